Source: an optimization exercise on an open RTL-to-GDS flow (aim: small area, a short achievable clock period and few clock cycles per item). Production flows keep margins and buffers that such runs may drop. Function was checked by simulation only, so behaviour that the tests miss may differ from the original. Order is by start time. A run may have started before the one above it ended, and the first run may already hold edits. Some runs may be left out. An edit can pass the tests and still lose a function that they never use.

[design/flow/run.sh]
#!/bin/bash
# synth_recipe.tcl (not shown) runs the flow's synth.tcl, then flattens the netlist and writes it again
# the make line also repeats each setting of config.mk as NAME=value (left out here)
make -C /OpenROAD-flow-scripts/flow DESIGN_CONFIG=/design/flow/config.mk WORK_HOME=/design/flow/orfs CLKGATE_MAP_FILE= SYNTH_SCRIPT=/design/flow/synth_recipe.tcl finish
[design/flow/config.mk]
export PLATFORM = sky130hd
export DESIGN_NAME = gyro_quaternion_integrator
export DESIGN_NICKNAME = gyro_quaternion_integrator
export VERILOG_FILES = /design/flow/design.v
export SDC_FILE = /design/flow/constraint.sdc
export NUM_CORES = 4
export LEC_CHECK = 0
export CAP_MARGIN = 20
export CORE_MARGIN = 2
export CORE_UTILIZATION = 40
export SLEW_MARGIN = 20
[design/flow/constraint.sdc]
create_clock -name core_clock -period 12.0 [get_ports {clock}]
set_input_delay 2.4000 -clock core_clock [delete_from_list [all_inputs] [get_ports {clock}]]
set_output_delay 2.4000 -clock core_clock [all_outputs]
set_load 0.01 [all_outputs]
[design/flow/design.v]
package gqi_pkg;
   localparam int QUAT_FRAC = 30;
   localparam int H_FRAC    = 24;
   localparam int DIV_NUM_W = 32 + QUAT_FRAC;
   localparam logic [31:0] STEP_RESET = 32'd374806;
   localparam logic [15:0] CONF_DONE  = 16'd62259;
   localparam logic [31:0] NORM_MIN   =
      32'((((64'd1 << QUAT_FRAC) + 64'd5000) / 64'd10000));
   localparam logic signed [31:0] QUAT_ONE = 32'sd1 <<< QUAT_FRAC;
   typedef struct packed {
      logic start;
      logic is_sqrt;
   } gqi_cmd_type;
   typedef struct packed {
      logic [1:0] h_sel;
      logic [1:0] q_sel;
      logic       neg;
   } gqi_term_type;
   function automatic gqi_term_type term_of(input logic [1:0] k, input logic [1:0] t);
      gqi_term_type r;
      r = '0;
      case ({k, t})
         4'b00_00: r = {2'd0, 2'd1, 1'b1};
         4'b00_01: r = {2'd1, 2'd2, 1'b1};
         4'b00_10: r = {2'd2, 2'd3, 1'b1};
         4'b01_00: r = {2'd0, 2'd0, 1'b0};
         4'b01_01: r = {2'd2, 2'd2, 1'b0};
         4'b01_10: r = {2'd1, 2'd3, 1'b1};
         4'b10_00: r = {2'd1, 2'd0, 1'b0};
         4'b10_01: r = {2'd2, 2'd1, 1'b1};
         4'b10_10: r = {2'd0, 2'd3, 1'b0};
         4'b11_00: r = {2'd2, 2'd0, 1'b0};
         4'b11_01: r = {2'd1, 2'd1, 1'b0};
         4'b11_10: r = {2'd0, 2'd2, 1'b1};
         default:  r = '0;
      endcase
      term_of = r;
   endfunction
endpackage
module gqi_iter (
   input  logic                clock,
   input  logic                reset,
   input  gqi_pkg::gqi_cmd_type cmd,
   input  logic [63:0]         opa,
   input  logic [31:0]         den,
   output logic                done,
   output logic [31:0]         result
);
   logic [5:0]  count_ff, count_in;
   logic        sqrt_ff, sqrt_in;
   logic        done_ff, done_in;
   logic [33:0] rem_ff, rem_in;
   logic [31:0] res_ff, res_in;
   logic [63:0] sh_ff, sh_in;
   logic [31:0] den_ff, den_in;
   logic [33:0] op_a, op_b;
   logic [34:0] diff;
   logic        ge;
   always_comb begin
      if (sqrt_ff) begin
         op_a = {rem_ff[31:0], sh_ff[63:62]};
         op_b = {res_ff, 2'b01};
      end else begin
         op_a = {1'b0, rem_ff[31:0], sh_ff[63]};
         op_b = {2'b00, den_ff};
      end
      diff = {1'b0, op_a} - {1'b0, op_b};
      ge   = ~diff[34];
   end
   always_comb begin
      count_in = count_ff;
      sqrt_in  = sqrt_ff;
      done_in  = 1'b0;
      rem_in   = rem_ff;
      res_in   = res_ff;
      sh_in    = sh_ff;
      den_in   = den_ff;
      if (cmd.start) begin
         sqrt_in = cmd.is_sqrt;
         res_in  = '0;
         den_in  = den;
         if (cmd.is_sqrt) begin
            count_in = 6'd32;
            rem_in   = '0;
            sh_in    = opa;
         end else begin
            count_in = 6'd31;
            rem_in   = 34'(opa[gqi_pkg::DIV_NUM_W-1:31]);
            sh_in    = {opa[30:0], 33'b0};
         end
      end else if (count_ff != '0) begin
         count_in = count_ff - 6'd1;
         rem_in   = ge ? diff[33:0] : op_a;
         res_in   = {res_ff[30:0], ge};
         sh_in    = sqrt_ff ? {sh_ff[61:0], 2'b00} : {sh_ff[62:0], 1'b0};
         done_in  = (count_ff == 6'd1);
      end
   end
   always_ff @(posedge clock) begin
      if (reset) begin
         count_ff <= '0;
         done_ff  <= 1'b0;
         sqrt_ff  <= 1'b0;
      end else begin
         count_ff <= count_in;
         done_ff  <= done_in;
         sqrt_ff  <= sqrt_in;
      end
      rem_ff <= rem_in;
      res_ff <= res_in;
      sh_ff  <= sh_in;
      den_ff <= den_in;
   end
   assign done   = done_ff;
   assign result = res_ff;
endmodule
module gyro_quaternion_integrator (
   input  logic               clock,
   input  logic               reset,
   input  logic               req_valid,
   output logic               req_stall,
   input  logic signed [31:0] req_rate_x,
   input  logic signed [31:0] req_rate_y,
   input  logic signed [31:0] req_rate_z,
   input  logic               req_accel_ok,
   input  logic               req_gyro_ok,
   input  logic               req_mag_ok,
   output logic               rsp_valid,
   input  logic               rsp_stall,
   output logic signed [31:0] rsp_quat_w,
   output logic signed [31:0] rsp_quat_x,
   output logic signed [31:0] rsp_quat_y,
   output logic signed [31:0] rsp_quat_z,
   output logic [15:0]        rsp_confidence,
   output logic               rsp_applied,
   input  logic               csr_wr_en,
   input  logic [31:0]        csr_wr_data
);
   localparam logic [3:0] S_IDLE      = 4'd0;
   localparam logic [3:0] S_HMUL      = 4'd1;
   localparam logic [3:0] S_QMUL      = 4'd2;
   localparam logic [3:0] S_SQUARE    = 4'd3;
   localparam logic [3:0] S_SQRT_GO   = 4'd4;
   localparam logic [3:0] S_SQRT_WAIT = 4'd5;
   localparam logic [3:0] S_DIV_GO    = 4'd6;
   localparam logic [3:0] S_DIV_WAIT  = 4'd7;
   localparam logic [3:0] S_DONE      = 4'd8;
   localparam logic signed [40:0] H_LIM = 41'sd1 <<< 30;
   localparam logic signed [41:0] Q_LIM = 42'sd2147483647;
   logic [3:0]  state_ff, state_in;
   logic [1:0]  cnt_ff, cnt_in;
   logic [1:0]  t_ff, t_in;
   logic        ph_ff, ph_in;
   logic [31:0] sf_ff, sf_in;
   logic        upd_ff, upd_in;
   logic [2:0][31:0] rate_ff;
   logic [2:0][31:0] rate_in;
   logic [2:0][31:0] h_ff;
   logic [2:0][31:0] h_in;
   logic [3:0][31:0] q_ff;
   logic [3:0][31:0] q_in;
   logic [3:0][31:0] n_ff;
   logic [3:0][31:0] n_in;
   logic signed [65:0] acc_ff, acc_in;
   logic signed [64:0] prod_ff;
   logic [63:0]        sumsq_ff, sumsq_in;
   logic [31:0]        norm_ff, norm_in;
   logic               rsp_valid_ff, rsp_valid_in;
   logic [3:0][31:0] rsp_q_ff;
   logic [3:0][31:0] rsp_q_in;
   logic [15:0]        rsp_conf_ff, rsp_conf_in;
   logic               rsp_app_ff, rsp_app_in;
   logic signed [31:0] mul_a;
   logic signed [32:0] mul_b;
   logic signed [64:0] mul_p;
   gqi_pkg::gqi_term_type term;
   logic signed [64:0] h_rnd;
   logic signed [40:0] h_sh;
   logic signed [31:0] h_sat;
   logic signed [65:0] base, addend, sum, q_rnd;
   logic signed [41:0] q_sh;
   logic signed [31:0] n_sat;
   logic [30:0]                     mag;
   logic [gqi_pkg::DIV_NUM_W-1:0]   div_num;
   gqi_pkg::gqi_cmd_type            cmd;
   logic                            it_done;
   logic [31:0]                     it_res;
   logic                            req_take;
   gqi_iter u_iter (
      .clock  (clock),
      .reset  (reset),
      .cmd    (cmd),
      .opa    ((state_ff == S_SQRT_GO) ? sumsq_ff : 64'(div_num)),
      .den    (norm_ff),
      .done   (it_done),
      .result (it_res)
   );
   assign req_stall = (state_ff != S_IDLE) | rsp_valid_ff;
   assign req_take  = req_valid & ~req_stall;
   always_comb begin
      term  = gqi_pkg::term_of(cnt_ff, t_ff);
      mul_a = '0;
      mul_b = '0;
      case (state_ff)
         S_HMUL: begin
            mul_a = $signed(rate_ff[cnt_ff]);
            mul_b = {1'b0, sf_ff};
         end
         S_QMUL: begin
            mul_a = $signed(h_ff[term.h_sel]);
            mul_b = 33'($signed(q_ff[term.q_sel]));
         end
         S_SQUARE: begin
            mul_a = n_ff[cnt_ff];
            mul_b = 33'($signed(n_ff[cnt_ff]));
         end
         default: begin
            mul_a = '0;
            mul_b = '0;
         end
      endcase
      mul_p = mul_a * mul_b;
   end
   always_comb begin
      h_rnd = prod_ff + (65'sd1 <<< (gqi_pkg::H_FRAC - 1));
      h_sh  = h_rnd[64:gqi_pkg::H_FRAC];
      if (h_sh > H_LIM)
         h_sat = 32'(H_LIM);
      else if (h_sh < -H_LIM)
         h_sat = 32'(-H_LIM);
      else
         h_sat = 32'(h_sh);
      base   = (t_ff == 2'd0) ? (66'($signed(q_ff[cnt_ff])) <<< gqi_pkg::H_FRAC) : acc_ff;
      addend = term.neg ? -(66'(prod_ff)) : 66'(prod_ff);
      sum    = base + addend;
      q_rnd  = sum + (66'sd1 <<< (gqi_pkg::H_FRAC - 1));
      q_sh   = q_rnd[65:gqi_pkg::H_FRAC];
      if (q_sh > Q_LIM)
         n_sat = 32'(Q_LIM);
      else if (q_sh < -Q_LIM)
         n_sat = 32'(-Q_LIM);
      else
         n_sat = 32'(q_sh);
      mag     = n_ff[cnt_ff][31] ? 31'(-n_ff[cnt_ff]) : n_ff[cnt_ff][30:0];
      div_num = (gqi_pkg::DIV_NUM_W'(mag) << gqi_pkg::QUAT_FRAC)
              + gqi_pkg::DIV_NUM_W'(norm_ff >> 1);
   end
   always_comb begin
      state_in     = state_ff;
      cnt_in       = cnt_ff;
      t_in         = t_ff;
      ph_in        = ph_ff;
      sf_in        = csr_wr_en ? csr_wr_data : sf_ff;
      upd_in       = upd_ff;
      rate_in      = rate_ff;
      h_in         = h_ff;
      q_in         = q_ff;
      n_in         = n_ff;
      acc_in       = acc_ff;
      sumsq_in     = sumsq_ff;
      norm_in      = norm_ff;
      rsp_valid_in = rsp_valid_ff & rsp_stall;
      rsp_q_in     = rsp_q_ff;
      rsp_conf_in  = rsp_conf_ff;
      rsp_app_in   = rsp_app_ff;
      cmd          = '0;
      case (state_ff)
         S_IDLE: begin
            if (req_take) begin
               rate_in[0] = req_rate_x;
               rate_in[1] = req_rate_y;
               rate_in[2] = req_rate_z;
               cnt_in     = '0;
               t_in       = '0;
               ph_in      = 1'b0;
               if (req_accel_ok & req_gyro_ok & req_mag_ok) begin
                  state_in = S_HMUL;
               end else begin
                  rsp_valid_in = 1'b1;
                  rsp_q_in     = q_ff;
                  rsp_conf_in  = upd_ff ? gqi_pkg::CONF_DONE : 16'd0;
                  rsp_app_in   = 1'b0;
               end
            end
         end
         S_HMUL: begin
            ph_in = ~ph_ff;
            if (ph_ff) begin
               h_in[cnt_ff] = h_sat;
               if (cnt_ff == 2'd2) begin
                  cnt_in   = '0;
                  state_in = S_QMUL;
               end else begin
                  cnt_in = cnt_ff + 2'd1;
               end
            end
         end
         S_QMUL: begin
            ph_in = ~ph_ff;
            if (ph_ff) begin
               acc_in = sum;
               if (t_ff == 2'd2) begin
                  n_in[cnt_ff] = n_sat;
                  t_in         = '0;
                  cnt_in       = cnt_ff + 2'd1;
                  if (cnt_ff == 2'd3)
                     state_in = S_SQUARE;
               end else begin
                  t_in = t_ff + 2'd1;
               end
            end
         end
         S_SQUARE: begin
            ph_in = ~ph_ff;
            if (ph_ff) begin
               sumsq_in = ((cnt_ff == 2'd0) ? 64'd0 : sumsq_ff) + prod_ff[63:0];
               cnt_in   = cnt_ff + 2'd1;
               if (cnt_ff == 2'd3)
                  state_in = S_SQRT_GO;
            end
         end
         S_SQRT_GO: begin
            cmd      = {1'b1, 1'b1};
            state_in = S_SQRT_WAIT;
         end
         S_SQRT_WAIT: begin
            if (it_done) begin
               norm_in = it_res;
               cnt_in  = '0;
               if (it_res > gqi_pkg::NORM_MIN) begin
                  state_in = S_DIV_GO;
               end else begin
                  q_in     = n_ff;
                  state_in = S_DONE;
               end
            end
         end
         S_DIV_GO: begin
            cmd      = {1'b1, 1'b0};
            state_in = S_DIV_WAIT;
         end
         S_DIV_WAIT: begin
            if (it_done) begin
               q_in[cnt_ff] = n_ff[cnt_ff][31] ? -it_res : it_res;
               cnt_in       = cnt_ff + 2'd1;
               state_in     = (cnt_ff == 2'd3) ? S_DONE : S_DIV_GO;
            end
         end
         S_DONE: begin
            upd_in       = 1'b1;
            rsp_valid_in = 1'b1;
            rsp_q_in     = q_ff;
            rsp_conf_in  = gqi_pkg::CONF_DONE;
            rsp_app_in   = 1'b1;
            state_in     = S_IDLE;
         end
         default: begin
            state_in = S_IDLE;
         end
      endcase
   end
   always_ff @(posedge clock) begin
      if (reset) begin
         state_ff     <= S_IDLE;
         cnt_ff       <= '0;
         t_ff         <= '0;
         ph_ff        <= 1'b0;
         sf_ff        <= gqi_pkg::STEP_RESET;
         upd_ff       <= 1'b0;
         q_ff[0]      <= gqi_pkg::QUAT_ONE;
         q_ff[1]      <= '0;
         q_ff[2]      <= '0;
         q_ff[3]      <= '0;
         rsp_valid_ff <= 1'b0;
      end else begin
         state_ff     <= state_in;
         cnt_ff       <= cnt_in;
         t_ff         <= t_in;
         ph_ff        <= ph_in;
         sf_ff        <= sf_in;
         upd_ff       <= upd_in;
         q_ff         <= q_in;
         rsp_valid_ff <= rsp_valid_in;
      end
      rate_ff     <= rate_in;
      h_ff        <= h_in;
      n_ff        <= n_in;
      acc_ff      <= acc_in;
      prod_ff     <= mul_p;
      sumsq_ff    <= sumsq_in;
      norm_ff     <= norm_in;
      rsp_q_ff    <= rsp_q_in;
      rsp_conf_ff <= rsp_conf_in;
      rsp_app_ff  <= rsp_app_in;
   end
   assign rsp_valid      = rsp_valid_ff;
   assign rsp_quat_w     = rsp_q_ff[0];
   assign rsp_quat_x     = rsp_q_ff[1];
   assign rsp_quat_y     = rsp_q_ff[2];
   assign rsp_quat_z     = rsp_q_ff[3];
   assign rsp_confidence = rsp_conf_ff;
   assign rsp_applied    = rsp_app_ff;
endmodule
==> run notes, run 1 <==
Post-CTS Repair Setup Buffers 0; xor/xnor share of the synthesized area 3.672%; average routed wire per standard cell 27.34 um; reg2reg setup slack 1000 ps; CTS Hold Bufs 0; drt total wl 367500 um; Arr. time, crit path 11690 ps; Most common cell on crit path fa_1; #FFs+latches synth 1016; CP endpoint kind register; simple-gate area share of the yosys netlist 14.26%; Reg clk slew, reported paths 70 ps; Setup-failing EPs final 0; pin count of the biggest net entering global routing 97; Max Clk Rate 90.89 MHz; CP max FO 43; hpwl dp 289700 um; CP Class reg -> reg; worst-margin pin slew 1218 ps; synthesized-area fraction occupied by adder cells 27.92%; skew final 89.05 ps; CTS Root Cell clkbuf_16; final std cells w/o fill 13440; total grt overflow 0; H-tree levels 3; Pre-antenna DRT Iters 6; mux contribution to synthesized area 5.306%; final-report hold violation count 0; HP Class reg -> reg; layout cell share with drive strength beyond 1 7.886%; full die area 0.2454 mm2; Fin Hold WS 426.0 ps; number of synthesized flops with an enable pin 740; clock buffer count from CTS 114; Initial Util 40.19%; DRC violations left 0; all-layer global routing usage 29.69%; placed cells 13210; synthesized area 0.09658 mm2; GPL Wtd Cong 1.014; core footprint 0.2403 mm2; fillers 22850; fin nets 11770; end of the critical path prod_ff[61]; Max-Cap Viols 0; CTS tree done; FFs w/ async S/R, synth 0%; Synthesis Warnings 2; Top Ports 283; antenna violations before repair 26; final antenna-violating net count 0; first-pass GRT wire length 536500 um; reg2reg path depth 39; Cell variety after synth 105; Synth Area per Inst 9.614 um2; via-per-instance ratio 5.936; setup TNS 0 ps; Startpoint Class register; CTS resizes 0; Die H 495.4 um; P&R area growth vs syn 11.69%; Port-buffer cells 276; Synth Instances 10050; vias in the first global route 78980; worst r2r src cnt_ff[0]; max incr delay on CP 650 ps; drt first-iter violations 9465; FF-to-FF End prod_ff[61]; Seq/Total Area, Yosys 28.73%; Max Slew Vio Count 0; Compound-Gate Fraction of Synth Area 12.67%; worst skew pair latency 840 ps; via count 79770; commonest non-fill, non-tap cell in the layout inv_1; largest family of logic cells by synthesized area adder cells; Core Rows 180; Most used DFF post-synth edfxtp_1; WP data required 12690 ps; outcome no timing/DRC/antenna violations; die width 495.4 um; shortest period the worst path allows 11000 ps; most frequent cells in the layout 1236 x inv_1, 1115 x fa_1, 1102 x nand2_1; CP max stage cell mux4_2; Crit. Startpoint cnt_ff[0]; Max clock buf depth 3; clk sink count 1016; final worst path period share 91.68%; unrepaired setup endpoints after global routing false; Relative slew margins 17.92%
==> critical path, delay by kind of cell (launching register included) <==
kind	cells	cell delay (ps)
and+or+nand+nor	4	640
AOI/OAI and AO/OA	14	3200
DFF	1	450
xor gates and xnor gates	1	160
muxes	1	650
adders and majority gates	9	4340
buffers and inverters	10	1390
==> per-stage QoR <==
stage               worst slack [ps]  utilization [%]  cell area (um2)
floorplan                      919.7                -            96600
global route                   586.9            44.88           107900
finish                         997.9            44.89           107900
global placement                1183            43.12           103600
detailed placement              1135            43.13           103600
CTS                             1045            44.85           107800
==> state kept, by name (all words and copies together) (netlist names), 2 cells and up <==
name	cells
u_iter.den_ff	32
prod_ff	65
acc_ff	66
norm_ff	32
u_iter.sh_ff	64
cnt_ff	2
sf_ff	32
sumsq_ff	64
u_iter.res_ff	32
h_ff	96
u_iter.rem_ff	32
q_ff	128
rate_ff	96
u_iter.count_ff	6
state_ff	4
rsp_q_ff	128
n_ff	128
t_ff	2
==> worst min-delay path by stage <==
stage / from / end / slack [ps] / cells past startpoint
after floorplan: norm_ff[0] / u_iter.den_ff[0] / 400 / 0
after global placement: norm_ff[0] / u_iter.den_ff[0] / 400 / 0
after detailed placement: norm_ff[0] / u_iter.den_ff[0] / 410 / 0
after CTS: norm_ff[21] / u_iter.den_ff[21] / 430 / 0
after global routing: norm_ff[0] / u_iter.den_ff[0] / 430 / 0
final: norm_ff[0] / u_iter.den_ff[0] / 430 / 0
==> cell type report <==
type	instances	area (um2)	share of cell area, %
diodes	8	20.02	0.01856
clock buffers	140	3137	2.908
clock inverters	78	1016	0.9418
inverters	1246	4688	4.346
multi-input cells	7179	62040	57.51
flip-flops and latches	1016	27760	25.74
well taps	3185	3985	3.694
repair buffers	587	5224	4.843
==> metal layers <==
metal	share of wire (%)	vias to the layer above	track usage [%]
met2	43	4592	43.60
li1	-	34210	-
met4	6.3	8	15.62
met5	0.068	-	0
met3	11	862	8.048
met1	40	40100	39.94
==> cell usage after synthesis, drive strengths merged, types with 20 or more instances <==
library cell / number / area, um2
or2: 21 / 131.4
nand3b: 47 / 352.8
o21a: 35 / 270.3
edfxtp: 740 / 22220
o31ai: 46 / 345.3
mux2: 69 / 780.7
ha: 371 / 4642
mux2i: 218 / 2182
or4: 21 / 157.7
nor4: 56 / 386.6
nor2b: 165 / 1032
and2: 37 / 234.0
a211oi: 97 / 733.2
and4: 25 / 221.5
or3: 36 / 230.2
fa: 1115 / 22320
nand2b: 73 / 456.7
inv: 1241 / 4658
clkbuf: 500 / 1877
o22ai: 34 / 212.7
a21o: 111 / 833.3
o21ai: 390 / 1952
nand2: 1104 / 4144
o211ai: 55 / 412.9
xnor2: 254 / 2232
nand3: 98 / 495.5
a221o: 109 / 1091
o21bai: 33 / 247.7
a221oi: 101 / 908.4
and3: 70 / 437.9
xor2: 150 / 1314
a31oi: 20 / 125.1
mux4: 96 / 2162
nand4: 68 / 431.7
dfxtp: 276 / 5525
a21oi: 536 / 2713
a22oi: 51 / 382.9
buf: 110 / 631.9
o2bb2ai: 95 / 832.1
nor2: 1028 / 3859
nor3: 185 / 937.2
==> cell families (layout without fill, tap and decap cells) <==
kind of cell	Yosys count	in the layout
AOI/OAI and AO/OA	1840	1840
buffers and inverters	1856	2051
muxes	383	383
and+or+nand+nor	3060	3060
xor gates and xnor gates	404	404
other	1	14
adders and majority gates	1486	1486
DFF	1016	1016
Testbench counts, summed over its fixed seeds: cycles 314,595, items 1,600.
Power of run 1 is not shown: the default activity estimate is doubtful for this run.
==> run 2: changes to the inputs <==
==> design/flow/design.v (replaced) <==
package gqi_pkg;
   localparam int QUAT_FRAC = 30;
   localparam int H_FRAC    = 24;
   localparam logic [31:0] STEP_RESET = 32'd374806;
   localparam logic [15:0] CONF_DONE  = 16'd62259;
   localparam logic [31:0] NORM_MIN   =
      32'((((64'd1 << QUAT_FRAC) + 64'd5000) / 64'd10000));
   localparam logic signed [31:0] QUAT_ONE = 32'sd1 <<< QUAT_FRAC;
   localparam logic [2:0] T_H  = 3'd0;   
   localparam logic [2:0] T_QF = 3'd1;   
   localparam logic [2:0] T_QM = 3'd2;   
   localparam logic [2:0] T_QL = 3'd3;   
   localparam logic [2:0] T_SF = 3'd4;   
   localparam logic [2:0] T_SM = 3'd5;   
endpackage
module gqi_mul (
   input  logic signed [31:0] a,
   input  logic signed [32:0] b,
   input  logic               neg,
   output logic [63:0]        ps,
   output logic [63:0]        pc
);
   localparam int NR = 18;
   logic [33:0] bx;
   logic [63:0] rows [NR];
   assign bx = {b[32], b};
   always_comb begin
      logic b2, b1, b0, one, two, sgn;
      logic [32:0] sel;
      logic [33:0] r;
      logic [63:0] k;
      logic [NR-1:0] sg;
      k = '0;
      for (int i = 0; i < NR; i++) rows[i] = '0;
      for (int i = 0; i < 17; i++) begin
         b2  = bx[2*i+1];
         b1  = bx[2*i];
         b0  = (i == 0) ? 1'b0 : bx[2*i-1];
         one = b1 ^ b0;
         two = (b2 & ~b1 & ~b0) | (~b2 & b1 & b0);
         sgn = b2 ^ neg;
         sel = ({33{one}} & {a[31], a}) | ({33{two}} & {a, 1'b0});
         r   = {sel[32], sel} ^ {34{sgn}};
         rows[i] = rows[i] | (64'({~r[33], r[32:0]}) << (2*i));
         if (i < 16) rows[i+1] = rows[i+1] | (64'(sgn) << (2*i));
         else        k = k | (64'(sgn) << (2*i));
         if (2*i + 33 < 64) k = k - (64'd1 << (2*i + 33));
      end
      rows[17] = k;
   end
   function automatic logic [127:0] csa(input logic [63:0] x, input logic [63:0] y,
                                        input logic [63:0] z);
      logic [63:0] s, c;
      s = x ^ y ^ z;
      c = ((x & y) | (x & z) | (y & z)) << 1;
      csa = {c, s};
   endfunction
   logic [63:0] l1 [12];
   logic [63:0] l2 [8];
   logic [63:0] l3 [6];
   logic [63:0] l4 [4];
   logic [63:0] l5 [3];
   always_comb begin
      for (int g = 0; g < 6; g++) {l1[2*g+1], l1[2*g]} = csa(rows[3*g], rows[3*g+1], rows[3*g+2]);
      for (int g = 0; g < 4; g++) {l2[2*g+1], l2[2*g]} = csa(l1[3*g], l1[3*g+1], l1[3*g+2]);
      for (int g = 0; g < 2; g++) {l3[2*g+1], l3[2*g]} = csa(l2[3*g], l2[3*g+1], l2[3*g+2]);
      l3[4] = l2[6];
      l3[5] = l2[7];
      for (int g = 0; g < 2; g++) {l4[2*g+1], l4[2*g]} = csa(l3[3*g], l3[3*g+1], l3[3*g+2]);
      {l5[1], l5[0]} = csa(l4[0], l4[1], l4[2]);
      l5[2] = l4[3];
      {pc, ps} = csa(l5[0], l5[1], l5[2]);
   end
endmodule
module gyro_quaternion_integrator (
   input  logic               clock,
   input  logic               reset,
   input  logic               req_valid,
   output logic               req_stall,
   input  logic signed [31:0] req_rate_x,
   input  logic signed [31:0] req_rate_y,
   input  logic signed [31:0] req_rate_z,
   input  logic               req_accel_ok,
   input  logic               req_gyro_ok,
   input  logic               req_mag_ok,
   output logic               rsp_valid,
   input  logic               rsp_stall,
   output logic signed [31:0] rsp_quat_w,
   output logic signed [31:0] rsp_quat_x,
   output logic signed [31:0] rsp_quat_y,
   output logic signed [31:0] rsp_quat_z,
   output logic [15:0]        rsp_confidence,
   output logic               rsp_applied,
   input  logic               csr_wr_en,
   input  logic [31:0]        csr_wr_data
);
   localparam int KS = 2;              
   localparam int KD = 2;              
   localparam int NS = 32 / KS;        
   localparam int ND = 32 / KD;        
   localparam logic [2:0] M_IDLE  = 3'd0;
   localparam logic [2:0] M_ISSUE = 3'd1;
   localparam logic [2:0] M_WSQ   = 3'd2;
   localparam logic [2:0] M_SQRT  = 3'd3;
   localparam logic [2:0] M_DIV   = 3'd4;
   localparam logic [2:0] M_FIN   = 3'd5;
   logic [2:0]  m_st;
   logic [3:0]  icnt;
   logic [3:0]  scnt;
   logic        tiny;
   logic        slot_full, slot_hdone;
   logic [1:0]  hcnt;
   logic [1:0]  skip_cnt;
   logic [31:0] sf;
   logic        upd;
   logic        rsp_v, rsp_app;
   logic [2:0][31:0] h;       
   logic [3:0][31:0] q;       
   logic [3:0][31:0] n;       
   logic [3:0][31:0] rem;     
   logic [3:0]       sgn;     
   logic [63:0]      acc;     
   logic [32:0]      srem;    
   logic [31:0]      root;    
   logic signed [31:0] op_a;
   logic signed [32:0] op_b;
   logic               op_neg;
   logic               v1, v2;
   logic [2:0]         t1, t2;
   logic [1:0]         x1, x2;
   logic [63:0]        ps_ff, pc_ff;
   logic [63:0]        ps, pc;
   gqi_mul u_mul (.a(op_a), .b(op_b), .neg(op_neg), .ps(ps), .pc(pc));
   logic take, rsp_free, all_ok;
   assign req_stall = slot_full | (skip_cnt == 2'd3);
   assign take      = req_valid & ~req_stall;
   assign all_ok    = req_accel_ok & req_gyro_ok & req_mag_ok;
   assign rsp_free  = ~rsp_v | ~rsp_stall;
   logic        iss_v;
   logic [2:0]  iss_t;
   logic [1:0]  iss_x;
   logic signed [31:0] iss_a;
   logic signed [32:0] iss_b;
   logic        iss_neg;
   logic        h_issue;
   logic [1:0] tab_h, tab_q, tab_k;
   logic       tab_n;
   logic [1:0] tab_t;
   always_comb begin
      tab_h = 2'd0; tab_q = 2'd0; tab_n = 1'b0; tab_k = 2'd0; tab_t = 2'd0;
      case (icnt)
         4'd0:  begin tab_h = 2'd0; tab_q = 2'd1; tab_n = 1'b1; tab_k = 2'd0; tab_t = 2'd0; end
         4'd1:  begin tab_h = 2'd1; tab_q = 2'd2; tab_n = 1'b1; tab_k = 2'd0; tab_t = 2'd1; end
         4'd2:  begin tab_h = 2'd2; tab_q = 2'd3; tab_n = 1'b1; tab_k = 2'd0; tab_t = 2'd2; end
         4'd3:  begin tab_h = 2'd0; tab_q = 2'd0; tab_n = 1'b0; tab_k = 2'd1; tab_t = 2'd0; end
         4'd4:  begin tab_h = 2'd2; tab_q = 2'd2; tab_n = 1'b0; tab_k = 2'd1; tab_t = 2'd1; end
         4'd5:  begin tab_h = 2'd1; tab_q = 2'd3; tab_n = 1'b1; tab_k = 2'd1; tab_t = 2'd2; end
         4'd6:  begin tab_h = 2'd1; tab_q = 2'd0; tab_n = 1'b0; tab_k = 2'd2; tab_t = 2'd0; end
         4'd7:  begin tab_h = 2'd2; tab_q = 2'd1; tab_n = 1'b1; tab_k = 2'd2; tab_t = 2'd1; end
         4'd8:  begin tab_h = 2'd0; tab_q = 2'd3; tab_n = 1'b0; tab_k = 2'd2; tab_t = 2'd2; end
         4'd9:  begin tab_h = 2'd2; tab_q = 2'd0; tab_n = 1'b0; tab_k = 2'd3; tab_t = 2'd0; end
         4'd10: begin tab_h = 2'd1; tab_q = 2'd1; tab_n = 1'b0; tab_k = 2'd3; tab_t = 2'd1; end
         4'd11: begin tab_h = 2'd0; tab_q = 2'd2; tab_n = 1'b1; tab_k = 2'd3; tab_t = 2'd2; end
         default: begin tab_k = icnt[1:0]; end
      endcase
   end
   always_comb begin
      h_issue = (m_st != M_ISSUE) & slot_full & ~slot_hdone & (hcnt != 2'd3);
      iss_v   = 1'b0;
      iss_t   = gqi_pkg::T_H;
      iss_x   = 2'd0;
      iss_a   = '0;
      iss_b   = '0;
      iss_neg = 1'b0;
      if (m_st == M_ISSUE) begin
         iss_v = 1'b1;
         iss_x = tab_k;
         if (!icnt[3] || icnt[3:2] == 2'b10) begin
            iss_a   = h[tab_h];
            iss_b   = 33'($signed(q[tab_q]));
            iss_neg = tab_n;
            iss_t   = (tab_t == 2'd0) ? gqi_pkg::T_QF : (tab_t == 2'd1) ? gqi_pkg::T_QM : gqi_pkg::T_QL;
         end else begin
            iss_a   = n[icnt[1:0]];
            iss_b   = 33'($signed(n[icnt[1:0]]));
            iss_t   = (icnt[1:0] == 2'd0) ? gqi_pkg::T_SF : gqi_pkg::T_SM;
         end
      end else if (h_issue) begin
         iss_v = 1'b1;
         iss_x = hcnt;
         iss_a = h[hcnt];
         iss_b = {1'b0, sf};
         iss_t = gqi_pkg::T_H;
      end
   end
   logic [63:0] wb_base, wb_sum;
   logic [63:0] ws, wc;
   logic signed [39:0] wb_sh;
   logic [31:0] h_sat, n_sat;
   always_comb begin
      case (t2)
         gqi_pkg::T_H:     wb_base = 64'd1 << (gqi_pkg::H_FRAC - 1);
         gqi_pkg::T_QF:    wb_base = (64'($signed(q[x2])) << gqi_pkg::H_FRAC) | (64'd1 << (gqi_pkg::H_FRAC - 1));
         gqi_pkg::T_SF:    wb_base = '0;
         default: wb_base = acc;
      endcase
      ws     = wb_base ^ ps_ff ^ pc_ff;
      wc     = ((wb_base & ps_ff) | (wb_base & pc_ff) | (ps_ff & pc_ff)) << 1;
      wb_sum = ws + wc;
      wb_sh  = wb_sum[63:gqi_pkg::H_FRAC];
      if (wb_sh > 40'sd1073741824)
         h_sat = 32'sd1073741824;
      else if (wb_sh < -40'sd1073741824)
         h_sat = -32'sd1073741824;
      else
         h_sat = wb_sh[31:0];
      if (wb_sh > 40'sd2147483647)
         n_sat = 32'sd2147483647;
      else if (wb_sh < -40'sd2147483647)
         n_sat = -32'sd2147483647;
      else
         n_sat = wb_sh[31:0];
   end
   logic [32:0] sq_rem_nx;
   logic [31:0] sq_root_nx;
   logic [63:0] sq_x_nx;
   always_comb begin
      logic [34:0] t, d;
      logic [32:0] r;
      logic [31:0] rt;
      logic [63:0] x;
      r  = srem;
      rt = root;
      x  = acc;
      for (int i = 0; i < KS; i++) begin
         t  = {r, x[63:62]};
         d  = t - {1'b0, rt, 2'b01};
         x  = {x[61:0], 2'b00};
         if (!d[34]) begin
            r  = d[32:0];
            rt = {rt[30:0], 1'b1};
         end else begin
            r  = t[32:0];
            rt = {rt[30:0], 1'b0};
         end
      end
      sq_rem_nx  = r;
      sq_root_nx = rt;
      sq_x_nx    = x;
   end
   logic [3:0][31:0] dv_rem_nx;
   logic [3:0][31:0] dv_q_nx;
   always_comb begin
      logic [32:0] t, d;
      logic [31:0] r, qq;
      for (int k = 0; k < 4; k++) begin
         r  = rem[k];
         qq = n[k];
         for (int i = 0; i < KD; i++) begin
            t  = {r, qq[31]};
            d  = t - {1'b0, root};
            if (!d[32]) begin
               r  = d[31:0];
               qq = {qq[30:0], 1'b1};
            end else begin
               r  = t[31:0];
               qq = {qq[30:0], 1'b0};
            end
         end
         dv_rem_nx[k] = r;
         dv_q_nx[k]   = qq;
      end
   end
   logic [3:0][31:0] n_abs;
   logic [3:0][31:0] q_fin;
   always_comb begin
      logic [30:0] mag;
      logic        f;
      for (int k = 0; k < 4; k++) begin
         n_abs[k] = n[k][31] ? -n[k] : n[k];
         if (tiny) begin
            mag = {rem[k][29:0], n[k][31]};
            f   = 1'b0;
         end else begin
            mag = n[k][31:1];
            f   = n[k][0];
         end
         q_fin[k] = ({1'b0, mag} ^ {32{sgn[k]}}) + 32'(f ^ sgn[k]);
      end
   end
   always_ff @(posedge clock) begin
      op_a   <= iss_a;
      op_b   <= iss_b;
      op_neg <= iss_neg;
      t1     <= iss_t;
      x1     <= iss_x;
      ps_ff  <= ps;
      pc_ff  <= pc;
      t2     <= t1;
      x2     <= x1;
      if (csr_wr_en) sf <= csr_wr_data;
      if (!slot_full) begin
         h[0] <= req_rate_x;
         h[1] <= req_rate_y;
         h[2] <= req_rate_z;
      end
      if (v2) begin
         case (t2)
            gqi_pkg::T_H:  h[x2] <= h_sat;
            gqi_pkg::T_QL: n[x2] <= n_sat;
            default: acc <= wb_sum;
         endcase
      end
      case (m_st)
         M_ISSUE: begin
            icnt <= icnt + 4'd1;
            if (icnt == 4'd15) m_st <= M_WSQ;
         end
         M_WSQ: begin
            if (v2 && t2 == gqi_pkg::T_SM && x2 == 2'd3) begin
               m_st <= M_SQRT;
               scnt <= '0;
               srem <= '0;
               root <= '0;
               for (int k = 0; k < 4; k++) begin
                  rem[k] <= {1'b0, n_abs[k][31:1]};
                  n[k]   <= {n_abs[k][0], 31'b0};
                  sgn[k] <= n[k][31];
               end
            end
         end
         M_SQRT: begin
            srem <= sq_rem_nx;
            root <= sq_root_nx;
            acc  <= sq_x_nx;
            scnt <= scnt + 4'd1;
            if (scnt == 4'(NS - 1)) begin
               m_st <= M_DIV;
               scnt <= '0;
            end
         end
         M_DIV: begin
            if (scnt == '0 && root <= gqi_pkg::NORM_MIN) begin
               tiny <= 1'b1;
               m_st <= M_FIN;
            end else begin
               rem  <= dv_rem_nx;
               n    <= dv_q_nx;
               scnt <= scnt + 4'd1;
               if (scnt == 4'(ND - 1)) m_st <= M_FIN;
            end
         end
         default: ;
      endcase
      if (reset) begin
         m_st       <= M_IDLE;
         icnt       <= '0;
         scnt       <= '0;
         tiny       <= 1'b0;
         slot_full  <= 1'b0;
         slot_hdone <= 1'b0;
         hcnt       <= '0;
         skip_cnt   <= '0;
         sf         <= gqi_pkg::STEP_RESET;
         upd        <= 1'b0;
         rsp_v      <= 1'b0;
         rsp_app    <= 1'b0;
         v1         <= 1'b0;
         v2         <= 1'b0;
         q[0]       <= gqi_pkg::QUAT_ONE;
         q[1]       <= '0;
         q[2]       <= '0;
         q[3]       <= '0;
      end else begin
         v1 <= iss_v;
         v2 <= v1;
         if (rsp_v && !rsp_stall) rsp_v <= 1'b0;
         if (h_issue) hcnt <= hcnt + 2'd1;
         if (v2 && t2 == gqi_pkg::T_H && x2 == 2'd2) slot_hdone <= 1'b1;
         if (take) begin
            if (all_ok) begin
               slot_full  <= 1'b1;
               slot_hdone <= 1'b0;
               hcnt       <= '0;
            end
         end
         case (m_st)
            M_IDLE: begin
               if (skip_cnt != 2'd0) begin
                  if (rsp_free) begin
                     rsp_v   <= 1'b1;
                     rsp_app <= 1'b0;
                  end
               end else if (slot_full && slot_hdone) begin
                  m_st <= M_ISSUE;
                  icnt <= '0;
               end
            end
            M_ISSUE: begin
               if (icnt == 4'd11) begin
                  slot_full  <= 1'b0;
                  slot_hdone <= 1'b0;
               end
            end
            M_FIN: begin
               if (rsp_free) begin
                  q       <= q_fin;
                  upd     <= 1'b1;
                  rsp_v   <= 1'b1;
                  rsp_app <= 1'b1;
                  tiny    <= 1'b0;
                  m_st    <= M_IDLE;
               end
            end
            default: ;
         endcase
         skip_cnt <= skip_cnt + 2'(take & ~all_ok)
                   - 2'(m_st == M_IDLE && skip_cnt != 2'd0 && rsp_free);
      end
   end
   assign rsp_valid      = rsp_v;
   assign rsp_quat_w     = q[0];
   assign rsp_quat_x     = q[1];
   assign rsp_quat_y     = q[2];
   assign rsp_quat_z     = q[3];
   assign rsp_confidence = upd ? gqi_pkg::CONF_DONE : 16'd0;
   assign rsp_applied    = rsp_app;
endmodule
==> run 2 against run 1 <==
- first-iteration DRC count is 3.1% higher
- register-to-register slack better by 1200 ps
- worst setup slack better by 1200 ps
- clock-buffer cell count is 17 higher
- synthesized cell count is 6.8% higher
- final area is 5.2% lower
- critical path type unchanged
- critical endpoint is now rem[34]
==> run notes, run 2 <==
commonest cells in the netlist 872 x inv_1, 780 x nand2_1, 707 x a21oi_1, 703 x clkbuf_1, 650 x xnor2_1; worst-margin pin slew 1245 ps (+26.88 ps); CP max FO 50 (+16%); Cell variety after synth 98 (-6.7%); Top Ports 283 (unchanged); Pre-antenna DRT Iters 8 (+2); WP data required 12480 ps (-210 ps); CTS Hold Bufs 0 (unchanged); setup TNS 0 ps (unchanged); Arr. time, crit path 10300 ps (-1390 ps); first-pass GRT wire length 591700 um (+10%); worst skew pair latency 840 ps (about the same); CTS tree done; average routed wire per standard cell 29.91 um (+9.4%); post-route cell area 0.1023 mm2 (-5.2%); die width 483.8 um (-2.3%); Max-Cap Viols 0 (unchanged); shortest period the worst path allows 9812 ps (-1190 ps); CTS resizes 0 (unchanged); final-report hold violation count 0 (unchanged); area of placed instances 0.09809 mm2 (-5.3%); final worst path period share 81.77% (-9.9 points); vias in the first global route 83730 (+6.0%); antenna violations before repair 31 (+19%); via-per-instance ratio 6.287 (+5.9%); GPL Wtd Cong 1.091 (+7.6%); Max clock buf depth 3 (unchanged); pin count of the biggest net entering global routing 119 (+23%); Max Clk Rate 101.9 MHz (+12%); FFs w/ async S/R, synth 0% (unchanged); top-area cell type share of the netlist area 13.22% (-9.9 points); drt first-iter violations 9760 (+3.1%); drt total wl 409800 um (+12%); Seq/Total Area, Yosys 21.60% (-7.1 points); full die area 0.2341 mm2 (-4.6%); post-synth top area cell dfxtp_1; largest family of logic cells by synthesized area compound AO/OA/AOI/OAI gates; skew final 82.40 ps (-6.643 ps); most frequent cells in the layout 871 x inv_1, 776 x nand2_1, 704 x a21oi_1; Die H 483.8 um (-2.3%); mux contribution to synthesized area 7.396% (+2.1 points); HP Class reg -> reg; Reg clk slew, reported paths 60 ps (about the same); Synth Area per Inst 8.582 um2 (-11%); Port-buffer cells 276 (unchanged); Synthesis Warnings 8 (+6); CP Class reg -> reg; Area contributors post-synth dfxtp_1 13%, fa_1 11%, edfxtp_1 8.4%, ha_1 7.8%, xnor2_1 6.2%; xor/xnor share of the synthesized area 12.08% (+8.4 points); final antenna-violating net count 0 (unchanged); hpwl dp 314000 um (+8.4%); outcome no timing/DRC/antenna violations; max incr delay on CP 760 ps (+110 ps); simple-gate area share of the yosys netlist 11.69% (-2.6 points); Max Slew Vio Count 0 (unchanged); Core Rows 176 (-2.2%); core footprint 0.2295 mm2 (-4.5%); fin nets 11800 (+0.29%); clock buffer count from CTS 108 (-5.3%); Most common cell on crit path a21oi_1; Setup-failing EPs final 0 (unchanged); via count 86140 (+8.0%); Compound-Gate Fraction of Synth Area 20.93% (+8.3 points); Most used DFF post-synth dfxtp_1; Relative slew margins 16.99% (-0.93 points); CP endpoint kind register; #FFs+latches synth 865 (-15%); synthesized-area fraction occupied by adder cells 19.24% (-8.7 points); total grt overflow 0 (unchanged); largest registers n: 128 flops, q: 128 flops, rem: 128 flops; dominant cell by count in the synthesized netlist inv_1; clk sink count 865 (-15%); P&R area growth vs syn 11.11%; DRC violations left 0 (unchanged); CTS Root Cell clkbuf_16; Initial Util 40.13% (-0.061 points); H-tree levels 3 (unchanged); synthesized area 0.09208 mm2 (-4.7%); Startpoint Class register; CP max stage cell edfxtp_1; number of synthesized flops with an enable pin 257 (-65%); Post-CTS Repair Setup Buffers 0 (unchanged); fillers 22300 (-2.4%); commonest non-fill, non-tap cell in the layout inv_1; Synth Instances 10730 (+6.8%); layout cell share with drive strength beyond 1 7.910% (+0.024 points); unrepaired setup endpoints after global routing false; all-layer global routing usage 34.04% (+4.4 points)
-- run 2: layer usage --
metal | up-vias | track usage [%] | share of wire (%)
met1 | 42500 | 41.72 | 38
li1 | 37540 | - | -
met3 | 1329 | 8.749 | 9.7
met2 | 4750 | 51.87 | 44
met4 | 22 | 24.43 | 8.7
met5 | - | 0.1225 | 0.037
-- run 2: layout make-up --
class	instances	area (um2)	share of cell area (%)
clock inverter	47	726.9	0.7105
timing repair buffer	542	4771	4.663
antenna	17	42.54	0.04158
tap	3026	3786	3.701
sequential	865	19920	19.47
multi-input combinational	8171	66470	64.96
inverter	876	3293	3.219
clock buffer	157	3307	3.232
-- run 2: final timing paths --
| kind | cells past startpoint | slack, ps | start | end |
|---|---|---|---|---|
| worst max register to register | 33 | 2190 | root[1] | rem[34] |
| worst min register to register | 0 | 320 | x1[1] | x2[1] |
| worst min-delay path | 0 | 320 | x1[1] | x2[1] |
| worst max-delay path | 33 | 2190 | root[1] | rem[34] |
-- run 2: cell families (layout without fill, tap and decap cells) --
family / Yosys count / in the layout
adder cells (fa/ha/maj): 1100 / 1100
buffers and inverters: 1698 / 1622
multiplexers: 542 / 542
XOR/XNOR: 1270 / 1270
AO/OA/AOI/OAI: 2944 / 2944
other: 1 / 23
flip-flops: 865 / 865
AND/OR/NAND/NOR: 2309 / 2309
-- run 2: per-stage QoR --
step	hold slack (ps)	std cells	setup WS [ps]	util, %
floorplan	309.6	10730	4226	-
global placement	311.1	13480	2405	42.75
detailed placement	314.3	13480	2337	42.75
CTS	327.7	13680	2258	44.51
global route	332.9	13690	1491	44.57
finish	321.9	13700	2188	44.59
-- run 2: critical path, delay by kind of cell (launching register included) --
family / cells / cell delay (ps)
mux: 1 / 260
simple gates: 6 / 890
xor+xnor: 2 / 300
compound gates: 17 / 4430
fa+ha+maj: 2 / 870
buf+inv: 5 / 1890
flops: 1 / 760
Testbench counts for the RTL of run 2, summed over its fixed seeds: cycles 79,125, items 1,600.
Power of run 2 is not shown: the default activity estimate is doubtful for this run.
==> run 3: changes to the inputs <==
==> design/flow/design.v (replaced) <==
package gqi_pkg;
   localparam int QUAT_FRAC = 30;
   localparam int H_FRAC    = 24;
   localparam logic [31:0] STEP_RESET = 32'd374806;
   localparam logic [15:0] CONF_DONE  = 16'd62259;
   localparam logic [31:0] NORM_MIN   =
      32'((((64'd1 << QUAT_FRAC) + 64'd5000) / 64'd10000));
   localparam logic signed [31:0] QUAT_ONE = 32'sd1 <<< QUAT_FRAC;
   localparam logic [2:0] T_H  = 3'd0;   
   localparam logic [2:0] T_QF = 3'd1;   
   localparam logic [2:0] T_QM = 3'd2;   
   localparam logic [2:0] T_QL = 3'd3;   
   localparam logic [2:0] T_SF = 3'd4;   
   localparam logic [2:0] T_SM = 3'd5;   
endpackage
module gqi_benc (
   input  logic signed [32:0] b,
   input  logic               neg,
   output logic [10:0]        m1,
   output logic [10:0]        m2,
   output logic [10:0]        m3,
   output logic [10:0]        m4,
   output logic [10:0]        sgn
);
   always_comb begin
      logic [3:0] g;
      for (int i = 0; i < 11; i++) begin
         g = {b[3*i+2], b[3*i+1], b[3*i], (i == 0) ? 1'b0 : b[3*i-1]};
         m1[i]  = (g == 4'b0001) | (g == 4'b0010) | (g == 4'b1101) | (g == 4'b1110);
         m2[i]  = (g == 4'b0011) | (g == 4'b0100) | (g == 4'b1011) | (g == 4'b1100);
         m3[i]  = (g == 4'b0101) | (g == 4'b0110) | (g == 4'b1001) | (g == 4'b1010);
         m4[i]  = (g == 4'b0111) | (g == 4'b1000);
         sgn[i] = g[3] ^ neg;
      end
   end
endmodule
module gqi_mul (
   input  logic signed [31:0] a,
   input  logic signed [33:0] a3,
   input  logic [10:0]        m1,
   input  logic [10:0]        m2,
   input  logic [10:0]        m3,
   input  logic [10:0]        m4,
   input  logic [10:0]        sgn,
   input  logic [63:0]        c,
   output logic [63:0]        ps,
   output logic [63:0]        pc
);
   localparam int NR = 13;
   logic [63:0] rows [NR];
   always_comb begin
      logic [33:0] sel;
      logic [34:0] r;
      logic [63:0] k;
      k = '0;
      for (int i = 0; i < NR; i++) rows[i] = '0;
      for (int i = 0; i < 11; i++) begin
         sel = ({34{m1[i]}} & {{2{a[31]}}, a}) | ({34{m2[i]}} & {a[31], a, 1'b0}) |
               ({34{m3[i]}} & a3) | ({34{m4[i]}} & {a, 2'b00});
         r   = {sel[33], sel} ^ {35{sgn[i]}};
         rows[i] = rows[i] | (64'({~r[34], r[33:0]}) << (3*i));
         if (i < 10) rows[i+1] = rows[i+1] | (64'(sgn[i]) << (3*i));
         else        k = k | (64'(sgn[i]) << (3*i));
         if (3*i + 34 < 64) k = k - (64'd1 << (3*i + 34));
      end
      rows[11] = k;
      rows[12] = c;
   end
   function automatic logic [127:0] csa(input logic [63:0] x, input logic [63:0] y,
                                        input logic [63:0] z);
      logic [63:0] s, cy;
      s  = x ^ y ^ z;
      cy = ((x & y) | (x & z) | (y & z)) << 1;
      csa = {cy, s};
   endfunction
   logic [63:0] l1 [9];
   logic [63:0] l2 [6];
   logic [63:0] l3 [4];
   logic [63:0] l4 [3];
   always_comb begin
      for (int g = 0; g < 4; g++) {l1[2*g+1], l1[2*g]} = csa(rows[3*g], rows[3*g+1], rows[3*g+2]);
      l1[8] = rows[12];
      for (int g = 0; g < 3; g++) {l2[2*g+1], l2[2*g]} = csa(l1[3*g], l1[3*g+1], l1[3*g+2]);
      for (int g = 0; g < 2; g++) {l3[2*g+1], l3[2*g]} = csa(l2[3*g], l2[3*g+1], l2[3*g+2]);
      {l4[1], l4[0]} = csa(l3[0], l3[1], l3[2]);
      l4[2] = l3[3];
      {pc, ps} = csa(l4[0], l4[1], l4[2]);
   end
endmodule
module gqi_add #(parameter int W = 34, parameter int L = 6) (
   input  logic [W-1:0] a,
   input  logic [W-1:0] b,
   input  logic         ci,
   output logic [W-1:0] s,
   output logic         co
);
   logic [W-1:0] g [L+1];
   logic [W-1:0] p [L+1];
   always_comb begin
      g[0] = a & b;
      p[0] = a ^ b;
      for (int l = 0; l < L; l++) begin
         for (int i = 0; i < W; i++) begin
            if (i >= (1 << l)) begin
               g[l+1][i] = g[l][i] | (p[l][i] & g[l][i - (1 << l)]);
               p[l+1][i] = p[l][i] & p[l][i - (1 << l)];
            end else begin
               g[l+1][i] = g[l][i] | (p[l][i] & ci);
               p[l+1][i] = 1'b0;
            end
         end
      end
   end
   always_comb begin
      s[0] = p[0][0] ^ ci;
      for (int i = 1; i < W; i++) s[i] = p[0][i] ^ g[L][i-1];
      co = g[L][W-1];
   end
endmodule
module gyro_quaternion_integrator (
   input  logic               clock,
   input  logic               reset,
   input  logic               req_valid,
   output logic               req_stall,
   input  logic signed [31:0] req_rate_x,
   input  logic signed [31:0] req_rate_y,
   input  logic signed [31:0] req_rate_z,
   input  logic               req_accel_ok,
   input  logic               req_gyro_ok,
   input  logic               req_mag_ok,
   output logic               rsp_valid,
   input  logic               rsp_stall,
   output logic signed [31:0] rsp_quat_w,
   output logic signed [31:0] rsp_quat_x,
   output logic signed [31:0] rsp_quat_y,
   output logic signed [31:0] rsp_quat_z,
   output logic [15:0]        rsp_confidence,
   output logic               rsp_applied,
   input  logic               csr_wr_en,
   input  logic [31:0]        csr_wr_data
);
   localparam int NS = 15;             
   localparam int ND = 16;             
   localparam logic [2:0] M_IDLE  = 3'd0;
   localparam logic [2:0] M_ISSUE = 3'd1;
   localparam logic [2:0] M_WSQ   = 3'd2;
   localparam logic [2:0] M_SQRT  = 3'd3;
   localparam logic [2:0] M_DIV   = 3'd4;
   localparam logic [2:0] M_FIN   = 3'd5;
   logic [2:0]  m_st;
   logic [3:0]  icnt;
   logic [3:0]  scnt;
   logic        tiny;
   logic        slot_full, slot_hdone;
   logic [1:0]  hcnt;
   logic [1:0]  skip_cnt;
   logic [31:0] sf;
   logic        upd;
   logic        rsp_v, rsp_app;
   logic [2:0][31:0] h;       
   logic [3:0][31:0] q;       
   logic [3:0][31:0] n;       
   logic [3:0][31:0] rem;     
   logic [32:0]      srem;    
   logic [33:0]      r3;      
   logic [3:0]       sgn;     
   logic [63:0]      acc;     
   logic [31:0]      root;    
   logic [31:0]      dvd;     
   logic [33:0]      dvd3;    
   logic signed [31:0] op_a;
   logic signed [33:0] op_a3;                     
   logic [10:0]        op_m1, op_m2, op_m3, op_m4, op_sgn;    
   logic [10:0]        iss_m1, iss_m2, iss_m3, iss_m4, iss_sgn;
   logic [1:0]         op_cs;     
   logic [63:0]        op_c;
   logic               v1, v2;
   logic [2:0]         t1, t2;
   logic [1:0]         x1, x2;
   logic               w_wacc;             
   logic [3:0]         w_n;                
   logic [2:0]         w_h;                
   logic signed [39:0] wsum;               
   logic [3:0]         w3_n;
   logic [2:0]         w3_h;
   logic [63:0]        ps_ff, pc_ff;
   logic [63:0]        ps, pc;
   assign op_c = (op_cs == 2'd2) ? ((64'($signed(q[x1])) << gqi_pkg::H_FRAC) | (64'd1 << (gqi_pkg::H_FRAC - 1))) :
                 (op_cs == 2'd1) ? (64'd1 << (gqi_pkg::H_FRAC - 1)) : 64'd0;
   gqi_mul  u_mul  (.a(op_a), .a3(op_a3), .m1(op_m1), .m2(op_m2), .m3(op_m3), .m4(op_m4),
                    .sgn(op_sgn), .c(op_c), .ps(ps), .pc(pc));
   logic take, rsp_free, all_ok;
   assign req_stall = slot_full | (skip_cnt == 2'd3);
   assign take      = req_valid & ~req_stall;
   assign all_ok    = req_accel_ok & req_gyro_ok & req_mag_ok;
   assign rsp_free  = ~rsp_v | ~rsp_stall;
   logic        iss_v;
   logic [2:0]  iss_t;
   logic [1:0]  iss_x;
   logic signed [31:0] iss_a;
   logic signed [32:0] iss_b;
   logic        iss_neg;
   logic [1:0]  iss_cs;
   logic        h_issue;
   logic [1:0] tab_h, tab_q, tab_k;
   logic       tab_n;
   logic [1:0] tab_t;
   always_comb begin
      tab_h = 2'd0; tab_q = 2'd0; tab_n = 1'b0; tab_k = 2'd0; tab_t = 2'd0;
      case (icnt)
         4'd0:  begin tab_h = 2'd0; tab_q = 2'd1; tab_n = 1'b1; tab_k = 2'd0; tab_t = 2'd0; end
         4'd1:  begin tab_h = 2'd1; tab_q = 2'd2; tab_n = 1'b1; tab_k = 2'd0; tab_t = 2'd1; end
         4'd2:  begin tab_h = 2'd2; tab_q = 2'd3; tab_n = 1'b1; tab_k = 2'd0; tab_t = 2'd2; end
         4'd3:  begin tab_h = 2'd0; tab_q = 2'd0; tab_n = 1'b0; tab_k = 2'd1; tab_t = 2'd0; end
         4'd4:  begin tab_h = 2'd2; tab_q = 2'd2; tab_n = 1'b0; tab_k = 2'd1; tab_t = 2'd1; end
         4'd5:  begin tab_h = 2'd1; tab_q = 2'd3; tab_n = 1'b1; tab_k = 2'd1; tab_t = 2'd2; end
         4'd6:  begin tab_h = 2'd1; tab_q = 2'd0; tab_n = 1'b0; tab_k = 2'd2; tab_t = 2'd0; end
         4'd7:  begin tab_h = 2'd2; tab_q = 2'd1; tab_n = 1'b1; tab_k = 2'd2; tab_t = 2'd1; end
         4'd8:  begin tab_h = 2'd0; tab_q = 2'd3; tab_n = 1'b0; tab_k = 2'd2; tab_t = 2'd2; end
         4'd9:  begin tab_h = 2'd2; tab_q = 2'd0; tab_n = 1'b0; tab_k = 2'd3; tab_t = 2'd0; end
         4'd10: begin tab_h = 2'd1; tab_q = 2'd1; tab_n = 1'b0; tab_k = 2'd3; tab_t = 2'd1; end
         4'd11: begin tab_h = 2'd0; tab_q = 2'd2; tab_n = 1'b1; tab_k = 2'd3; tab_t = 2'd2; end
         default: begin tab_k = icnt[1:0]; end
      endcase
   end
   logic start0;
   logic [3:0][31:0] q_fin;
   assign start0 = slot_full & slot_hdone & (skip_cnt == 2'd0) &
                   ((m_st == M_IDLE) | ((m_st == M_FIN) & ~rsp_v));
   logic [6:0] asel, asel_nx;
   function automatic logic [6:0] a_of(input logic [3:0] i);
      case (i)
         4'd0, 4'd3, 4'd8, 4'd11: a_of = 7'b0000001;
         4'd1, 4'd5, 4'd6, 4'd10: a_of = 7'b0000010;
         4'd2, 4'd4, 4'd7, 4'd9:  a_of = 7'b0000100;
         4'd12:                   a_of = 7'b0001000;
         4'd13:                   a_of = 7'b0010000;
         4'd14:                   a_of = 7'b0100000;
         default:                 a_of = 7'b1000000;
      endcase
   endfunction
   logic [1:0] hcnt_nx;
   logic       issue_nx;
   assign hcnt_nx  = ((take & all_ok) | w3_h[2]) ? 2'd0 : h_issue ? hcnt + 2'd1 : hcnt;
   assign issue_nx = start0 | ((m_st == M_ISSUE) & (icnt != 4'd15));
   always_comb begin
      if (issue_nx)
         asel_nx = a_of(start0 ? 4'd1 : icnt + 4'd1);
      else
         asel_nx = (hcnt_nx == 2'd1) ? 7'b0000010 : (hcnt_nx == 2'd2) ? 7'b0000100 : 7'b0000001;
      iss_a = ({32{asel[0]}} & h[0]) | ({32{asel[1]}} & h[1]) | ({32{asel[2]}} & h[2]) |
              ({32{asel[3]}} & n[0]) | ({32{asel[4]}} & n[1]) | ({32{asel[5]}} & n[2]) |
              ({32{asel[6]}} & n[3]);
   end
   always_comb begin
      h_issue = ((m_st == M_IDLE) | (m_st == M_DIV) | (m_st == M_FIN)) &
                slot_full & ~slot_hdone & (hcnt != 2'd3);
      iss_v   = 1'b0;
      iss_t   = gqi_pkg::T_H;
      iss_x   = 2'd0;
      iss_b   = '0;
      iss_neg = 1'b0;
      iss_cs  = 2'd0;
      if (m_st == M_ISSUE) begin
         iss_v = 1'b1;
         iss_x = tab_k;
         if (!icnt[3] || icnt[3:2] == 2'b10) begin
            iss_b   = 33'($signed(q[tab_q]));
            iss_neg = tab_n;
            iss_t   = (tab_t == 2'd0) ? gqi_pkg::T_QF : (tab_t == 2'd1) ? gqi_pkg::T_QM : gqi_pkg::T_QL;
            iss_cs  = (tab_t == 2'd0) ? 2'd2 : 2'd0;
         end else begin
            iss_b   = 33'($signed(n[icnt[1:0]]));
            iss_t   = (icnt[1:0] == 2'd0) ? gqi_pkg::T_SF : gqi_pkg::T_SM;
         end
      end else if (start0) begin
         iss_v   = 1'b1;
         iss_x   = 2'd0;
         iss_b   = 33'($signed((m_st == M_FIN) ? q_fin[1] : q[1]));
         iss_neg = 1'b1;
         iss_t   = gqi_pkg::T_QF;
         iss_cs  = 2'd2;
      end else if (h_issue) begin
         iss_v = 1'b1;
         iss_x = hcnt;
         iss_b = {1'b0, sf};
         iss_t = gqi_pkg::T_H;
         iss_cs = 2'd1;
      end
   end
   logic [33:0] iss_a3;
   gqi_add #(34) u_a3 (.a(34'(iss_a)), .b(34'(iss_a) << 1), .ci(1'b0), .s(iss_a3), .co());
   gqi_benc u_benc (.b(iss_b), .neg(iss_neg), .m1(iss_m1), .m2(iss_m2), .m3(iss_m3), .m4(iss_m4),
                    .sgn(iss_sgn));
   logic [63:0] wb_base, wb_sum;
   logic [63:0] ws, wc;
   logic signed [39:0] wb_sh;
   logic [31:0] h_sat, n_sat;
   always_comb begin
      wb_base = acc;
      ws     = wb_base ^ ps_ff ^ pc_ff;
      wc     = ((wb_base & ps_ff) | (wb_base & pc_ff) | (ps_ff & pc_ff)) << 1;
      wb_sum = ws + wc;
      wb_sh  = wsum;
      if (wb_sh > 40'sd1073741824)
         h_sat = 32'sd1073741824;
      else if (wb_sh < -40'sd1073741824)
         h_sat = -32'sd1073741824;
      else
         h_sat = wb_sh[31:0];
      if (wb_sh > 40'sd2147483647)
         n_sat = 32'sd2147483647;
      else if (wb_sh < -40'sd2147483647)
         n_sat = -32'sd2147483647;
      else
         n_sat = wb_sh[31:0];
   end
   logic        sq_last;
   logic [32:0] sq_rem_nx;
   logic [31:0] sq_root_nx;
   logic [33:0] sq_r3_nx, sq_d3_nx;
   logic [63:0] sq_x_nx;
   assign sq_last = (scnt == 4'(NS - 1));
   always_comb begin
      logic [36:0] t, e1, e2, e3;
      logic [33:0] pm, pp;
      t  = {srem, acc[63:60]};
      e1 = t - {2'b00, root, 3'b001};
      e2 = t - {1'b0, root, 4'b0100};
      e3 = t - {r3, 3'b001};
      pm = r3 - 34'd1;
      pp = r3 + 34'd1;
      sq_x_nx = {acc[59:0], 4'b0000};
      if (!e3[36]) begin
         sq_rem_nx  = e3[32:0];
         sq_root_nx = {root[29:0], 2'd3};
         sq_r3_nx   = {pp[31:0], 2'b10};
         sq_d3_nx   = {pp[31:0], 2'b01};
      end else if (!e2[36]) begin
         sq_rem_nx  = e2[32:0];
         sq_root_nx = {root[29:0], 2'd2};
         sq_r3_nx   = {r3[31:0], 2'b11};
         sq_d3_nx   = {r3[31:0], 2'b10};
      end else if (!e1[36]) begin
         sq_rem_nx  = e1[32:0];
         sq_root_nx = {root[29:0], 2'd1};
         sq_r3_nx   = {r3[31:0], 2'b00};
         sq_d3_nx   = {pm[31:0], 2'b11};
      end else begin
         sq_rem_nx  = t[32:0];
         sq_root_nx = {root[29:0], 2'd0};
         sq_r3_nx   = {pm[31:0], 2'b01};
         sq_d3_nx   = {pm[31:0], 2'b00};
      end
   end
   logic [4:0]  sq0_rem;
   logic [3:0]  sq0_root;
   always_comb begin
      logic [8:0] t, e1, e2, e3;
      logic [4:0] r;
      logic [3:0] rt;
      r  = '0;
      rt = '0;
      for (int i = 0; i < 2; i++) begin
         t  = {1'b0, r[3:0], acc[63-4*i -: 4]};
         e1 = t - 9'({rt, 3'b001});
         e2 = t - 9'({rt, 4'b0100});
         e3 = t - 9'(24 * rt + 9);
         if (!e3[8])      begin r = e3[4:0]; rt = {rt[1:0], 2'd3}; end
         else if (!e2[8]) begin r = e2[4:0]; rt = {rt[1:0], 2'd2}; end
         else if (!e1[8]) begin r = e1[4:0]; rt = {rt[1:0], 2'd1}; end
         else             begin r = t[4:0];  rt = {rt[1:0], 2'd0}; end
      end
      sq0_rem  = r;
      sq0_root = rt;
   end
   logic [3:0][31:0] dv_rem_nx;
   logic [3:0][31:0] dv_q_nx;
   always_comb begin
      logic [34:0] t, e1, e2, e3;
      for (int k = 0; k < 4; k++) begin
         t  = {1'b0, rem[k], n[k][31:30]};
         e1 = t - {3'b000, dvd};
         e2 = t - {2'b00, dvd, 1'b0};
         e3 = t - {1'b0, dvd3};
         if (!e3[34]) begin
            dv_rem_nx[k] = e3[31:0];
            dv_q_nx[k]   = {n[k][29:0], 2'd3};
         end else if (!e2[34]) begin
            dv_rem_nx[k] = e2[31:0];
            dv_q_nx[k]   = {n[k][29:0], 2'd2};
         end else if (!e1[34]) begin
            dv_rem_nx[k] = e1[31:0];
            dv_q_nx[k]   = {n[k][29:0], 2'd1};
         end else begin
            dv_rem_nx[k] = t[31:0];
            dv_q_nx[k]   = {n[k][29:0], 2'd0};
         end
      end
   end
   logic [31:0] cv_n, cv_abs;
   assign cv_n   = n[scnt[1:0]];
   assign cv_abs = cv_n[31] ? -cv_n : cv_n;
   always_comb begin
      for (int k = 0; k < 4; k++)
         q_fin[k] = ({1'b0, n[k][31:1]} ^ {32{sgn[k]}}) + 32'(n[k][0] ^ sgn[k]);
   end
   always_ff @(posedge clock) begin
      op_a   <= iss_a;
      asel   <= asel_nx;
      op_a3  <= iss_a3;
      op_m1  <= iss_m1;
      op_m2  <= iss_m2;
      op_m3  <= iss_m3;
      op_m4  <= iss_m4;
      op_sgn <= iss_sgn;
      op_cs  <= iss_cs;
      t1     <= iss_t;
      x1     <= iss_x;
      ps_ff  <= ps;
      pc_ff  <= pc;
      t2     <= t1;
      x2     <= x1;
      w_wacc <= v1 & (t1 != gqi_pkg::T_H);
      for (int k = 0; k < 4; k++) w_n[k] <= v1 & (t1 == gqi_pkg::T_QL) & (x1 == 2'(k));
      for (int k = 0; k < 3; k++) w_h[k] <= v1 & (t1 == gqi_pkg::T_H) & (x1 == 2'(k));
      if (csr_wr_en) sf <= csr_wr_data;
      if (!slot_full) begin
         h[0] <= req_rate_x;
         h[1] <= req_rate_y;
         h[2] <= req_rate_z;
      end
      if (v2 && w_wacc) acc <= (w_n != 4'd0) ? 64'd0 : wb_sum;
      wsum <= wb_sum[63:gqi_pkg::H_FRAC];
      w3_n <= v2 ? w_n : 4'd0;
      w3_h <= v2 ? w_h : 3'd0;
      for (int k = 0; k < 3; k++) if (w3_h[k]) h[k] <= h_sat;
      for (int k = 0; k < 4; k++) if (w3_n[k]) n[k] <= n_sat;
      case (m_st)
         M_ISSUE: begin
            icnt <= icnt + 4'd1;
            if (icnt == 4'd15) m_st <= M_WSQ;
         end
         M_WSQ: begin
            if (v2 && t2 == gqi_pkg::T_SM && x2 == 2'd3) begin
               m_st <= M_SQRT;
               scnt <= '0;
               srem <= '0;
               root <= '0;
               r3   <= 34'd1;
            end
         end
         M_SQRT: begin
            if (scnt == 4'd0) begin
               srem <= 33'(sq0_rem);
               root <= 32'(sq0_root);
               r3   <= 34'(3 * sq0_root + 1);
               acc  <= {acc[55:0], 8'b0};
            end else begin
               srem <= sq_rem_nx;
               root <= sq_root_nx;
               r3   <= sq_r3_nx;
               acc  <= sq_x_nx;
            end
            scnt <= scnt + 4'd1;
            if (scnt[3:2] == 2'b00) begin
               sgn[scnt[1:0]] <= cv_n[31];
               rem[scnt[1:0]] <= {1'b0, cv_abs[31:1]};
               n[scnt[1:0]]   <= {cv_abs[0], 31'b0};
            end
            if (scnt == 4'd0) tiny <= (acc < 64'd11529390625);
            if (sq_last) begin
               scnt <= '0;
               dvd  <= sq_root_nx;
               dvd3 <= sq_d3_nx;
               if (tiny) begin
                  m_st <= M_FIN;
                  for (int k = 0; k < 4; k++) n[k] <= {rem[k][29:0], n[k][31], 1'b0};
               end else begin
                  m_st <= M_DIV;
               end
            end
         end
         M_DIV: begin
            rem  <= dv_rem_nx;
            n    <= dv_q_nx;
            scnt <= scnt + 4'd1;
            if (scnt == 4'(ND - 1)) m_st <= M_FIN;
         end
         default: ;
      endcase
      if (reset) begin
         m_st       <= M_IDLE;
         icnt       <= '0;
         scnt       <= '0;
         tiny       <= 1'b0;
         slot_full  <= 1'b0;
         slot_hdone <= 1'b0;
         hcnt       <= '0;
         skip_cnt   <= '0;
         sf         <= gqi_pkg::STEP_RESET;
         acc        <= '0;
         upd        <= 1'b0;
         rsp_v      <= 1'b0;
         rsp_app    <= 1'b0;
         v1         <= 1'b0;
         v2         <= 1'b0;
         w_wacc     <= 1'b0;
         w_n        <= '0;
         w_h        <= '0;
         w3_n       <= '0;
         w3_h       <= '0;
         q[0]       <= gqi_pkg::QUAT_ONE;
         q[1]       <= '0;
         q[2]       <= '0;
         q[3]       <= '0;
      end else begin
         v1 <= iss_v;
         v2 <= v1;
         if (rsp_v && !rsp_stall) rsp_v <= 1'b0;
         hcnt <= hcnt_nx;
         if (w3_h[2]) slot_hdone <= 1'b1;
         if (take) begin
            if (all_ok) begin
               slot_full  <= 1'b1;
               slot_hdone <= 1'b0;
            end
         end
         case (m_st)
            M_IDLE: begin
               if (skip_cnt != 2'd0) begin
                  if (rsp_free) begin
                     rsp_v   <= 1'b1;
                     rsp_app <= 1'b0;
                  end
               end
            end
            M_ISSUE: begin
               if (icnt == 4'd11) begin
                  slot_full  <= 1'b0;
                  slot_hdone <= 1'b0;
               end
            end
            M_FIN: begin
               if (!rsp_v) begin
                  q       <= q_fin;
                  upd     <= 1'b1;
                  rsp_v   <= 1'b1;
                  rsp_app <= 1'b1;
                  m_st    <= M_IDLE;
               end
            end
            default: ;
         endcase
         if (start0) begin
            m_st <= M_ISSUE;
            icnt <= 4'd1;
         end
         skip_cnt <= skip_cnt + 2'(take & ~all_ok)
                   - 2'(m_st == M_IDLE && skip_cnt != 2'd0 && rsp_free);
      end
   end
   assign rsp_valid      = rsp_v;
   assign rsp_quat_w     = q[0];
   assign rsp_quat_x     = q[1];
   assign rsp_quat_y     = q[2];
   assign rsp_quat_z     = q[3];
   assign rsp_confidence = upd ? gqi_pkg::CONF_DONE : 16'd0;
   assign rsp_applied    = rsp_app;
endmodule
--- a/design/flow/config.mk
+++ b/design/flow/config.mk
@@ -8,4 +8,4 @@
 export CAP_MARGIN = 20
 export CORE_MARGIN = 2
 export CORE_UTILIZATION = 40
-export SLEW_MARGIN = 20
+export SLEW_MARGIN = 60
==> run 3 against run 2 <==
- worst setup slack better by 4000 ps
- flip-flop and latch count is 216 higher
- core utilization is 0.68 points higher
- final cell count is 17% higher
- die area is 15% higher
- via count is 24% higher
- area after synthesis is 15% higher
- highest routed layer unchanged
==> run notes, run 3 <==
clk sink count 1081 (+25%); core footprint 0.2649 mm2 (+15%); Max-Cap Viols 0 (unchanged); WP data required 12550 ps (+70 ps); end of the critical path rem[61]; pin count of the biggest net entering global routing 89 (-25%); Max Slew Vio Count 0 (unchanged); Max Clk Rate 172.3 MHz (+69%); Die H 519.6 um (+7.4%); worst skew pair latency 870 ps (+30 ps); via count 107000 (+24%); total grt overflow 0 (unchanged); Crit. Startpoint n[62]; final-report hold violation count 0 (unchanged); reg2reg setup slack 6200 ps (+4010 ps); die width 519.6 um (+7.4%); layout cell share with drive strength beyond 1 9.981% (+2.1 points); CP endpoint kind register; Area contributors post-synth dfxtp_1 13%, edfxtp_1 11%, ha_1 9.3%, fa_1 7.2%, xnor2_1 6.0%; full die area 0.2700 mm2 (+15%); vias in the first global route 100100 (+20%); final worst path period share 48.36% (-33 points); #FFs+latches synth 1081 (+25%); DRC violations left 0 (unchanged); fillers 25560 (+15%); Max clock buf depth 3 (unchanged); setup slack at placement 6333 ps (+3996 ps); Startpoint Class register; FF-to-FF End rem[61]; Initial Util 40.15% (about the same); Critical Path, Cell by Cell inv_1 -> ha_1 -> fa_1 -> nand2b_1 -> a21oi_1 -> o31ai_1 -> a211oi_1 -> nor2_1 -> o31ai_1 -> a21boi_0 -> o31a_1 -> a31oi_4 -> buf_6 -> nand2_1 -> o21ai_0 -> a21oi_1; CP max stage cell dfxtp_1; GPL Wtd Cong 1.074 (-1.5%); multi-input gate area in the final layout 0.07556 mm2 (+14%); Relative slew margins 51.03% (+34 points); Top Ports 283 (unchanged); first-pass GRT wire length 739000 um (+25%); skew final 70.24 ps (-12.17 ps); Synthesis Warnings 11 (+3); Synth Area per Inst 8.469 um2 (-1.3%); drt total wl 521000 um (+27%); top-area cell type share of the netlist area 12.97% (-0.25 points); worst-margin pin slew 734.6 ps (-510.6 ps); Core Rows 189 (+7.4%); worst r2r src n[62]; Worst Path Buf+Inv 2 (-3); shortest period the worst path allows 5804 ps (-4009 ps); Stages on worst setup path 16 (-52%); all-layer global routing usage 37.21% (+3.2 points); drt first-iter violations 15940 (+63%); clock buffer count from CTS 141 (+31%); Post-CTS Repair Setup Buffers 0 (unchanged); CTS Root Cell clkbuf_16; final antenna-violating net count 0 (unchanged); CP Class reg -> reg; unrepaired setup endpoints after global routing false; hpwl dp 387100 um (+23%); Seq/Total Area, Yosys 24.04% (+2.4 points); H-tree levels 4 (+1); synthesized area 0.1063 mm2 (+15%); post-synth top area cell dfxtp_1; HP Class reg -> reg; Cell variety after synth 106 (+8.2%); fin nets 13640 (+16%); Most used DFF post-synth dfxtp_1; outcome no timing/DRC/antenna violations; P&R area growth vs syn 12.74%; commonest cells in the netlist 1061 x a21oi_1, 954 x nand2_1, 878 x clkbuf_1, 797 x o21ai_0, 788 x ha_1; commonest non-fill, non-tap cell in the layout a21oi_1; CTS resizes 0 (unchanged); CTS tree done; Setup-failing EPs final 0 (unchanged); average routed wire per standard cell 32.53 um (+8.8%); register area 0.02588 mm2 (+30%); CP max FO 53 (+6.0%); Pre-antenna DRT Iters 13 (+5); largest registers n: 128 flops, q: 128 flops, rem: 128 flops; Port-buffer cells 276 (unchanged); via-per-instance ratio 6.679 (+6.2%); FFs w/ async S/R, synth 0% (unchanged); reg2reg path depth 16 (-52%); setup TNS 0 ps (unchanged); dominant cell by count in the synthesized netlist a21oi_1; antenna violations before repair 49 (+58%); Reg clk slew, reported paths 60 ps (about the same); Arr. time, crit path 6350 ps (-3950 ps); number of synthesized flops with an enable pin 392 (+53%); CTS Hold Bufs 0 (unchanged); CP delay by family, top compound AO/OA/AOI/OAI gates; most frequent cells in the layout 1024 x a21oi_1, 942 x nand2_1, 786 x ha_1; Synth Instances 12560 (+17%); max incr delay on CP 700 ps (-60 ps); PnR worst setup slack 6196 ps (+4009 ps)
==> run 3: cell count changes in the layout (fill, tap and decap cells not counted), moves of 109 or more <==
cell,delta
fa_1,-146
inv_1,-176
a22o_1,+325
a221oi_1,+411
o21ai_0,+232
a21o_1,+149
nand2_1,+166
a22oi_1,-315
ha_1,+213
edfxtp_1,+135
xor2_1,-172
nor2_1,+109
mux2i_1,-254
a21oi_1,+320
==> run 3: area by class of cell <==
class,count,share of cell area (%)
Antenna cell,26,0.05426
Clock buffer,183,3.343
Clock inverter,78,0.9976
Inverter,715,2.240
Multi-Input combinational cell,9760,63.02
Sequential cell,1081,21.58
Tap cell,3533,3.687
Timing Repair Buffer,637,5.074
==> run 3: metrics by stage <==
step,hold WS [ps],cells,instance area [um2],utilization [%]
finish,358.9,16010,119900,45.27
floorplan,329.0,12560,106400,-
global placement,360.9,15620,112100,42.33
CTS,361.2,15950,119100,44.98
detailed placement,364.5,15690,113900,43.01
global route,376.7,15990,119900,45.25
==> run 3: metal layers <==
layer / global-route usage (%) / part of all wire [%] / up-vias
met5: 0.07020 / 0.036 / -
met4: 25.87 / 8.5 / 28
met3: 11.06 / 12 / 1804
met2: 54.55 / 42 / 7511
met1: 46.76 / 38 / 51900
li1: - / - / 45710
==> run 3: worst min path at each step <==
stage,depth (start not counted),startpoint,endpoint
final,0,t1[2],t2[2]
after CTS,0,t1[2],t2[2]
after global routing,0,t1[2],t2[2]
after global placement,0,t1[2],t2[2]
after detailed placement,0,t1[2],t2[2]
after floorplan,0,x1[0],x2[0]
==> run 3: cell families (layout without fill, tap and decap cells) <==
group           after synthesis  after routing  synth area share, %
fa+ha+maj                  1169           1169                16.44
mux                         273            273                3.813
other cells                   1             32             0.003526
xor+xnor                   1162           1162                9.584
buf+inv                    1722           1613                6.159
simple gates               2877           2877                12.64
compound gates             4273           4273                27.32
flops                      1081           1081                24.04
Testbench counts for the RTL of run 3, summed over its fixed seeds: cycles 74,660, items 1,600.
Power of run 3 is not shown: the default activity estimate is doubtful for this run.
==> run 4: changes to the inputs <==
--- a/design/flow/config.mk
+++ b/design/flow/config.mk
@@ -8,4 +8,4 @@
 export CAP_MARGIN = 20
 export CORE_MARGIN = 2
 export CORE_UTILIZATION = 40
-export SLEW_MARGIN = 60
+export SLEW_MARGIN = 20
==> run 4 against run 3 <==
- hold slack gained 36 ps
- core utilization shrank 1.0 points
- first-iteration DRC count shrank 2.0%
- still clean on timing, DRC and antenna
- clock skew grew 27 ps
- critical endpoint is now q[94]
- highest routed layer unchanged
- clock-buffer cell count grew 18
- via count shrank 0.50%
==> run notes, run 4 <==
via count 106400 (-0.50%); worst skew pair latency 880 ps (about the same); fillers 25860 (+1.2%); worst r2r src sgn[2]; drt first-iter violations 15620 (-2.0%); Initial Util 40.15% (unchanged); CTS tree done; #FFs+latches synth 1081 (unchanged); outcome no timing/DRC/antenna violations; WP data required 12710 ps (+160 ps); full die area 0.2700 mm2 (unchanged); CTS Root Cell clkbuf_16; average routed wire per standard cell 32.80 um (+0.83%); setup TNS 0 ps (unchanged); Max-Cap Viols 0 (unchanged); first-pass GRT wire length 739000 um (about the same); Max Clk Rate 164.1 MHz (-4.8%); Max Slew Vio Count 0 (unchanged); reg2reg setup slack 5900 ps (-290 ps); synthesized area 0.1063 mm2 (unchanged); Post-CTS Repair Setup Buffers 0 (unchanged); register area 0.02566 mm2 (-0.86%); PnR worst setup slack 5904 ps (-291.9 ps); multi-input gate area in the final layout 0.07469 mm2 (-1.2%); commonest cells in the netlist 1061 x a21oi_1, 954 x nand2_1, 878 x clkbuf_1, 797 x o21ai_0, 788 x ha_1; vias in the first global route 99480 (-0.58%); DRC violations left 0 (unchanged); CTS resizes 0 (unchanged); worst-margin pin slew 1306 ps (+571.7 ps); top-area cell type share of the netlist area 12.97% (unchanged); all-layer global routing usage 37.14% (-0.073 points); Pre-antenna DRT Iters 10 (-3); setup slack at placement 6299 ps (-33.69 ps); clk sink count 1081 (unchanged); Area contributors post-synth dfxtp_1 13%, edfxtp_1 11%, ha_1 9.3%, fa_1 7.2%, xnor2_1 6.0%; Crit. Startpoint sgn[2]; Arr. time, crit path 6810 ps (+460 ps); Reg clk slew, reported paths 60 ps (about the same); Setup-failing EPs final 0 (unchanged); Synthesis Warnings 11 (unchanged); FF-to-FF End q[94]; Die H 519.6 um (unchanged); total grt overflow 0 (unchanged); Port-buffer cells 276 (unchanged); final antenna-violating net count 0 (unchanged); final worst path period share 50.80% (+2.4 points); fin nets 13550 (-0.67%); clock buffer count from CTS 149 (+5.7%); Cell variety after synth 106 (unchanged); layout cell share with drive strength beyond 1 7.477% (-2.5 points); reg2reg path depth 17 (+1); via-per-instance ratio 6.686 (about the same); Most used DFF post-synth dfxtp_1; skew final 97.44 ps (+27.20 ps); number of synthesized flops with an enable pin 392 (unchanged); post-synth top area cell dfxtp_1; Synth Instances 12560 (unchanged); CP Class reg -> reg; pin count of the biggest net entering global routing 139 (+56%); Hold Path Depth 0 (unchanged); Top Ports 283 (unchanged); core footprint 0.2649 mm2 (unchanged); H-tree levels 4 (unchanged); Startpoint Class register; CP max FO 54 (+1.9%); CTS Hold Bufs 0 (unchanged); CP endpoint kind register; GPL Wtd Cong 1.074 (unchanged); largest registers n: 128 flops, q: 128 flops, rem: 128 flops; dominant cell by count in the synthesized netlist a21oi_1; HP Class reg -> reg; commonest non-fill, non-tap cell in the layout a21oi_1; most frequent cells in the layout 1048 x a21oi_1, 950 x nand2_1, 793 x o21ai_0; Core Rows 189 (unchanged); Max clock buf depth 4 (+1); hpwl dp 384200 um (-0.75%); antenna violations before repair 52 (+6.1%); unrepaired setup endpoints after global routing false; final-report hold violation count 0 (unchanged); P&R area growth vs syn 10.19%; Synth Area per Inst 8.469 um2 (unchanged); drt total wl 522100 um (+0.22%); Relative slew margins 12.80% (-38 points); end of the critical path q[94]; FFs w/ async S/R, synth 0% (unchanged); die width 519.6 um (unchanged); shortest period the worst path allows 6096 ps (+291.9 ps); Seq/Total Area, Yosys 24.04% (unchanged)
[run 4: per-layer routing]
layer	track usage [%]	share of wire [%]	wire, um
met1	47.06	38	197500
met2	53.97	41	214800
met5	0.08775	0.029	153
met3	10.64	12	64150
met4	26.44	8.7	45460
[run 4: cells by family after synthesis]
family                     after synthesis  share of synthesized area (%)
xor gates and xnor gates              1162                          9.584
adders and majority gates             1169                          16.44
AOI/OAI and AO/OA                     4273                          27.32
and+or+nand+nor                       2877                          12.64
muxes                                  273                          3.813
DFF                                   1081                          24.04
buffers and inverters                 1722                          6.159
other                                    1                       0.003526
[run 4: worst max-delay path, stage by stage, from the launching register on]
cell and delay (ps):
edfxtp_1 320, buf_4 510, inv_1 530, or3_1 470
o21ai_0 120, ha_1 270, inv_1 90, a21oi_1 120
nand2_1 130, nor2_1 260, nand2_1 260, a211oi_1 760
o21ai_0 360, nor2_1 490, and3_1 230, o22ai_1 130
xnor2_1 670, a211oi_1 170
[run 4: cell type report]
class                   count  area share [%]
inverters                 715           2.290
well taps                3533           3.772
clock buffers             201           3.630
repair buffers            538           4.056
diodes                     26         0.05552
clock inverters            63          0.5691
multi-input cells        9760           63.73
flip-flops and latches   1081           21.89
[run 4: per-stage QoR]
| step | util (%) | area (um2) | hold WS, ps | cells |
|---|---|---|---|---|
| 6_report | 44.25 | 117200 | 394.4 | 15920 |
| 3_5_place_dp | 42.33 | 112100 | 364.3 | 15620 |
| 2_1_floorplan | - | 106400 | 329.0 | 12560 |
| 4_1_cts | 44.19 | 117000 | 382.5 | 15890 |
| 5_1_grt | 44.23 | 117100 | 391.5 | 15900 |
| 3_3_place_gp | 42.33 | 112100 | 360.9 | 15620 |
[run 4: how the worst min path moves through the flow]
stage               endpoint  slack (ps)  startpoint
CTS                    t2[2]         380       t1[2]
finish                 t2[2]         390       t1[2]
detailed placement     t2[2]         360       t1[2]
floorplan              x2[0]         330       x1[0]
global route           t2[2]         390       t1[2]
global placement       t2[2]         360       t1[2]
Power of run 4 is not shown: the default activity estimate is doubtful for this run.
==> run 5: changes to the inputs <==
--- a/design/flow/design.v
+++ b/design/flow/design.v
@@ -117,6 +117,26 @@
       co = g[L][W-1];
    end
 endmodule
+module gqi_inc (
+   input  logic [31:0] a,
+   input  logic        ci,
+   output logic [31:0] s
+);
+   logic [31:0] p [6];
+   always_comb begin
+      p[0] = a;
+      for (int l = 0; l < 5; l++) begin
+         for (int i = 0; i < 32; i++) begin
+            if ((i >> l) & 1)
+               p[l+1][i] = p[l][i] & p[l][((i >> l) << l) - 1];
+            else
+               p[l+1][i] = p[l][i];
+         end
+      end
+      s[0] = a[0] ^ ci;
+      for (int i = 1; i < 32; i++) s[i] = a[i] ^ (ci & p[5][i-1]);
+   end
+endmodule
 module gyro_quaternion_integrator (
    input  logic               clock,
    input  logic               reset,
@@ -141,13 +161,19 @@
 );
    localparam int NS = 15;             
    localparam int ND = 16;             
-   localparam logic [2:0] M_IDLE  = 3'd0;
-   localparam logic [2:0] M_ISSUE = 3'd1;
-   localparam logic [2:0] M_WSQ   = 3'd2;
-   localparam logic [2:0] M_SQRT  = 3'd3;
-   localparam logic [2:0] M_DIV   = 3'd4;
-   localparam logic [2:0] M_FIN   = 3'd5;
-   logic [2:0]  m_st;
+   localparam int I_IDLE  = 0;
+   localparam int I_ISSUE = 1;
+   localparam int I_WSQ   = 2;
+   localparam int I_SQRT  = 3;
+   localparam int I_DIV   = 4;
+   localparam int I_FIN   = 5;
+   localparam logic [5:0] M_IDLE  = 6'b1 << I_IDLE;
+   localparam logic [5:0] M_ISSUE = 6'b1 << I_ISSUE;
+   localparam logic [5:0] M_WSQ   = 6'b1 << I_WSQ;
+   localparam logic [5:0] M_SQRT  = 6'b1 << I_SQRT;
+   localparam logic [5:0] M_DIV   = 6'b1 << I_DIV;
+   localparam logic [5:0] M_FIN   = 6'b1 << I_FIN;
+   logic [5:0]  m_st;
    logic [3:0]  icnt;
    logic [3:0]  scnt;
    logic        tiny;
@@ -226,7 +252,7 @@
    logic start0;
    logic [3:0][31:0] q_fin;
    assign start0 = slot_full & slot_hdone & (skip_cnt == 2'd0) &
-                   ((m_st == M_IDLE) | ((m_st == M_FIN) & ~rsp_v));
+                   (m_st[I_IDLE] | (m_st[I_FIN] & ~rsp_v));
    logic [6:0] asel, asel_nx;
    function automatic logic [6:0] a_of(input logic [3:0] i);
       case (i)
@@ -242,7 +268,7 @@
    logic [1:0] hcnt_nx;
    logic       issue_nx;
    assign hcnt_nx  = ((take & all_ok) | w3_h[2]) ? 2'd0 : h_issue ? hcnt + 2'd1 : hcnt;
-   assign issue_nx = start0 | ((m_st == M_ISSUE) & (icnt != 4'd15));
+   assign issue_nx = start0 | (m_st[I_ISSUE] & (icnt != 4'd15));
    always_comb begin
       if (issue_nx)
          asel_nx = a_of(start0 ? 4'd1 : icnt + 4'd1);
@@ -253,7 +279,7 @@
               ({32{asel[6]}} & n[3]);
    end
    always_comb begin
-      h_issue = ((m_st == M_IDLE) | (m_st == M_DIV) | (m_st == M_FIN)) &
+      h_issue = (m_st[I_IDLE] | m_st[I_DIV] | m_st[I_FIN]) &
                 slot_full & ~slot_hdone & (hcnt != 2'd3);
       iss_v   = 1'b0;
       iss_t   = gqi_pkg::T_H;
@@ -261,7 +287,7 @@
       iss_b   = '0;
       iss_neg = 1'b0;
       iss_cs  = 2'd0;
-      if (m_st == M_ISSUE) begin
+      if (m_st[I_ISSUE]) begin
          iss_v = 1'b1;
          iss_x = tab_k;
          if (!icnt[3] || icnt[3:2] == 2'b10) begin
@@ -276,7 +302,7 @@
       end else if (start0) begin
          iss_v   = 1'b1;
          iss_x   = 2'd0;
-         iss_b   = 33'($signed((m_st == M_FIN) ? q_fin[1] : q[1]));
+         iss_b   = 33'($signed(m_st[I_FIN] ? q_fin[1] : q[1]));
          iss_neg = 1'b1;
          iss_t   = gqi_pkg::T_QF;
          iss_cs  = 2'd2;
@@ -315,19 +341,23 @@
       else
          n_sat = wb_sh[31:0];
    end
-   logic        sq_last;
+   logic        sq_first, sq_last;     
    logic [32:0] sq_rem_nx;
    logic [31:0] sq_root_nx;
    logic [33:0] sq_r3_nx, sq_d3_nx;
    logic [63:0] sq_x_nx;
-   assign sq_last = (scnt == 4'(NS - 1));
+   logic [36:0] sq_t, sq_e1, sq_e2, sq_e3;
+   assign sq_t = {srem, acc[63:60]};
+   gqi_add #(37, 6) u_sq1 (.a(sq_t), .b(~{2'b00, root, 3'b001}), .ci(1'b1), .s(sq_e1), .co());
+   gqi_add #(37, 6) u_sq2 (.a(sq_t), .b(~{1'b0, root, 4'b0100}), .ci(1'b1), .s(sq_e2), .co());
+   gqi_add #(37, 6) u_sq3 (.a(sq_t), .b(~{r3, 3'b001}), .ci(1'b1), .s(sq_e3), .co());
    always_comb begin
       logic [36:0] t, e1, e2, e3;
       logic [33:0] pm, pp;
-      t  = {srem, acc[63:60]};
-      e1 = t - {2'b00, root, 3'b001};
-      e2 = t - {1'b0, root, 4'b0100};
-      e3 = t - {r3, 3'b001};
+      t  = sq_t;
+      e1 = sq_e1;
+      e2 = sq_e2;
+      e3 = sq_e3;
       pm = r3 - 34'd1;
       pp = r3 + 34'd1;
       sq_x_nx = {acc[59:0], 4'b0000};
@@ -374,15 +404,31 @@
       sq0_rem  = r;
       sq0_root = rt;
    end
+   logic [5:0] sq0_r3;
+   always_comb begin
+      case (sq0_root)
+         4'd0:  sq0_r3 = 6'd1;   4'd1:  sq0_r3 = 6'd4;   4'd2:  sq0_r3 = 6'd7;   4'd3:  sq0_r3 = 6'd10;
+         4'd4:  sq0_r3 = 6'd13;  4'd5:  sq0_r3 = 6'd16;  4'd6:  sq0_r3 = 6'd19;  4'd7:  sq0_r3 = 6'd22;
+         4'd8:  sq0_r3 = 6'd25;  4'd9:  sq0_r3 = 6'd28;  4'd10: sq0_r3 = 6'd31;  4'd11: sq0_r3 = 6'd34;
+         4'd12: sq0_r3 = 6'd37;  4'd13: sq0_r3 = 6'd40;  4'd14: sq0_r3 = 6'd43;  default: sq0_r3 = 6'd46;
+      endcase
+   end
    logic [3:0][31:0] dv_rem_nx;
    logic [3:0][31:0] dv_q_nx;
+   logic [3:0][34:0] dv_t, dv_e1, dv_e2, dv_e3;
+   for (genvar k = 0; k < 4; k++) begin : g_dv
+      assign dv_t[k] = {1'b0, rem[k], n[k][31:30]};
+      gqi_add #(35, 6) u_e1 (.a(dv_t[k]), .b(~{3'b000, dvd}), .ci(1'b1), .s(dv_e1[k]), .co());
+      gqi_add #(35, 6) u_e2 (.a(dv_t[k]), .b(~{2'b00, dvd, 1'b0}), .ci(1'b1), .s(dv_e2[k]), .co());
+      gqi_add #(35, 6) u_e3 (.a(dv_t[k]), .b(~{1'b0, dvd3}), .ci(1'b1), .s(dv_e3[k]), .co());
+   end
    always_comb begin
       logic [34:0] t, e1, e2, e3;
       for (int k = 0; k < 4; k++) begin
-         t  = {1'b0, rem[k], n[k][31:30]};
-         e1 = t - {3'b000, dvd};
-         e2 = t - {2'b00, dvd, 1'b0};
-         e3 = t - {1'b0, dvd3};
+         t  = dv_t[k];
+         e1 = dv_e1[k];
+         e2 = dv_e2[k];
+         e3 = dv_e3[k];
          if (!e3[34]) begin
             dv_rem_nx[k] = e3[31:0];
             dv_q_nx[k]   = {n[k][29:0], 2'd3};
@@ -401,9 +447,8 @@
    logic [31:0] cv_n, cv_abs;
    assign cv_n   = n[scnt[1:0]];
    assign cv_abs = cv_n[31] ? -cv_n : cv_n;
-   always_comb begin
-      for (int k = 0; k < 4; k++)
-         q_fin[k] = ({1'b0, n[k][31:1]} ^ {32{sgn[k]}}) + 32'(n[k][0] ^ sgn[k]);
+   for (genvar k = 0; k < 4; k++) begin : g_fin
+      gqi_inc u_inc (.a({1'b0, n[k][31:1]} ^ {32{sgn[k]}}), .ci(n[k][0] ^ sgn[k]), .s(q_fin[k]));
    end
    always_ff @(posedge clock) begin
       op_a   <= iss_a;
@@ -436,25 +481,29 @@
       w3_h <= v2 ? w_h : 3'd0;
       for (int k = 0; k < 3; k++) if (w3_h[k]) h[k] <= h_sat;
       for (int k = 0; k < 4; k++) if (w3_n[k]) n[k] <= n_sat;
-      case (m_st)
-         M_ISSUE: begin
+      case (1'b1)
+         m_st[I_ISSUE]: begin
             icnt <= icnt + 4'd1;
             if (icnt == 4'd15) m_st <= M_WSQ;
          end
-         M_WSQ: begin
+         m_st[I_WSQ]: begin
             if (v2 && t2 == gqi_pkg::T_SM && x2 == 2'd3) begin
                m_st <= M_SQRT;
+               sq_first <= 1'b1;
+               sq_last  <= 1'b0;
                scnt <= '0;
                srem <= '0;
                root <= '0;
                r3   <= 34'd1;
             end
          end
-         M_SQRT: begin
-            if (scnt == 4'd0) begin
+         m_st[I_SQRT]: begin
+            sq_first <= 1'b0;
+            sq_last  <= (scnt == 4'(NS - 2));
+            if (sq_first) begin
                srem <= 33'(sq0_rem);
                root <= 32'(sq0_root);
-               r3   <= 34'(3 * sq0_root + 1);
+               r3   <= 34'(sq0_r3);
                acc  <= {acc[55:0], 8'b0};
             end else begin
                srem <= sq_rem_nx;
@@ -468,7 +517,7 @@
                rem[scnt[1:0]] <= {1'b0, cv_abs[31:1]};
                n[scnt[1:0]]   <= {cv_abs[0], 31'b0};
             end
-            if (scnt == 4'd0) tiny <= (acc < 64'd11529390625);
+            if (sq_first) tiny <= (acc < 64'd11529390625);
             if (sq_last) begin
                scnt <= '0;
                dvd  <= sq_root_nx;
@@ -481,7 +530,7 @@
                end
             end
          end
-         M_DIV: begin
+         m_st[I_DIV]: begin
             rem  <= dv_rem_nx;
             n    <= dv_q_nx;
             scnt <= scnt + 4'd1;
@@ -526,8 +575,8 @@
                slot_hdone <= 1'b0;
             end
          end
-         case (m_st)
-            M_IDLE: begin
+         case (1'b1)
+            m_st[I_IDLE]: begin
                if (skip_cnt != 2'd0) begin
                   if (rsp_free) begin
                      rsp_v   <= 1'b1;
@@ -535,13 +584,13 @@
                   end
                end
             end
-            M_ISSUE: begin
+            m_st[I_ISSUE]: begin
                if (icnt == 4'd11) begin
                   slot_full  <= 1'b0;
                   slot_hdone <= 1'b0;
                end
             end
-            M_FIN: begin
+            m_st[I_FIN]: begin
                if (!rsp_v) begin
                   q       <= q_fin;
                   upd     <= 1'b1;
@@ -557,7 +606,7 @@
             icnt <= 4'd1;
          end
          skip_cnt <= skip_cnt + 2'(take & ~all_ok)
-                   - 2'(m_st == M_IDLE && skip_cnt != 2'd0 && rsp_free);
+                   - 2'(m_st[I_IDLE] && skip_cnt != 2'd0 && rsp_free);
       end
    end
    assign rsp_valid      = rsp_v;
--- a/design/flow/config.mk
+++ b/design/flow/config.mk
@@ -8,4 +8,4 @@
 export CAP_MARGIN = 20
 export CORE_MARGIN = 2
 export CORE_UTILIZATION = 40
-export SLEW_MARGIN = 20
+export SLEW_MARGIN = 60
==> run 5 against run 4 <==
- final cell count is 1.5% higher
- flip-flop and latch count is 5 higher
- via count is 2.1% higher
- final area is 2.9% higher
- first-iteration DRC count is 2.8% lower
- highest routed layer unchanged
- routed wire length is 4.4% higher
- critical endpoint is now r3[29]
- maximum frequency is 7.3% higher
- largest cell class unchanged
- worst setup slack better by 420 ps
- synthesized cell count is 0.80% higher
- non-clock buffer count is 134 higher
- hold slack worse by 24 ps
==> run notes, run 5 <==
Max Slew Vio Count 0 (unchanged); Setup-failing EPs final 0 (unchanged); Port-buffer cells 276 (unchanged); number of synthesized flops with an enable pin 394 (+0.51%); HP Class reg -> reg; commonest non-fill, non-tap cell in the layout a21oi_1; die width 522.2 um (+0.49%); CTS Hold Bufs 0 (unchanged); final-report hold violation count 0 (unchanged); full die area 0.2726 mm2 (+0.97%); Most common cell on crit path o211ai_1; top-area cell type share of the netlist area 12.90% (-0.070 points); skew final 79.06 ps (-18.37 ps); CP max stage cell a31oi_1; CTS tree done; core footprint 0.2674 mm2 (+0.98%); final antenna-violating net count 0 (unchanged); Top Ports 283 (unchanged); area of placed instances 0.1152 mm2 (+2.7%); Max-Cap Viols 0 (unchanged); P&R area growth vs syn 12.33%; pin count of the biggest net entering global routing 121 (-13%); via-per-instance ratio 6.722 (+0.54%); first-pass GRT wire length 771000 um (+4.3%); CP endpoint kind register; shortest period the worst path allows 5680 ps (-415.8 ps); hpwl dp 411800 um (+7.2%); Arr. time, crit path 6280 ps (-530 ps); Cell variety after synth 95 (-10%); Area contributors post-synth dfxtp_1 13%, edfxtp_1 11%, ha_1 9.3%, fa_1 6.9%, xnor2_1 5.7%; Seq/Total Area, Yosys 23.92% (-0.12 points); CP Class reg -> reg; FFs w/ async S/R, synth 0% (unchanged); drt total wl 545300 um (+4.4%); setup slack at placement 6463 ps (+164.0 ps); clock buffer count from CTS 152 (+2.0%); CTS resizes 0 (unchanged); final worst path period share 47.33% (-3.5 points); clk sink count 1086 (+0.46%); drt first-iter violations 15180 (-2.8%); vias in the first global route 103100 (+3.7%); final std cells w/o fill 16160 (+1.5%); Synthesis Warnings 19 (+8); post-route cell area 0.1206 mm2 (+2.9%); antenna violations before repair 41 (-21%); Max clock buf depth 4 (unchanged); Initial Util 40.16% (about the same); unrepaired setup endpoints after global routing false; Die H 522.2 um (+0.49%); most frequent cells in the layout 1078 x a21oi_1, 879 x nand2_1, 791 x ha_1; dominant cell by count in the synthesized netlist a21oi_1; WP data required 12600 ps (-110 ps); post-synth top area cell dfxtp_1; Critical Path, Cell by Cell inv_1 -> ha_1 -> a21oi_1 -> nor3b_1 -> o211ai_1 -> a31oi_1 -> o211ai_1 -> o41ai_2 -> buf_1 -> xor2_4 -> clkbuf_8 -> buf_4 -> nand3_2 -> o21ai_0 -> mux2_2; Relative slew margins 51.53% (+39 points); Reg clk slew, reported paths 60 ps (about the same); fin nets 13770 (+1.6%); Startpoint Class register; all-layer global routing usage 38.73% (+1.6 points); average routed wire per standard cell 33.74 um (+2.9%); setup TNS 0 ps (unchanged); Synth Instances 12660 (+0.80%); CP max FO 28 (-48%); Core Rows 190 (+0.53%); layout cell share with drive strength beyond 1 9.672% (+2.2 points); Post-CTS Repair Setup Buffers 0 (unchanged); #FFs+latches synth 1086 (+0.46%); outcome no timing/DRC/antenna violations; Max Clk Rate 176.1 MHz (+7.3%); via count 108600 (+2.1%); worst-margin pin slew 726.1 ps (-580.2 ps); largest registers n: 128 flops, q: 128 flops, rem: 128 flops; H-tree levels 4 (unchanged); total grt overflow 0 (unchanged); worst skew pair latency 900 ps (+20 ps); Synth Area per Inst 8.484 um2 (+0.18%); max incr delay on CP 550 ps (-210 ps); CTS Root Cell clkbuf_16; placed cells 15840 (+1.4%); Pre-antenna DRT Iters 14 (+4); synthesized area 0.1074 mm2 (+0.98%); GPL Wtd Cong 1.061 (-1.2%); PnR worst setup slack 6320 ps (+415.8 ps); commonest cells in the netlist 1101 x a21oi_1, 889 x clkbuf_1, 885 x nand2_1, 794 x ha_1, 793 x inv_1; DRC violations left 0 (unchanged); Most used DFF post-synth dfxtp_1
[run 5: layout make-up]
cell class,count,area [um2]
fillers,25950,146800
flip-flops and latches,1086,25860
clock buffers,203,4199
clock inverters,56,578.1
diodes,38,95.09
multi-input cells,9757,76130
repair buffers,672,6329
well taps,3552,4444
inverters,798,3000
[run 5: path summary, 6_finish.rpt]
kind	startpoint	end	slack [ps]	cells past startpoint
setup / recovery	r3[6]	r3[29]	6320	15
hold / removal	t1[2]	t2[2]	370	0
setup reg to reg	r3[6]	r3[29]	6320	15
hold reg to reg	t1[2]	t2[2]	370	0
[run 5: kinds of logic (layout without fill, tap and decap cells)]
group | Yosys count | after routing | share of synthesized area (%)
XOR/XNOR | 1090 | 1090 | 8.889
AO/OA/AOI/OAI | 4282 | 4282 | 27.40
multiplexers | 393 | 393 | 4.896
adder cells (fa/ha/maj) | 1163 | 1163 | 16.12
buffers and inverters | 1821 | 1729 | 6.445
flip-flops | 1086 | 1086 | 23.92
other | 1 | 44 | 0.003492
AND/OR/NAND/NOR | 2823 | 2823 | 12.33
[run 5: critical path: cells and delay by family, from the launching register on]
| family | cells | cell delay, ps |
|---|---|---|
| multiplexers | 1 | 370 |
| XOR/XNOR | 1 | 250 |
| AO/OA/AOI/OAI | 6 | 2150 |
| adder cells (fa/ha/maj) | 1 | 390 |
| buffers and inverters | 4 | 980 |
| AND/OR/NAND/NOR | 2 | 740 |
| flip-flops | 1 | 520 |
[run 5: through the flow]
| step | hold WS, ps | util (%) |
|---|---|---|
| finish | 370.6 | 45.11 |
| global route | 381.9 | 45.08 |
| CTS | 370.7 | 44.86 |
| detailed placement | 358.8 | 43.07 |
| global placement | 351.9 | 42.42 |
| floorplan | 329.0 | - |
[run 5: per-layer routing]
metal | share of wire (%) | up-vias | global-route usage [%]
li1 | - | 46360 | -
met4 | 10 | 34 | 31.84
met2 | 42 | 7385 | 57.27
met3 | 11 | 1969 | 10.99
met1 | 37 | 52900 | 46.69
met5 | 0.050 | - | 0.03510
Testbench counts for the RTL of run 5, summed over its fixed seeds: cycles 74,660, items 1,600.
Power of run 5 is not shown: the default activity estimate is doubtful for this run.
==> run 6: changes to the inputs <==
--- a/design/flow/design.v
+++ b/design/flow/design.v
@@ -351,6 +351,11 @@
    gqi_add #(37, 6) u_sq1 (.a(sq_t), .b(~{2'b00, root, 3'b001}), .ci(1'b1), .s(sq_e1), .co());
    gqi_add #(37, 6) u_sq2 (.a(sq_t), .b(~{1'b0, root, 4'b0100}), .ci(1'b1), .s(sq_e2), .co());
    gqi_add #(37, 6) u_sq3 (.a(sq_t), .b(~{r3, 3'b001}), .ci(1'b1), .s(sq_e3), .co());
+   logic [31:0] sq_pp, sq_pm_n;
+   logic [31:0] sq_pm;
+   gqi_inc u_pp (.a(r3[31:0]), .ci(1'b1), .s(sq_pp));
+   gqi_inc u_pm (.a(~r3[31:0]), .ci(1'b1), .s(sq_pm_n));
+   assign sq_pm = ~sq_pm_n;
    always_comb begin
       logic [36:0] t, e1, e2, e3;
       logic [33:0] pm, pp;
@@ -358,8 +363,8 @@
       e1 = sq_e1;
       e2 = sq_e2;
       e3 = sq_e3;
-      pm = r3 - 34'd1;
-      pp = r3 + 34'd1;
+      pm = 34'(sq_pm);
+      pp = 34'(sq_pp);
       sq_x_nx = {acc[59:0], 4'b0000};
       if (!e3[36]) begin
          sq_rem_nx  = e3[32:0];
==> run 6 against run 5 <==
- synthesized cell count shrank 1.5%
- highest routed layer unchanged
- sequential share of layout area up 0.23 points
- routed wire length fell by 6.1%
- hold slack better by 2.3 ps
- critical path depth stayed put
- clock skew grew 24 ps
- core utilization rose by 0.12 points
- flip-flop and latch count unchanged
==> run notes, run 6 <==
outcome no timing/DRC/antenna violations; via-per-instance ratio 6.641 (-1.2%); Startpoint Class register; Relative slew margins 53.61% (+2.1 points); commonest non-fill, non-tap cell in the layout a21oi_1; synthesized area 0.1062 mm2 (-1.1%); Max Slew Vio Count 0 (unchanged); clock buffer count from CTS 140 (-7.9%); clk sink count 1086 (unchanged); Cell variety after synth 106 (+12%); shortest period the worst path allows 5442 ps (-238.0 ps); layout cell share with drive strength beyond 1 10.17% (+0.50 points); core footprint 0.2646 mm2 (-1.1%); largest registers n: 128 flops, q: 128 flops, rem: 128 flops; Pre-antenna DRT Iters 14 (unchanged); pin count of the biggest net entering global routing 102 (-16%); most frequent cells in the layout 1044 x a21oi_1, 837 x nand2_1, 801 x ha_1; CTS resizes 0 (unchanged); HP Class reg -> reg; Synthesis Warnings 19 (unchanged); final antenna-violating net count 0 (unchanged); final-report hold violation count 0 (unchanged); skew final 103.3 ps (+24.25 ps); worst skew pair latency 890 ps (about the same); CTS Root Cell clkbuf_16; vias in the first global route 98920 (-4.1%); Seq/Total Area, Yosys 24.18% (+0.27 points); Most common cell on crit path o21ai_0; GPL Wtd Cong 1.012 (-4.6%); commonest cells in the netlist 1065 x a21oi_1, 899 x clkbuf_1, 846 x nand2_1, 812 x nor2_1, 802 x ha_1; Most used DFF post-synth dfxtp_1; Synth Area per Inst 8.519 um2 (+0.42%); drt total wl 512100 um (-6.1%); Max-Cap Viols 0 (unchanged); Top Ports 283 (unchanged); Worst Path Buf+Inv 2 (-2); all-layer global routing usage 36.57% (-2.2 points); Reg clk slew, reported paths 60 ps (about the same); Max clock buf depth 3 (-1); dominant cell by count in the synthesized netlist a21oi_1; #FFs+latches synth 1086 (unchanged); FFs w/ async S/R, synth 0% (unchanged); Initial Util 40.14% (about the same); number of synthesized flops with an enable pin 394 (unchanged); top-area cell type share of the netlist area 13.04% (+0.14 points); total grt overflow 0 (unchanged); CTS Hold Bufs 0 (unchanged); Port-buffer cells 276 (unchanged); CP Class reg -> reg; worst-margin pin slew 694.8 ps (-31.23 ps); DRC violations left 0 (unchanged); Fin Hold WS 372.9 ps (+2.269 ps); P&R area growth vs syn 12.68%; Area contributors post-synth dfxtp_1 13%, edfxtp_1 11%, ha_1 9.4%, fa_1 6.9%, xnor2_1 5.9%; Max Clk Rate 183.8 MHz (+4.4%); Core Rows 189 (-0.53%); first-pass GRT wire length 729100 um (-5.4%); final worst path period share 45.35% (-2.0 points); hpwl dp 379700 um (-7.8%); CP delay by family, top compound AO/OA/AOI/OAI gates; Setup-failing EPs final 0 (unchanged); antenna violations before repair 42 (+2.4%); unrepaired setup endpoints after global routing false; H-tree levels 4 (unchanged); Post-CTS Repair Setup Buffers 0 (unchanged); via count 105900 (-2.5%); average routed wire per standard cell 32.12 um (-4.8%); Critical Path, Cell by Cell inv_1 -> ha_1 -> o211ai_1 -> a21o_1 -> a211oi_1 -> o21ai_0 -> a21boi_0 -> a31oi_2 -> o21ai_0 -> a31oi_1 -> o21a_1 -> buf_4 -> nand2_1 -> nor3_1 -> o31ai_1; CP max FO 32 (+14%); CP endpoint kind register; Synth Instances 12470 (-1.5%); max incr delay on CP 490 ps (-60 ps); die width 519.3 um (-0.55%); setup TNS 0 ps (unchanged); Die H 519.3 um (-0.55%); full die area 0.2696 mm2 (-1.1%); fin nets 13580 (-1.3%); drt first-iter violations 15540 (+2.4%); CTS tree done; CP max stage cell edfxtp_1; WP data required 12580 ps (-20 ps); post-synth top area cell dfxtp_1; Arr. time, crit path 6030 ps (-250 ps)
==> run 6: cells by family after synthesis <==
logic type	synth area share [%]
buffers and inverters	6.280
other	0.003531
DFF	24.18
muxes	4.883
AOI/OAI and AO/OA	26.87
and+or+nand+nor	12.26
adders and majority gates	16.39
xor gates and xnor gates	9.121
==> run 6: metal layers <==
layer	track usage [%]	up-vias	wire, um
met1	47.03	51580	196400
met4	25.62	16	44060
met2	52.91	7240	210000
li1	-	45490	-
met5	0	-	102
met3	9.858	1542	61500
==> run 6: through the flow <==
step	cells	util (%)	area (um2)	worst slack [ps]
4_1_cts	15900	45.02	119100	6621
5_1_grt	15930	45.21	119600	6219
2_1_floorplan	12470	-	106200	7035
3_5_place_dp	15650	43.15	114200	6632
6_report	15940	45.22	119700	6558
3_3_place_gp	15550	42.42	112200	5928
==> run 6: worst register-to-register path: stages, from the launching register on <==
cell,delay [ps]
edfxtp_1,490
inv_1,380
ha_1,350
o211ai_1,290
a21o_1,200
a211oi_1,130
o21ai_0,410
a21boi_0,310
a31oi_2,470
o21ai_0,270
a31oi_1,490
o21a_1,200
buf_4,400
nand2_1,390
nor3_1,290
o31ai_1,100
==> run 6: final timing paths <==
| check | from | endpoint | slack (ps) | cells past startpoint |
|---|---|---|---|---|
| max reg2reg | dvd[0] | rem[31] | 6560 | 15 |
| min reg2reg | t1[2] | t2[2] | 370 | 0 |
| min | t1[2] | t2[2] | 370 | 0 |
| max | dvd[0] | rem[31] | 6560 | 15 |
==> run 6: layout make-up <==
cell class,count,area (um2)
multi-input cells,9632,75120
clock inverters,75,952.2
well taps,3533,4420
diodes,19,47.55
fillers,25440,144900
inverters,727,2735
repair buffers,689,6482
clock buffers,182,3979
flip-flops and latches,1086,25930
Testbench counts for the RTL of run 6, summed over its fixed seeds: cycles 74,660, items 1,600.
Power of run 6 is not shown: the default activity estimate is doubtful for this run.
==> run 7: changes to the inputs <==
--- a/design/flow/config.mk
+++ b/design/flow/config.mk
@@ -8,4 +8,4 @@
 export CAP_MARGIN = 20
 export CORE_MARGIN = 2
 export CORE_UTILIZATION = 40
-export SLEW_MARGIN = 60
+export SLEW_MARGIN = 75
==> run 7 against run 6 <==
- clock-buffer cell count rose by 9
- final cell count increased by 2.8%
- maximum frequency rose by 2.2%
- critical endpoint is now acc[60]
- largest cell class unchanged
- highest routed layer unchanged
==> run notes, run 7 <==
Pre-antenna DRT Iters 10 (-4); via-per-instance ratio 6.584 (-0.85%); FFs w/ async S/R, synth 0% (unchanged); Max-Cap Viols 0 (unchanged); clk sink count 1086 (unchanged); Most common cell on crit path a221oi_1; drt first-iter violations 15580 (+0.28%); highest routed metal layer met5; setup TNS 0 ps (unchanged); skew final 95.88 ps (-7.437 ps); WP data required 12750 ps (+170 ps); Hold Path Depth 0 (unchanged); pin count of the biggest net entering global routing 61 (-40%); Reg clk slew, reported paths 60 ps (about the same); CTS tree done; Initial Util 40.14% (unchanged); Met2 Routed Length 211600 um (+0.77%); total grt overflow 0 (unchanged); Core Rows 189 (unchanged); full die area 0.2696 mm2 (unchanged); Critical Path, Cell by Cell fa_1 -> ha_1 -> a2111oi_4 -> clkdlybuf4s50_1 -> o31ai_4 -> a311oi_4 -> a21oi_1 -> o211ai_1 -> dlymetal6s2s_1 -> a41oi_1 -> buf_4 -> a221oi_1 -> buf_1 -> nor3_1 -> or3_1 -> xor2_1 -> a221oi_1 -> a211oi_1; Max Slew Vio Count 0 (unchanged); Die H 519.3 um (unchanged); worst r2r src acc[5]; shortest period the worst path allows 5326 ps (-116.0 ps); met1 wire length 198200 um (+0.87%); top-area cell type share of the netlist area 13.04% (unchanged); dominant cell by count in the synthesized netlist a21oi_1; CP Class reg -> reg; first-pass GRT wire length 741100 um (+1.6%); Port-buffer cells 276 (unchanged); reg2reg path depth 18 (+3); DRC violations left 0 (unchanged); end of the critical path acc[60]; register area 0.02619 mm2 (+1.0%); commonest cells in the netlist 1065 x a21oi_1, 899 x clkbuf_1, 846 x nand2_1, 812 x nor2_1, 802 x ha_1; CTS Root Cell clkbuf_16; HP Class reg -> reg; H-tree levels 4 (unchanged); CTS resizes 0 (unchanged); drt total wl 519100 um (+1.4%); Synthesis Warnings 19 (unchanged); die width 519.3 um (unchanged); clock buffer count from CTS 143 (+2.1%); Seq/Total Area, Yosys 24.18% (unchanged); hpwl dp 394900 um (+4.0%); average routed wire per standard cell 31.68 um (-1.4%); CTS Hold Bufs 0 (unchanged); fin nets 14020 (+3.2%); fillers 24830 (-2.4%); #FFs+latches synth 1086 (unchanged); antenna violations before repair 36 (-14%); Area contributors post-synth dfxtp_1 13%, edfxtp_1 11%, ha_1 9.4%, fa_1 6.9%, xnor2_1 5.9%; PnR worst setup slack 6674 ps (+116.0 ps); P&R area growth vs syn 19.46%; final worst path period share 44.38% (-0.97 points); Hold Crit Start t1[0]; Top Ports 283 (unchanged); Arr. time, crit path 6080 ps (+50 ps); Setup-failing EPs final 0 (unchanged); Crit. Startpoint acc[5]; Synth Instances 12470 (unchanged); largest registers n: 128 flops, q: 128 flops, rem: 128 flops; via count 107900 (+1.9%); met3 WL post-DR 62020 um (+0.85%); layout cell share with drive strength beyond 1 15.98% (+5.8 points); post-synth top area cell dfxtp_1; reg2reg setup slack 6670 ps (+120 ps); unrepaired setup endpoints after global routing false; max incr delay on CP 590 ps (+100 ps); Most used DFF post-synth dfxtp_1; all-layer global routing usage 37.09% (+0.52 points); most frequent cells in the layout 982 x a21oi_1, 826 x nand2_1, 796 x ha_1; multi-input gate area in the final layout 0.07726 mm2 (+2.8%); Cell variety after synth 106 (unchanged); commonest non-fill, non-tap cell in the layout a21oi_1; CP max stage cell clkdlybuf4s50_1; worst skew pair latency 900 ps (about the same); final antenna-violating net count 0 (unchanged); number of synthesized flops with an enable pin 394 (unchanged); GPL Wtd Cong 1.012 (unchanged); core footprint 0.2646 mm2 (unchanged); CP max FO 6 (-81%); CP endpoint kind register; FF-to-FF End acc[60]; Max clock buf depth 3 (unchanged); final-report hold violation count 0 (unchanged); outcome no timing/DRC/antenna violations; Post-CTS Repair Setup Buffers 0 (unchanged); Max Clk Rate 187.8 MHz (+2.2%); Startpoint Class register; Synth Area per Inst 8.519 um2 (unchanged); setup slack at placement 6730 ps (+97.90 ps); synthesized area 0.1062 mm2 (unchanged); vias in the first global route 102200 (+3.3%)
[run 7: cell types whose count changed in the layout (fill, tap and decap cells not counted), sizes merged, moves of 2 or more]
| cell | before | now |
|---|---|---|
| clkdlybuf4s18 | 0 | 3 |
| buf | 405 | 794 |
| clkdlybuf4s50 | 274 | 294 |
| inv | 726 | 728 |
| clkbuf | 188 | 211 |
| diode | 19 | 22 |
| clkinvlp | 7 | 3 |
| dlymetal6s2s | 3 | 5 |
| clkdlybuf4s25 | 0 | 4 |
[run 7: final cells by class]
cell class | instances | share of cell area (%)
clock inverter | 75 | 0.8127
timing repair buffer | 1120 | 8.804
clock buffer | 191 | 3.125
antenna | 22 | 0.04339
tap | 3533 | 3.484
inverter | 727 | 2.188
sequential | 1086 | 20.65
multi-input combinational | 9632 | 60.89
[run 7: how the worst min path moves through the flow]
stage | endpoint | slack (ps)
2_1_floorplan | x2[0] | 330
3_3_place_gp | t2[2] | 360
3_5_place_dp | t2[2] | 360
4_1_cts | t2[2] | 370
5_1_grt | t2[0] | 380
6_report | t2[0] | 360
[run 7: critical path: cells and delay by family, from the launching register on]
kind | cells | cell delay (ps)
buffers and inverters | 4 | 1190
adder cells (fa/ha/maj) | 2 | 840
flip-flops | 1 | 470
XOR/XNOR | 1 | 250
AND/OR/NAND/NOR | 2 | 470
AO/OA/AOI/OAI | 9 | 2000
[run 7: metal layers]
| layer | up-vias | track usage, % |
|---|---|---|
| li1 | 46370 | - |
| met1 | 52410 | 47.06 |
| met2 | 7316 | 53.25 |
| met3 | 1770 | 10.84 |
| met4 | 24 | 27.11 |
| met5 | - | 0.1956 |
[run 7: cell families (layout without fill, tap and decap cells)]
family	Yosys count	in the layout	share of synthesized area, %
mux	385	385	4.883
simple gates	2783	2783	12.26
fa+ha+maj	1171	1171	16.39
other cells	1	28	0.003531
flops	1086	1086	24.18
compound gates	4181	4181	26.87
xor+xnor	1106	1106	9.121
buf+inv	1754	2113	6.280
[run 7: stage by stage]
step / instance area [um2] / std cells / hold WS, ps / utilization [%]
3_3_place_gp: 112200 / 15550 / 355.6 / 42.42
6_report: 126900 / 16390 / 364.2 / 47.94
2_1_floorplan: 106200 / 12470 / 329.0 / -
5_1_grt: 126800 / 16370 / 384.1 / 47.93
3_5_place_dp: 120400 / 16060 / 360.4 / 45.52
4_1_cts: 125400 / 16320 / 370.6 / 47.41
Power of run 7 is not shown: the default activity estimate is doubtful for this run.

-- separate check: timing with driven ports --
The flow's constraints put no driver on any port. The routed layouts listed below were extracted and timed again, unchanged, in two steps.
Step 1, drivers: a clkbuf_16 drives clock and a buf_2 each remaining input, both assumed.
Step 2 times the ports against the registers' clock, not the clock port: input delays grow and output delays shrink by t, the midpoint of the rising clock arrivals with the driver on.
Three values: ideal, step 1, step 2; two values: the first two.
| run | t, ns | setup slack, ns | worst setup path at the end | clock arrival spread, ns | slew at the worst register clock pin (ns) |
|---|---|---|---|---|---|
| run 1 | 0.895 | 0.998 / 0.998 / 0.998 | register to register | 0.090 / 0.089 | 0.09 / 0.09 |
| run 2 | 0.889 | 2.188 / 2.188 / 2.188 | register to register | 0.083 / 0.083 | 0.07 / 0.07 |
| run 3 | 0.928 | 6.196 / 6.196 / 6.196 | register to register | 0.079 / 0.079 | 0.09 / 0.09 |
| run 4 | 0.928 | 5.904 / 5.904 / 5.904 | register to register | 0.100 / 0.100 | 0.07 / 0.07 |
| run 5 | 0.965 | 6.320 / 6.320 / 6.320 | register to register | 0.082 / 0.082 | 0.07 / 0.07 |
| run 6 | 0.933 | 6.558 / 6.558 / 6.558 | register to register | 0.104 / 0.104 | 0.08 / 0.08 |
| run 7 | 0.948 | 6.674 / 6.674 / 6.674 | register to register | 0.097 / 0.097 | 0.07 / 0.07 |
After both steps setup and hold are still met in every run listed.
